Background: an optimization exercise with open tools, aiming at small area and a short achievable clock period. Do not read the settings as production practice.
At most, simulation tests tie the RTL to the original design; equivalence was not proved.
Order is by start time. A run may have started before the one above it ended, and the first run may already hold edits.
Not every run is shown, and edits may drop behaviour that the tests do not exercise.
For run 2, only the layout was checked, not whether the RTL still works.
Power and IR drop assume default switching activity.

==> design.v <==
`default_nettype none
package rename_pkg;
    localparam int INSTR_W = 32;
    localparam int OP_W = 4;
    localparam int FUNC_W = 3;
    localparam int LREG_W = 5;
    localparam int NUM_LREGS = 32;
    typedef enum logic [OP_W-1:0] {
        Alu    = 4'd0,
        AluImm = 4'd1,
        Mem    = 4'd2,
        Branch = 4'd3,
        Jump   = 4'd4,
        Lui    = 4'd5
    } opcode_e;
    typedef enum logic [FUNC_W-1:0] {
        Add  = 3'd0,
        Sub  = 3'd1,
        And  = 3'd2,
        Or   = 3'd3,
        Xor  = 3'd4,
        Sll  = 3'd5,
        Mull = 3'd6
    } alu_func_e;
    typedef enum logic [FUNC_W-1:0] {
        Beq  = 3'd0,
        Bne  = 3'd1,
        Blt  = 3'd2,
        Beqz = 3'd3
    } branch_func_e;
    typedef enum logic [FUNC_W-1:0] {
        Load  = 3'd0,
        Store = 3'd1
    } mem_func_e;
    typedef enum logic [FUNC_W-1:0] {
        Jal  = 3'd0,
        Jalr = 3'd1
    } jump_func_e;
    typedef struct packed {
        logic [OP_W-1:0]   op;
        logic [FUNC_W-1:0] func;
        logic [LREG_W-1:0] dst;
        logic [LREG_W-1:0] src1;
        logic [LREG_W-1:0] src2;
        logic [9:0]        unused;
    } r_fmt_t;
    typedef struct packed {
        logic [OP_W-1:0]   op;
        logic [FUNC_W-1:0] func;
        logic [LREG_W-1:0] dst;
        logic [LREG_W-1:0] src1;
        logic [14:0]       imm15;
    } i_fmt_t;
    typedef struct packed {
        logic [OP_W-1:0]   op;
        logic [FUNC_W-1:0] func;
        logic [LREG_W-1:0] dst;
        logic [19:0]       imm20;
    } j_fmt_t;
    typedef union packed {
        r_fmt_t r;
        i_fmt_t i;
        j_fmt_t j;
    } instr_u;
endpackage
`default_nettype wire
`timescale 1ns/1ps
`default_nettype none
module instr_decoder #(
    parameter int SUPER = 2
) (
    input  logic [SUPER-1:0][rename_pkg::INSTR_W-1:0]     in_instr,
    input  logic                                          in_valid,
    output logic [SUPER-1:0]                              lane_valid,
    output logic [SUPER-1:0][rename_pkg::OP_W-1:0]        op,
    output logic [SUPER-1:0][rename_pkg::FUNC_W-1:0]      func,
    output logic [SUPER-1:0][rename_pkg::LREG_W-1:0]      src1,
    output logic [SUPER-1:0][rename_pkg::LREG_W-1:0]      src2,
    output logic [SUPER-1:0]                              reads_src1,
    output logic [SUPER-1:0]                              reads_src2,
    output logic [SUPER-1:0][rename_pkg::LREG_W-1:0]      dst,
    output logic [SUPER-1:0]                              has_dst,
    output logic [SUPER-1:0][rename_pkg::INSTR_W-1:0]     imm_out
);
    always_comb begin
        logic [rename_pkg::INSTR_W-1:0]    w;
        logic                              legal;
        logic                              rd1;
        logic                              rd2;
        logic                              wr;
        logic                              is_jump;
        logic                              ok;
        logic                              jump_seen;
        logic [rename_pkg::LREG_W-1:0]     s1;
        logic [rename_pkg::LREG_W-1:0]     s2;
        logic [rename_pkg::LREG_W-1:0]     d;
        logic [rename_pkg::INSTR_W-1:0]    imm;
        jump_seen = 1'b0;
        for (int l = 0; l < SUPER; l++) begin
            w = in_instr[l];
            legal = 1'b0;
            rd1 = 1'b0;
            rd2 = 1'b0;
            wr = 1'b0;
            is_jump = 1'b0;
            s1 = '0;
            s2 = '0;
            d = '0;
            imm = '0;
            case (w[31:28])
                rename_pkg::Alu: begin
                    legal = w[27:25] <= rename_pkg::Mull;
                    {rd1, rd2, wr} = 3'b111;
                    s1 = w[19:15];
                    s2 = w[14:10];
                    d = w[24:20];
                end
                rename_pkg::AluImm: begin
                    legal = w[27:25] <= rename_pkg::Mull;
                    {rd1, wr} = 2'b11;
                    s1 = w[19:15];
                    d = w[24:20];
                    imm = {{17{w[14]}}, w[14:0]};
                end
                rename_pkg::Mem: begin
                    case (w[27:25])
                        rename_pkg::Load: begin
                            {legal, rd1, wr} = 3'b111;
                            s1 = w[19:15];
                            d = w[24:20];
                            imm = {{17{w[14]}}, w[14:0]};
                        end
                        rename_pkg::Store: begin
                            {legal, rd1, rd2} = 3'b111;
                            s1 = w[19:15];
                            s2 = w[14:10];
                        end
                        default: legal = 1'b0;
                    endcase
                end
                rename_pkg::Branch: begin
                    legal = w[27:25] <= rename_pkg::Beqz;
                    {rd1, rd2} = 2'b11;
                    s1 = w[19:15];
                    s2 = w[14:10];
                end
                rename_pkg::Jump: begin
                    case (w[27:25])
                        rename_pkg::Jal: begin
                            {legal, wr, is_jump} = 3'b111;
                            d = w[24:20];
                            imm = {{12{w[19]}}, w[19:0]};
                        end
                        rename_pkg::Jalr: begin
                            {legal, rd1, wr, is_jump} = 4'b1111;
                            s1 = w[19:15];
                            d = w[24:20];
                            imm = {{17{w[14]}}, w[14:0]};
                        end
                        default: legal = 1'b0;
                    endcase
                end
                rename_pkg::Lui: begin
                    legal = w[27:25] == '0;
                    wr = 1'b1;
                    d = w[24:20];
                    imm = {{12{w[19]}}, w[19:0]};
                end
                default: legal = 1'b0;
            endcase
            ok = in_valid && legal && !jump_seen;
            lane_valid[l] = ok;
            op[l] = ok ? w[31:28] : '0;
            func[l] = ok ? w[27:25] : '0;
            reads_src1[l] = ok && rd1;
            reads_src2[l] = ok && rd2;
            src1[l] = (ok && rd1) ? s1 : '0;
            src2[l] = (ok && rd2) ? s2 : '0;
            has_dst[l] = ok && wr && (d != '0);
            dst[l] = (ok && wr) ? d : '0;
            imm_out[l] = ok ? imm : '0;
            jump_seen = jump_seen || (ok && is_jump);
        end
    end
endmodule
`default_nettype wire
`timescale 1ns/1ps
`default_nettype none
module free_list #(
    parameter int SUPER = 2,
    parameter int PHYS_SZ = 48,
    localparam int PREG_W = $clog2(PHYS_SZ),
    localparam int CNT_W = $clog2(PHYS_SZ + 1)
) (
    input  logic                          clk,
    input  logic                          rst,
    input  logic [SUPER-1:0]                              lane_valid,
    input  logic [SUPER-1:0]                              reads_src1,
    input  logic [SUPER-1:0]                              reads_src2,
    input  logic [SUPER-1:0][rename_pkg::LREG_W-1:0]      src1,
    input  logic [SUPER-1:0][rename_pkg::LREG_W-1:0]      src2,
    input  logic [SUPER-1:0][rename_pkg::LREG_W-1:0]      dst,
    input  logic [SUPER-1:0]                              has_dst,
    input  logic [SUPER-1:0]              commit_valid,
    input  logic [SUPER-1:0][PREG_W-1:0]  commit_preg,
    output logic [SUPER-1:0][PREG_W-1:0]  alloc_preg,
    output logic                          stall
);
    localparam int INIT_FREE = PHYS_SZ - rename_pkg::NUM_LREGS;
    localparam logic [PREG_W:0] DEPTH = PHYS_SZ;
    logic [PREG_W-1:0]              queue [PHYS_SZ];
    logic [PREG_W-1:0]              head;
    logic [PREG_W-1:0]              tail;
    logic [CNT_W-1:0]               count;
    logic [CNT_W-1:0]               n_alloc;
    logic [CNT_W-1:0]               n_rel;
    logic [SUPER-1:0][PREG_W-1:0]   rel_idx;
    function automatic logic [PREG_W-1:0] step(input logic [PREG_W-1:0] base,
                                               input logic [CNT_W-1:0] off);
        logic [PREG_W:0] sum;
        logic [PREG_W:0] offx;
        offx = off;
        sum = {1'b0, base} + offx;
        if (sum >= DEPTH) begin
            sum = sum - DEPTH;
        end
        step = sum[PREG_W-1:0];
    endfunction
    assign stall = count < CNT_W'(SUPER);
    always_comb begin
        n_alloc = '0;
        n_rel = '0;
        for (int l = 0; l < SUPER; l++) begin
            alloc_preg[l] = '0;
            if (lane_valid[l] && has_dst[l]) begin
                alloc_preg[l] = queue[step(head, n_alloc)];
                n_alloc = n_alloc + 1'b1;
            end
            rel_idx[l] = step(tail, n_rel);
            if (commit_valid[l]) begin
                n_rel = n_rel + 1'b1;
            end
        end
    end
    always_ff @(posedge clk) begin
        if (rst) begin
            head <= '0;
            tail <= PREG_W'(INIT_FREE);
            count <= CNT_W'(INIT_FREE);
        end else begin
            head <= stall ? head : step(head, n_alloc);
            tail <= step(tail, n_rel);
            count <= count - (stall ? '0 : n_alloc) + n_rel;
        end
    end
    always_ff @(posedge clk) begin
        if (rst) begin
            for (int e = 0; e < PHYS_SZ; e++) begin
                queue[e] <= (e < INIT_FREE) ? PREG_W'(rename_pkg::NUM_LREGS + e) : '0;
            end
        end else begin
            for (int l = 0; l < SUPER; l++) begin
                if (commit_valid[l]) begin
                    queue[rel_idx[l]] <= commit_preg[l];
                end
            end
        end
    end
endmodule
`default_nettype wire
`timescale 1ns/1ps
`default_nettype none
module map_table #(
    parameter int SUPER = 2,
    parameter int PHYS_SZ = 48,
    localparam int PREG_W = $clog2(PHYS_SZ)
) (
    input  logic                          clk,
    input  logic                          rst,
    input  logic [SUPER-1:0]                              lane_valid,
    input  logic [SUPER-1:0]                              reads_src1,
    input  logic [SUPER-1:0]                              reads_src2,
    input  logic [SUPER-1:0][rename_pkg::LREG_W-1:0]      src1,
    input  logic [SUPER-1:0][rename_pkg::LREG_W-1:0]      src2,
    input  logic [SUPER-1:0][rename_pkg::LREG_W-1:0]      dst,
    input  logic [SUPER-1:0]                              has_dst,
    input  logic [SUPER-1:0][PREG_W-1:0]  alloc_preg,
    input  logic                          stall,
    output logic [SUPER-1:0][PREG_W-1:0]  src1_p,
    output logic [SUPER-1:0][PREG_W-1:0]  src2_p,
    output logic [SUPER-1:0][PREG_W-1:0]  dst_p,
    output logic [SUPER-1:0][PREG_W-1:0]  old_dst_p
);
    logic [PREG_W-1:0]  map [rename_pkg::NUM_LREGS];
    logic [SUPER-1:0]   writes;
    assign writes = lane_valid & has_dst;
    function automatic logic [PREG_W-1:0] newest(input logic [rename_pkg::LREG_W-1:0] lreg,
                                                 input int lane);
        logic [PREG_W-1:0] p;
        p = map[lreg];
        for (int k = 0; k < SUPER; k++) begin
            if (k < lane && writes[k] && dst[k] == lreg) begin
                p = alloc_preg[k];
            end
        end
        newest = p;
    endfunction
    always_comb begin
        for (int l = 0; l < SUPER; l++) begin
            if (reads_src1[l] && src1[l] != '0) begin
                src1_p[l] = newest(src1[l], l);
            end else begin
                src1_p[l] = '0;
            end
            if (reads_src2[l] && src2[l] != '0) begin
                src2_p[l] = newest(src2[l], l);
            end else begin
                src2_p[l] = '0;
            end
            if (writes[l]) begin
                dst_p[l] = alloc_preg[l];
                old_dst_p[l] = newest(dst[l], l);
            end else begin
                dst_p[l] = '0;
                old_dst_p[l] = '0;
            end
        end
    end
    always_ff @(posedge clk) begin
        if (rst) begin
            for (int r = 0; r < rename_pkg::NUM_LREGS; r++) begin
                map[r] <= PREG_W'(r);
            end
        end else if (!stall) begin
            for (int l = 0; l < SUPER; l++) begin
                if (writes[l]) begin
                    map[dst[l]] <= alloc_preg[l];
                end
            end
        end
    end
endmodule
`default_nettype wire
`timescale 1ns/1ps
`default_nettype none
module rename_stage #(
    parameter int SUPER = 2,
    parameter int PHYS_SZ = 48,
    localparam int PREG_W = $clog2(PHYS_SZ)
) (
    input  logic                                        clk,
    input  logic                                        rst,
    input  logic                                        in_valid,
    input  logic [SUPER-1:0][rename_pkg::INSTR_W-1:0]   in_instr,
    output logic                                        stall,
    input  logic [SUPER-1:0]                            commit_valid,
    input  logic [SUPER-1:0][PREG_W-1:0]                commit_preg,
    output logic                                        out_valid,
    output logic [SUPER-1:0]                            out_lane_valid,
    output logic [SUPER-1:0][rename_pkg::OP_W-1:0]      out_op,
    output logic [SUPER-1:0][rename_pkg::FUNC_W-1:0]    out_func,
    output logic [SUPER-1:0][PREG_W-1:0]                out_src1_p,
    output logic [SUPER-1:0][PREG_W-1:0]                out_src2_p,
    output logic [SUPER-1:0][PREG_W-1:0]                out_dst_p,
    output logic [SUPER-1:0][PREG_W-1:0]                out_old_dst_p,
    output logic [SUPER-1:0][rename_pkg::INSTR_W-1:0]   out_imm
);
    logic [SUPER-1:0][PREG_W-1:0]               alloc_preg;
    logic [SUPER-1:0][PREG_W-1:0]               src1_p;
    logic [SUPER-1:0][PREG_W-1:0]               src2_p;
    logic [SUPER-1:0][PREG_W-1:0]               dst_p;
    logic [SUPER-1:0][PREG_W-1:0]               old_dst_p;
    logic [SUPER-1:0][rename_pkg::INSTR_W-1:0]  imm;
    logic                                       accept;
    logic [SUPER-1:0]                           dec_lane_valid;
    logic [SUPER-1:0][rename_pkg::OP_W-1:0]     dec_op;
    logic [SUPER-1:0][rename_pkg::FUNC_W-1:0]   dec_func;
    logic [SUPER-1:0][rename_pkg::LREG_W-1:0]   dec_src1;
    logic [SUPER-1:0][rename_pkg::LREG_W-1:0]   dec_src2;
    logic [SUPER-1:0]                           dec_reads_src1;
    logic [SUPER-1:0]                           dec_reads_src2;
    logic [SUPER-1:0][rename_pkg::LREG_W-1:0]   dec_dst;
    logic [SUPER-1:0]                           dec_has_dst;
    instr_decoder #(.SUPER(SUPER)) decoder_0 (
        .in_instr (in_instr),
        .in_valid (in_valid),
        .lane_valid (dec_lane_valid),
        .op         (dec_op),
        .func       (dec_func),
        .src1       (dec_src1),
        .src2       (dec_src2),
        .reads_src1 (dec_reads_src1),
        .reads_src2 (dec_reads_src2),
        .dst        (dec_dst),
        .has_dst    (dec_has_dst),
        .imm_out  (imm)
    );
    free_list #(.SUPER(SUPER), .PHYS_SZ(PHYS_SZ)) free_list_0 (
        .clk          (clk),
        .rst          (rst),
        .lane_valid   (dec_lane_valid),
        .reads_src1   (dec_reads_src1),
        .reads_src2   (dec_reads_src2),
        .src1         (dec_src1),
        .src2         (dec_src2),
        .dst          (dec_dst),
        .has_dst      (dec_has_dst),
        .commit_valid (commit_valid),
        .commit_preg  (commit_preg),
        .alloc_preg   (alloc_preg),
        .stall        (stall)
    );
    map_table #(.SUPER(SUPER), .PHYS_SZ(PHYS_SZ)) map_table_0 (
        .clk        (clk),
        .rst        (rst),
        .lane_valid   (dec_lane_valid),
        .reads_src1   (dec_reads_src1),
        .reads_src2   (dec_reads_src2),
        .src1         (dec_src1),
        .src2         (dec_src2),
        .dst          (dec_dst),
        .has_dst      (dec_has_dst),
        .alloc_preg (alloc_preg),
        .stall      (stall),
        .src1_p     (src1_p),
        .src2_p     (src2_p),
        .dst_p      (dst_p),
        .old_dst_p  (old_dst_p)
    );
    assign accept = in_valid && !stall;
    always_ff @(posedge clk) begin
        if (rst) begin
            out_valid <= 1'b0;
            out_lane_valid <= '0;
        end else begin
            out_valid <= accept;
            out_lane_valid <= accept ? dec_lane_valid : '0;
        end
    end
    always_ff @(posedge clk) begin
        if (accept) begin
            out_op <= dec_op;
            out_func <= dec_func;
            out_src1_p <= src1_p;
            out_src2_p <= src2_p;
            out_dst_p <= dst_p;
            out_old_dst_p <= old_dst_p;
            out_imm <= imm;
        end
    end
endmodule
`default_nettype wire
==> run.sh <==
#!/bin/bash
# synth_recipe.tcl (not shown) runs the flow's synth.tcl, then flattens the netlist and writes it again
# the make line also repeats each setting of config.mk as NAME=value (left out here)
make -C /OpenROAD-flow-scripts/flow DESIGN_CONFIG=/design/flow/config.mk WORK_HOME=/design/flow/orfs CLKGATE_MAP_FILE= SYNTH_SCRIPT=/design/flow/synth_recipe.tcl finish
==> config.mk <==
export PLATFORM = sky130hd
export DESIGN_NAME = rename_stage
export DESIGN_NICKNAME = rename_stage
export VERILOG_FILES = /design/flow/design.v
export SDC_FILE = /design/flow/constraint.sdc
export NUM_CORES = 4
export LEC_CHECK = 0
export CAP_MARGIN = 20
export CORE_MARGIN = 2
export CORE_UTILIZATION = 40
export SLEW_MARGIN = 20
==> constraint.sdc <==
create_clock -name core_clock -period 8.0 [get_ports {clk}]
set_input_delay 1.6000 -clock core_clock [delete_from_list [all_inputs] [get_ports {clk}]]
set_output_delay 1.6000 -clock core_clock [all_outputs]
set_load 0.01 [all_outputs]
==> results of run 1 <==
## report_power, final
group / leakage (nW) / switching [mW] / internal, mW
registers: 6.65 / 0.222 / 4.20
logic: 9.88 / 1.05 / 0.734
clock network: 1.42 / 1.71 / 2.46
total: 18.0 / 2.98 / 7.39
## placed cells by master (no fill, tap or decap), types with 18 or more instances in the layout
master             n
a21oi_1          224
and3_1            61
nand2b_1          20
clkinv_1          23
o22ai_1           76
ha_1              23
o211ai_1          33
a22oi_1           74
nand2_1          609
nor3_1            74
nor2_1           353
clkdlybuf4s50_1  192
nand4_1           24
a2111oi_0         19
buf_4            121
a31oi_1           77
mux2_2           112
inv_1             81
dfxtp_1           18
or3_1             75
o2bb2ai_1         40
edfxtp_1         678
nor4_1            49
a211oi_1          58
o21ai_0          408
o221ai_1          18
nor2b_1           42
mux2i_1          167
and2_1            49
mux4_2           270
nand3_1          210
clkbuf_16         85
## area by class of cell
| type | count | area share |
|---|---|---|
| diodes | 7 | 0.000320 |
| clock buffers | 101 | 0.0400 |
| clock inverters | 54 | 0.0140 |
| inverters | 92 | 0.00631 |
| multi-input cells | 3507 | 0.467 |
| flip-flops and latches | 699 | 0.380 |
| well taps | 1612 | 0.0369 |
| repair buffers | 336 | 0.0560 |
## registers in the layout, indices dropped and copies added (netlist names)
signal,cells
map_table_0.map,192
out_src1_p,12
free_list_0.head,6
out_old_dst_p,12
free_list_0.queue,384
out_lane_valid,2
out_valid,1
out_imm,40
out_src2_p,12
out_func,6
free_list_0.tail,6
out_dst_p,12
out_op,8
free_list_0.count,6
## cells by family after synthesis
family,after synthesis,synth area share
AOI/OAI and AO/OA,1229,0.160
xor gates and xnor gates,26,0.00469
adders and majority gates,29,0.00808
buffers and inverters,622,0.0524
DFF,699,0.428
muxes,551,0.186
other,1,0.0000772
and+or+nand+nor,1664,0.161
## per-layer routing
| layer | track usage | share of wire |
|---|---|---|
| met5 | 0 | 0.000054 |
| met4 | 0.244 | 0.086 |
| met3 | 0.0854 | 0.12 |
| met2 | 0.518 | 0.43 |
| met1 | 0.448 | 0.36 |
## stage by stage
step	util	cell area, µm²	power, mW	setup WS, ns	hold slack, ns
CTS	0.454	54600	10.3	0.757	0.642
floorplan	-	48600	5.45	0.901	0.598
detailed placement	0.430	51700	6.22	0.0695	0.633
global route	0.455	54700	10.6	0.440	0.709
finish	0.455	54700	10.4	0.671	0.633
global placement	0.430	51700	6.21	0.215	0.612
## critical path, stage by stage
cell             delay, ns
clkdlybuf4s50_1       0.54
or3b_4                0.44
or4b_4                0.53
a31o_1                0.24
or3_1                 0.38
inv_1                 0.35
ha_4                  0.24
nand3_1               0.11
o21a_1                0.23
or2_2                 0.30
ha_1                  0.19
nor3b_1               0.17
a22o_1                0.24
a311oi_1              0.37
a21o_1                0.37
mux2i_1               0.24
mux2_2                0.27
or2_2                 0.67
o21ai_0               0.21
## worst paths after layout
check / end / depth (start not counted) / slack (ns)
max reg2reg: out_src2_p[9] / 8 / 3.01
min reg2reg: free_list_0.count[5] / 4 / 0.63
max: map_table_0.map[26][0] / 19 / 0.67
min: free_list_0.count[5] / 4 / 0.63
==> run notes, run 1 <==
- Setup tns final: 0 ns
- CP Class: primary input to flop
- Clock Skews: 0.0479 ns
- RSZ-0062 raised after global routing: false
- Starting density of the core: 0.404
- Die area: 0.124 mm²
- Share of cells above drive strength 1: 0.155
- DP HPWL: 155 mm
- Final hold vios: 0
- Layout Nets: 4830
- CTS Buf Count: 84
- Die H: 353 µm
- Multi-input combinational cell area: 0.0255 mm²
- GRT Util Overall: 0.349
- Routability cong.: 1.07
- Tightest Hold Check Type: flop to flop
- Startpoint class of the critical path: primary input
- Peak fanout along the critical path: 27
- Worst R2R Start: free_list_0.head[0]
- Cell Count, Final, Fillers Out: 6408
- Status: finished clean
- Htree depth: 3
- Leakage: 18.0 nW
- Max Slew Vio Count: 0
- Per-cell routed wire length: 34.9 µm
- Hold path startpoint: free_list_0.count[5]
- EDFF count, synth: 678
- Main area contributors after synthesis: edfxtp_1, mux4_2, nand2_1
- CTS tree: done
- CTS resizes: 0
- Req. time, crit path: 8.39 ns
- Gate Count Post-Synth: 4821
- Synth async-reset ratio: 0
- Worst-margin pin slew: 1.38 ns
- # port buffers: 210
- Count leader, synth: edfxtp_1
- Post-route DRC: 0
- Final setup violation count: 0
- Iter 0 DRT Violations: 7659
- Largest net degree at the start of global routing: 65
- Root buf cell: clkbuf_16
- Yosys reg bits: 699
- Die X: 353 µm
- Sink Count: 699
- Clk Latency, worst-skew pair: 0.70 ns
- Routed Antenna Nets: 0
- I/O Pins: 211
- Worst Setup End Kind: flop
- Worst slew margin: 0.0762
- Clock-pin slew on the worst setup and hold paths: 0.06 ns
- Mapped cell area: 0.0486 mm²
- Final cycle utilization of the critical path: 0.916
- Sequential Area: 0.0208 mm²
- Crit path from: in_instr[31]
- Via count: 44200
- Max Cap Violations: 0
- Max VDD drop: 0.185 mV
- Seq/Total Area, Yosys: 0.428
- Vias/cell: 6.89
- Tmin final: 7.33 ns
- Worst EP arrival: 7.72 ns
- First-pass DRT Iterations: 9
- Site row count: 127
- Post-CTS setup buffer count: 0
- Antenna violations before repair: 9
- Peak Freq: 136 MHz
- Syn_area_per_cell: 10.1 µm²
- Largest area contributor in the netlist: edfxtp_1
- YS warnings: 4
- Area Growth Syn to Fin: 12.6%
- Top cell type's share of synthesized area: 0.419
- Vias in the first global route: 40700
- Ys flop type: edfxtp_1
- Placed cells: 6246
- Fill cells: 11300
- DRT Wirelength: 224 mm
- PD cells: 190 mW/mm²
- CTS Hold Buffers Added: 0
- Synth cell types: 100
- Global-route wire length before repair: 313 mm
- Overflow after GRT: 0
- Deepest clock path buffer count: 3
- Synth cell count leaders: edfxtp_1, nand2_1, o21ai_0
- Core area: 0.120 mm²
==> run 2: changes to the inputs <==
==> design.v (replaced) <==
`default_nettype none
package rename_pkg;
    localparam int INSTR_W = 32;
    localparam int OP_W = 4;
    localparam int FUNC_W = 3;
    localparam int LREG_W = 5;
    localparam int NUM_LREGS = 32;
    typedef enum logic [OP_W-1:0] {
        Alu    = 4'd0,
        AluImm = 4'd1,
        Mem    = 4'd2,
        Branch = 4'd3,
        Jump   = 4'd4,
        Lui    = 4'd5
    } opcode_e;
    typedef enum logic [FUNC_W-1:0] {
        Add  = 3'd0,
        Sub  = 3'd1,
        And  = 3'd2,
        Or   = 3'd3,
        Xor  = 3'd4,
        Sll  = 3'd5,
        Mull = 3'd6
    } alu_func_e;
    typedef enum logic [FUNC_W-1:0] {
        Beq  = 3'd0,
        Bne  = 3'd1,
        Blt  = 3'd2,
        Beqz = 3'd3
    } branch_func_e;
    typedef enum logic [FUNC_W-1:0] {
        Load  = 3'd0,
        Store = 3'd1
    } mem_func_e;
    typedef enum logic [FUNC_W-1:0] {
        Jal  = 3'd0,
        Jalr = 3'd1
    } jump_func_e;
    typedef struct packed {
        logic [OP_W-1:0]   op;
        logic [FUNC_W-1:0] func;
        logic [LREG_W-1:0] dst;
        logic [LREG_W-1:0] src1;
        logic [LREG_W-1:0] src2;
        logic [9:0]        unused;
    } r_fmt_t;
    typedef struct packed {
        logic [OP_W-1:0]   op;
        logic [FUNC_W-1:0] func;
        logic [LREG_W-1:0] dst;
        logic [LREG_W-1:0] src1;
        logic [14:0]       imm15;
    } i_fmt_t;
    typedef struct packed {
        logic [OP_W-1:0]   op;
        logic [FUNC_W-1:0] func;
        logic [LREG_W-1:0] dst;
        logic [19:0]       imm20;
    } j_fmt_t;
    typedef union packed {
        r_fmt_t r;
        i_fmt_t i;
        j_fmt_t j;
    } instr_u;
endpackage
`default_nettype wire
`timescale 1ns/1ps
`default_nettype none
module rename_stage #(
    parameter int SUPER = 2,
    parameter int PHYS_SZ = 48,
    localparam int PREG_W = $clog2(PHYS_SZ)
) (
    input  logic                                        clk,
    input  logic                                        rst,
    input  logic                                        in_valid,
    input  logic [SUPER-1:0][rename_pkg::INSTR_W-1:0]   in_instr,
    output logic                                        stall,
    input  logic [SUPER-1:0]                            commit_valid,
    input  logic [SUPER-1:0][PREG_W-1:0]                commit_preg,
    output logic                                        out_valid,
    output logic [SUPER-1:0]                            out_lane_valid,
    output logic [SUPER-1:0][rename_pkg::OP_W-1:0]      out_op,
    output logic [SUPER-1:0][rename_pkg::FUNC_W-1:0]    out_func,
    output logic [SUPER-1:0][PREG_W-1:0]                out_src1_p,
    output logic [SUPER-1:0][PREG_W-1:0]                out_src2_p,
    output logic [SUPER-1:0][PREG_W-1:0]                out_dst_p,
    output logic [SUPER-1:0][PREG_W-1:0]                out_old_dst_p,
    output logic [SUPER-1:0][rename_pkg::INSTR_W-1:0]   out_imm
);
    localparam int NL = rename_pkg::NUM_LREGS;
    localparam int NF = PHYS_SZ - NL;           
    localparam int FW = $clog2(NF);             
    logic [1:0]        legal, wr, jump, lane_valid, writes;
    logic [1:0][4:0]   s1, s2, d;
    always_comb begin
        for (int l = 0; l < 2; l++) begin
            logic [3:0] op;
            logic [2:0] f;
            op = in_instr[l][31:28];
            f = in_instr[l][27:25];
            s1[l] = in_instr[l][19:15];
            s2[l] = in_instr[l][14:10];
            d[l] = in_instr[l][24:20];
            case (op)
                4'd0, 4'd1: legal[l] = f != 3'd7;
                4'd2, 4'd4: legal[l] = f[2:1] == 2'b00;
                4'd3:       legal[l] = !f[2];
                4'd5:       legal[l] = f == 3'd0;
                default:    legal[l] = 1'b0;
            endcase
            wr[l] = (op == 4'd0) || (op == 4'd1) || (op == 4'd4) || (op == 4'd5) ||
                    (op == 4'd2 && !f[0]);
            jump[l] = op == 4'd4;
        end
        lane_valid[0] = legal[0];
        lane_valid[1] = legal[1] && !(legal[0] && jump[0]);
        for (int l = 0; l < 2; l++) begin
            writes[l] = lane_valid[l] && wr[l] && (d[l] != 5'd0);
        end
    end
    logic [PREG_W-1:0] fq [NF];
    logic [FW-1:0]     head, tail;
    logic [FW:0]       cnt;
    logic              accept;
    logic [1:0][PREG_W-1:0] alloc;
    logic [FW-1:0]     head1, tail1;
    assign stall = cnt[FW:1] == '0;
    assign accept = in_valid && !stall;
    assign head1 = head + 1'b1;
    assign tail1 = tail + FW'(commit_valid[0]);
    assign alloc[0] = fq[head];
    assign alloc[1] = writes[0] ? fq[head1] : fq[head];
    always_ff @(posedge clk) begin
        if (rst) begin
            head <= '0;
            tail <= '0;
            cnt <= (FW+1)'(NF);
        end else begin
            head <= head + (accept ? FW'(writes[0]) + FW'(writes[1]) : '0);
            tail <= tail + FW'(commit_valid[0]) + FW'(commit_valid[1]);
            cnt <= cnt + (FW+1)'(commit_valid[0]) + (FW+1)'(commit_valid[1])
                       - (accept ? (FW+1)'(writes[0]) + (FW+1)'(writes[1]) : '0);
        end
    end
    always_ff @(posedge clk) begin
        if (rst) begin
            for (int e = 0; e < NF; e++) begin
                fq[e] <= PREG_W'(NL + e);
            end
        end else begin
            if (commit_valid[0]) fq[tail] <= commit_preg[0];
            if (commit_valid[1]) fq[tail1] <= commit_preg[1];
        end
    end
    logic [PREG_W-1:0] map [1:NL-1];
    function automatic logic [PREG_W-1:0] rd_map(input logic [4:0] r);
        rd_map = (r == 5'd0) ? '0 : map[r];
    endfunction
    always_ff @(posedge clk) begin
        if (rst) begin
            for (int r = 1; r < NL; r++) begin
                map[r] <= PREG_W'(r);
            end
        end else if (accept) begin
            if (writes[0]) map[d[0]] <= alloc[0];
            if (writes[1]) map[d[1]] <= alloc[1];
        end
    end
    logic [1:0][PREG_W-1:0] r_s1, r_s2, r_old, r_dst;
    logic [1:0][19:0]       r_imm;
    logic                   f_s1, f_s2, f_old;
    always_ff @(posedge clk) begin
        if (rst) begin
            out_valid <= 1'b0;
        end else begin
            out_valid <= accept;
        end
    end
    always_ff @(posedge clk) begin
        out_lane_valid <= lane_valid;
        for (int l = 0; l < 2; l++) begin
            out_op[l] <= in_instr[l][31:28];
            out_func[l] <= in_instr[l][27:25];
            r_imm[l] <= in_instr[l][19:0];
            r_s1[l] <= rd_map(s1[l]);
            r_s2[l] <= rd_map(s2[l]);
            r_old[l] <= rd_map(d[l]);
            r_dst[l] <= writes[l] ? alloc[l] : '0;
        end
        f_s1 <= writes[0] && s1[1] == d[0];
        f_s2 <= writes[0] && s2[1] == d[0];
        f_old <= writes[0] && d[1] == d[0];
    end
    always_comb begin
        for (int l = 0; l < 2; l++) begin
            logic [3:0] op;
            logic [2:0] f;
            logic rd1, rd2, wrl, s15, s20;
            logic [PREG_W-1:0] v1, v2, vo;
            op = out_op[l];
            f = out_func[l];
            rd1 = !op[2] || (!op[0] && f[0]);
            rd2 = !op[2] && (op[1] ? (op[0] || f[0]) : !op[0]);
            wrl = !op[1] || (!op[0] && !f[0]);
            s20 = op[2] && (op[0] || !f[0]);
            s15 = (!op[2] && !op[1] && op[0]) || (!op[2] && op[1] && !op[0] && !f[0]) ||
                  (op[2] && !op[0] && f[0]);
            v1 = r_s1[l];
            v2 = r_s2[l];
            vo = r_old[l];
            if (l == 1) begin
                if (f_s1) v1 = r_dst[0];
                if (f_s2) v2 = r_dst[0];
                if (f_old) vo = r_dst[0];
            end
            out_src1_p[l] = rd1 ? v1 : '0;
            out_src2_p[l] = rd2 ? v2 : '0;
            out_old_dst_p[l] = wrl ? vo : '0;
            out_dst_p[l] = r_dst[l];
            out_imm[l][14:0] = (s15 || s20) ? r_imm[l][14:0] : '0;
            out_imm[l][19:15] = s20 ? r_imm[l][19:15] : {5{s15 && r_imm[l][14]}};
            out_imm[l][31:20] = {12{s20 ? r_imm[l][19] : (s15 && r_imm[l][14])}};
        end
    end
endmodule
`default_nettype wire
==> run 2 against run 1 <==
Wire length down 46%. Setup slack gained 1.7 ns. Sequential power shrank 44%. Sequential share of layout area fell by 4.6 points. Combinational power is 28% lower. Non-clock buffer count decreased by 67. Global-route usage decreased by 3.0 points. Synthesized area decreased by 40%. Register-to-register slack better by 0.60 ns.
==> run notes, run 2 <==
- Top Registers: map x192, fq x96, r_imm x40
- Routability cong.: 1.01 (-5.6%)
- Antenna violations before repair: 4 (-5)
- Count leader, synth: mux4_2
- CP Class: primary input to flop
- Die area: 0.0747 mm² (-40%)
- Most frequent cells in the layout: mux4_2, edfxtp_1, clkdlybuf4s50_1
- Synth cell count leaders: mux4_2, edfxtp_1, nor2_1
- Tightest Hold Check Type: flop to flop
- Deepest clock path buffer count: 3 (unchanged)
- Final cycle utilization of the critical path: 0.705 (-0.211)
- Vias/cell: 7.17 (+4.0%)
- Largest net degree at the start of global routing: 65 (unchanged)
- Top cell type's share of synthesized area: 0.298 (-0.121)
- Critical path cell sequence: clkdlybuf4s50_1 > o31ai_1 > nand2b_1 > a21o_1 > or2_4 > buf_4 > nor3_4 > buf_4 > o32ai_1
- Setup tns final: 0 ns (unchanged)
- Max reg flops: 192 (-50%)
- Cell Count, Final, Fillers Out: 3458 (-46%)
- Syn_area_per_cell: 12.1 µm² (+20%)
- Htree depth: 2 (-1)
- CTS Buf Count: 48 (-43%)
- Max Slew Vio Count: 0 (unchanged)
- Mapped cell area: 0.0290 mm² (-40%)
- DRT Wirelength: 121 mm (-46%)
- Worst-margin pin slew: 1.25 ns (-0.126 ns)
- Peak Freq: 177 MHz (+30%)
- Fill cells: 6392 (-43%)
- Synth cell types: 86 (-14%)
- Status: finished clean
- Crit path largest cell delay: 0.83 ns (+0.16 ns)
- Layout Utilization: 0.463 (+0.00858)
- EDFF count, synth: 288 (-58%)
- Vias in the first global route: 23800 (-41%)
- Multi-input combinational cell area: 0.0165 mm² (-35%)
- Synth async-reset ratio: 0 (unchanged)
- Sequential Area: 0.0111 mm² (-47%)
- Share of cells above drive strength 1: 0.233 (+0.0780)
- Most common cell after layout, fill and taps aside: mux4_2
- RSZ-0062 raised after global routing: false
- Global-route wire length before repair: 173 mm (-45%)
- Final setup violation count: 0 (unchanged)
- First-pass DRT Iterations: 6 (-3)
- Worst EP arrival: 5.96 ns (-1.76 ns)
- Max Cap Violations: 0 (unchanged)
- Layout Nets: 2566 (-47%)
- # port buffers: 210 (unchanged)
- Post-CTS setup buffer count: 0 (unchanged)
- Post-route DRC: 0 (unchanged)
- Pre-CTS setup slack: 1.93 ns (+1.86 ns)
- Die X: 273 µm (-22%)
- Sink Count: 409 (-41%)
- Iter 0 DRT Violations: 4244 (-45%)
- Peak fanout along the critical path: 57 (+110%)
- Req. time, crit path: 8.32 ns (-0.07 ns)
- YS warnings: 1 (-3)
- Slack of the critical path: 2.36 ns (+1.69 ns)
- Site row count: 98 (-23%)
- CTS tree: done
- Max VDD drop: 0.142 mV (-23%)
- Startpoint class of the critical path: primary input
- Placed cells: 3368 (-46%)
- Per-cell routed wire length: 35.1 µm (+0.50%)
- Bufs and invs on worst path: 3 (+1)
- CP top delay family: simple AND/OR/NAND/NOR gates
- Worst R2R Start: head[0]
- Slowest cell on the critical path: o31ai_1
- Root buf cell: clkbuf_16
- Routed Antenna Nets: 0 (unchanged)
- Gate Count Post-Synth: 2407 (-50%)
- CTS Hold Buffers Added: 0 (unchanged)
- Area Growth Syn to Fin: 14.3%
- CP dominant cell by count: buf_4
- Most flops, register: map
- Yosys reg bits: 409 (-41%)
- Die H: 273 µm (-22%)
- Seq/Total Area, Yosys: 0.381 (-0.0462)
- Core area: 0.0716 mm² (-40%)
- Hold path startpoint: cnt[0]
- Largest area contributor in the netlist: edfxtp_1
- Main area contributors after synthesis: edfxtp_1, mux4_2, dfxtp_1
- Crit path from: in_instr[30]
- Tmin final: 5.64 ns (-1.69 ns)
- Ys flop type: edfxtp_1
- Hold WS: 0.588 ns (-0.0443 ns)
- Overflow after GRT: 0 (unchanged)
- DP HPWL: 86.7 mm (-44%)
- Final hold vios: 0 (unchanged)
- Leakage: 10.6 nW (-41%)
- CTS resizes: 0 (unchanged)
- Starting density of the core: 0.405 (+0.00132)
- PD cells: 183 mW/mm² (-3.7%)
- Worst Setup End Kind: flop
- Clk Latency, worst-skew pair: 0.62 ns (-0.08 ns)
- Clock-pin slew on the worst setup and hold paths: 0.06 ns (about the same)
- Clock Skews: 0.0408 ns (-0.00706 ns)
- Worst slew margin: 0.164 (+0.0876)
- GRT Util Overall: 0.320 (-0.0296)
- I/O Pins: 211 (unchanged)
- Via count: 24800 (-44%)
==> run 2: cell types whose count changed in the layout (fill, tap and decap cells not counted), moves of 131 or more <==
cell / previous run / this run
a21oi_1: 224 / 46
edfxtp_1: 678 / 288
nand2_1: 609 / 110
nand3_1: 210 / 79
nor2_1: 353 / 132
o21ai_0: 408 / 51
==> run 2: area by class of cell <==
type,instances,share of cell area
Multi-Input combinational cell,1676,0.498
Timing Repair Buffer,269,0.0751
Clock inverter,28,0.00988
Clock buffer,61,0.0402
Inverter,64,0.00724
Antenna cell,1,0.0000754
Sequential cell,409,0.334
Tap cell,950,0.0358
==> run 2: worst paths after layout <==
| check | slack [ns] | end | cells after the start |
|---|---|---|---|
| max | 2.36 | map[10][2] | 9 |
| min | 0.59 | cnt[0] | 3 |
| max reg2reg | 3.61 | map[26][2] | 8 |
| min reg2reg | 0.59 | cnt[0] | 3 |
==> run 2: cell families after synthesis <==
group | after synthesis | share of synthesized area
and+or+nand+nor | 648 | 0.116
AOI/OAI and AO/OA | 506 | 0.128
muxes | 474 | 0.306
DFF | 409 | 0.381
buffers and inverters | 327 | 0.0522
xor gates and xnor gates | 25 | 0.00754
adders and majority gates | 17 | 0.00810
other | 1 | 0.000129
==> run 2: routing by layer <==
| layer | global-route usage | vias to the layer above | wire (µm) | share of wire |
|---|---|---|---|---|
| li1 | - | 9881 | - | - |
| met1 | 0.395 | 12100 | 41300 | 0.34 |
| met2 | 0.493 | 2330 | 53500 | 0.44 |
| met3 | 0.0946 | 485 | 17200 | 0.14 |
| met4 | 0.193 | 12 | 9100 | 0.075 |
| met5 | 0.0128 | - | 187 | 0.0015 |
==> run 2: where the power goes <==
part	switching [mW]	internal, mW	leakage [nW]
Clock	0.963	1.35	0.807
Sequential	0.0961	2.37	3.55
Combinational	0.770	0.505	6.25
==> run 2: stage by stage <==
stage / power, mW / instance area [µm²]
after CTS: 6.03 / 33200
after detailed placement: 3.74 / 31500
after floorplan: 3.23 / 29000
after global placement: 3.73 / 31500
after global routing: 6.20 / 33200
final: 6.06 / 33200
==> run 2: worst reg2reg max path, cell delays in order (launching register included) <==
cell     delay (ns)
dfxtp_2        0.57
buf_4          0.57
mux4_2         0.59
a22o_1         0.30
nor2_2         0.11
buf_4          0.41
inv_1          0.40
nor2_2         0.92
o32ai_1        0.21
==> run 3: changes to the inputs <==
--- a/design.v
+++ b/design.v
@@ -91,7 +91,7 @@
     localparam int NL = rename_pkg::NUM_LREGS;
     localparam int NF = PHYS_SZ - NL;           
     localparam int FW = $clog2(NF);             
-    logic [1:0]        legal, wr, jump, lane_valid, writes;
+    logic [1:0]        legal, wr, jump, lane_valid, writes, rd1, rd2, i15, i20;
     logic [1:0][4:0]   s1, s2, d;
     always_comb begin
         for (int l = 0; l < 2; l++) begin
@@ -112,6 +112,11 @@
             wr[l] = (op == 4'd0) || (op == 4'd1) || (op == 4'd4) || (op == 4'd5) ||
                     (op == 4'd2 && !f[0]);
             jump[l] = op == 4'd4;
+            rd1[l] = (op == 4'd0) || (op == 4'd1) || (op == 4'd2) || (op == 4'd3) ||
+                     (op == 4'd4 && f[0]);
+            rd2[l] = (op == 4'd0) || (op == 4'd3) || (op == 4'd2 && f[0]);
+            i15[l] = (op == 4'd1) || (op == 4'd2 && !f[0]) || (op == 4'd4 && f[0]);
+            i20[l] = (op == 4'd4 && !f[0]) || (op == 4'd5);
         end
         lane_valid[0] = legal[0];
         lane_valid[1] = legal[1] && !(legal[0] && jump[0]);
@@ -131,16 +136,28 @@
     assign tail1 = tail + FW'(commit_valid[0]);
     assign alloc[0] = fq[head];
     assign alloc[1] = writes[0] ? fq[head1] : fq[head];
+    logic [1:0]    take;
+    logic [FW:0]   cnt_rel;
+    logic [FW:0]   cnt_next;
+    logic [FW-1:0] head_next;
+    assign take = accept ? writes : 2'b00;
+    assign cnt_rel = cnt + (FW+1)'(commit_valid[0]) + (FW+1)'(commit_valid[1]);
+    always_comb begin
+        case (take)
+            2'b00:        begin cnt_next = cnt_rel;        head_next = head;         end
+            2'b01, 2'b10: begin cnt_next = cnt_rel - 1'b1; head_next = head1;        end
+            default:      begin cnt_next = cnt_rel - 2'd2; head_next = head + 2'd2;  end
+        endcase
+    end
     always_ff @(posedge clk) begin
         if (rst) begin
             head <= '0;
             tail <= '0;
             cnt <= (FW+1)'(NF);
         end else begin
-            head <= head + (accept ? FW'(writes[0]) + FW'(writes[1]) : '0);
+            head <= head_next;
             tail <= tail + FW'(commit_valid[0]) + FW'(commit_valid[1]);
-            cnt <= cnt + (FW+1)'(commit_valid[0]) + (FW+1)'(commit_valid[1])
-                       - (accept ? (FW+1)'(writes[0]) + (FW+1)'(writes[1]) : '0);
+            cnt <= cnt_next;
         end
     end
     always_ff @(posedge clk) begin
@@ -154,8 +171,15 @@
         end
     end
     logic [PREG_W-1:0] map [1:NL-1];
+    logic [NL-1:0][PREG_W-1:0] mapv;
+    always_comb begin
+        mapv[0] = '0;
+        for (int r = 1; r < NL; r++) begin
+            mapv[r] = map[r];
+        end
+    end
     function automatic logic [PREG_W-1:0] rd_map(input logic [4:0] r);
-        rd_map = (r == 5'd0) ? '0 : map[r];
+        rd_map = mapv[r];
     endfunction
     always_ff @(posedge clk) begin
         if (rst) begin
@@ -167,8 +191,8 @@
             if (writes[1]) map[d[1]] <= alloc[1];
         end
     end
-    logic [1:0][PREG_W-1:0] r_s1, r_s2, r_old, r_dst;
-    logic [1:0][19:0]       r_imm;
+    logic [1:0][PREG_W-1:0] r_s1, r_s2, r_old;
+    logic [1:0][20:0]       r_imm;
     logic                   f_s1, f_s2, f_old;
     always_ff @(posedge clk) begin
         if (rst) begin
@@ -182,46 +206,28 @@
         for (int l = 0; l < 2; l++) begin
             out_op[l] <= in_instr[l][31:28];
             out_func[l] <= in_instr[l][27:25];
-            r_imm[l] <= in_instr[l][19:0];
-            r_s1[l] <= rd_map(s1[l]);
-            r_s2[l] <= rd_map(s2[l]);
-            r_old[l] <= rd_map(d[l]);
-            r_dst[l] <= writes[l] ? alloc[l] : '0;
-        end
-        f_s1 <= writes[0] && s1[1] == d[0];
-        f_s2 <= writes[0] && s2[1] == d[0];
-        f_old <= writes[0] && d[1] == d[0];
-    end
-    always_comb begin
-        for (int l = 0; l < 2; l++) begin
-            logic [3:0] op;
-            logic [2:0] f;
-            logic rd1, rd2, wrl, s15, s20;
-            logic [PREG_W-1:0] v1, v2, vo;
-            op = out_op[l];
-            f = out_func[l];
-            rd1 = !op[2] || (!op[0] && f[0]);
-            rd2 = !op[2] && (op[1] ? (op[0] || f[0]) : !op[0]);
-            wrl = !op[1] || (!op[0] && !f[0]);
-            s20 = op[2] && (op[0] || !f[0]);
-            s15 = (!op[2] && !op[1] && op[0]) || (!op[2] && op[1] && !op[0] && !f[0]) ||
-                  (op[2] && !op[0] && f[0]);
-            v1 = r_s1[l];
-            v2 = r_s2[l];
-            vo = r_old[l];
-            if (l == 1) begin
-                if (f_s1) v1 = r_dst[0];
-                if (f_s2) v2 = r_dst[0];
-                if (f_old) vo = r_dst[0];
-            end
-            out_src1_p[l] = rd1 ? v1 : '0;
-            out_src2_p[l] = rd2 ? v2 : '0;
-            out_old_dst_p[l] = wrl ? vo : '0;
-            out_dst_p[l] = r_dst[l];
-            out_imm[l][14:0] = (s15 || s20) ? r_imm[l][14:0] : '0;
-            out_imm[l][19:15] = s20 ? r_imm[l][19:15] : {5{s15 && r_imm[l][14]}};
-            out_imm[l][31:20] = {12{s20 ? r_imm[l][19] : (s15 && r_imm[l][14])}};
-        end
+            r_s1[l] <= rd1[l] ? rd_map(s1[l]) : '0;
+            r_s2[l] <= rd2[l] ? rd_map(s2[l]) : '0;
+            r_old[l] <= wr[l] ? rd_map(d[l]) : '0;
+            out_dst_p[l] <= writes[l] ? alloc[l] : '0;
+            r_imm[l][14:0] <= (i15[l] || i20[l]) ? in_instr[l][14:0] : '0;
+            r_imm[l][19:15] <= i20[l] ? in_instr[l][19:15] : {5{i15[l] && in_instr[l][14]}};
+            r_imm[l][20] <= i20[l] ? in_instr[l][19] : (i15[l] && in_instr[l][14]);
+        end
+        f_s1 <= rd1[1] && writes[0] && s1[1] == d[0];
+        f_s2 <= rd2[1] && writes[0] && s2[1] == d[0];
+        f_old <= wr[1] && writes[0] && d[1] == d[0];
+    end
+    always_comb begin
+        for (int l = 0; l < 2; l++) begin
+            out_imm[l] = {{11{r_imm[l][20]}}, r_imm[l]};
+        end
+        out_src1_p[0] = r_s1[0];
+        out_src2_p[0] = r_s2[0];
+        out_old_dst_p[0] = r_old[0];
+        out_src1_p[1] = f_s1 ? out_dst_p[0] : r_s1[1];
+        out_src2_p[1] = f_s2 ? out_dst_p[0] : r_s2[1];
+        out_old_dst_p[1] = f_old ? out_dst_p[0] : r_old[1];
     end
 endmodule
 `default_nettype wire
--- a/config.mk
+++ b/config.mk
@@ -8,4 +8,5 @@
 export CAP_MARGIN = 20
 export CORE_MARGIN = 2
 export CORE_UTILIZATION = 40
+export SETUP_SLACK_MARGIN = 4.5
 export SLEW_MARGIN = 20
==> run 3 against run 2 <==
Still clean. Power shrank 5.5%. Clock-buffer cell count shrank 4. Worst hold slack lost 0.028 ns. Critical endpoint is now map[25][5]. Clock power shrank 4%. Critical path type unchanged. Synthesized area shrank 0.66%. Cell area grew 3.5%. Register-to-register slack gained 1.0 ns. Utilization grew 1.7 points.
==> run notes, run 3 <==
- Clock Skews: 0.0355 ns (-0.00526 ns)
- Sink Count: 407 (-0.49%)
- Hold Path End: head[3]
- Synth cell count leaders: mux4_2, edfxtp_1, clkbuf_1
- CP Class: primary input to flop
- CTS Buf Count: 46 (-4.2%)
- Max reg flops: 186 (-3.1%)
- Yosys reg bits: 407 (-0.49%)
- PD cells: 167 mW/mm² (-8.7%)
- Leakage: 10.8 nW (+1.6%)
- Clk Latency, worst-skew pair: 0.64 ns (+0.02 ns)
- Post-route DRC: 0 (unchanged)
- Worst slew margin: 0.228 (+0.0647)
- Req. time, crit path: 8.38 ns (+0.06 ns)
- DP HPWL: 84.0 mm (-3.0%)
- Htree depth: 2 (unchanged)
- Max VDD drop: 0.174 mV (+23%)
- YS warnings: 1 (unchanged)
- Routed Antenna Nets: 0 (unchanged)
- Bufs and invs on worst path: 1 (-2)
- Synth async-reset ratio: 0 (unchanged)
- Setup tns final: 0 ns (unchanged)
- Global-route wire length before repair: 169 mm (-2.2%)
- Syn_area_per_cell: 12.1 µm² (+0.30%)
- Per-cell routed wire length: 34.5 µm (-1.6%)
- GRT Util Overall: 0.315 (-0.00434)
- Vias/cell: 7.12 (-0.68%)
- Most frequent cells in the layout: mux4_2, edfxtp_1, clkdlybuf4s50_1
- Top cell type's share of synthesized area: 0.294 (-0.00428)
- Worst R2R Start: head[0]
- Antenna violations before repair: 8 (+4)
- Largest net degree at the start of global routing: 55 (-15%)
- Most common cell after layout, fill and taps aside: mux4_2
- Synth cell types: 75 (-13%)
- Seq/Total Area, Yosys: 0.380 (-0.000956)
- Overflow after GRT: 0 (unchanged)
- Main area contributors after synthesis: edfxtp_1, mux4_2, dfxtp_1
- Hold path startpoint: head[3]
- Crit path largest cell delay: 0.68 ns (-0.15 ns)
- Peak Freq: 286 MHz (+61%)
- First-pass DRT Iterations: 6 (unchanged)
- Root buf cell: clkbuf_16
- Layout Nets: 2542 (-0.94%)
- Iter 0 DRT Violations: 3948 (-7.0%)
- Status: finished clean
- Multi-input combinational cell area: 0.0174 mm² (+5.5%)
- Core area: 0.0715 mm² (-0.17%)
- Startpoint class of the critical path: primary input
- I/O Pins: 211 (unchanged)
- Final cycle utilization of the critical path: 0.437 (-0.268)
- Reg2reg end: map[16][1]
- Pre-CTS setup slack: 2.57 ns (+0.644 ns)
- Tightest Hold Check Type: flop to flop
- DRT Wirelength: 119 mm (-2.0%)
- Slack of the critical path: 4.50 ns (+2.14 ns)
- Worst Setup End Kind: flop
- Final hold vios: 0 (unchanged)
- CTS tree: done
- Largest area contributor in the netlist: edfxtp_1
- Critical path cell sequence: buf_4 > nor3b_4 > nand2_1 > or3_1 > o311ai_0
- Total Power: 5.72 mW (-5.5%)
- Sequential Area: 0.0110 mm² (-0.81%)
- Layout Utilization: 0.480 (+0.0171)
- Slowest cell on the critical path: nor3b_4
- Max Slew Vio Count: 0 (unchanged)
- Top Registers: map x186, fq x96, r_imm x40
- FF-to-FF path depth: 8 (unchanged)
- Site row count: 98 (unchanged)
- Die area: 0.0743 mm² (-0.65%)
- Peak fanout along the critical path: 27 (-53%)
- Hold Path Stages: 2 (-1)
- RSZ-0062 raised after global routing: true
- # port buffers: 210 (unchanged)
- Vias in the first global route: 23500 (-1.2%)
- CTS Hold Buffers Added: 0 (unchanged)
- Die H: 272 µm (-0.32%)
- Area Growth Syn to Fin: 19.1%
- Routability cong.: 1.04 (+2.8%)
- Share of cells above drive strength 1: 0.340 (+0.107)
- Die X: 272 µm (-0.32%)
- Most flops, register: map
- CP top delay family: simple AND/OR/NAND/NOR gates
- Gate Count Post-Synth: 2384 (-0.96%)
- Count leader, synth: mux4_2
- Starting density of the core: 0.403 (-0.00197)
- EDFF count, synth: 282 (-2.1%)
- R2r setup slk: 4.63 ns (+1.02 ns)
- Via count: 24500 (-1.1%)
- Tmin final: 3.50 ns (-2.14 ns)
- Deepest clock path buffer count: 3 (unchanged)
- Fill cells: 6280 (-1.8%)
- Clock-pin slew on the worst setup and hold paths: 0.06 ns (about the same)
- Worst EP arrival: 3.88 ns (-2.08 ns)
- Worst-margin pin slew: 1.15 ns (-0.0980 ns)
- Final setup violation count: 0 (unchanged)
- Max Cap Violations: 0 (unchanged)
- Mapped cell area: 0.0288 mm² (-0.66%)
- Ys flop type: edfxtp_1
[run 3: changes by cell type after synthesis, sizes merged, moves of 22 or more]
cell / delta
inv: -29
a221oi: -26
a22o: +27
nor3: -27
clkbuf: +22
o32ai: -54
mux2: +40
mux2i: -69
nor4: +26
and3: -25
[run 3: tightest hold or removal path, stage by stage, from the launching register on]
cell     delay (ns)
dfxtp_1        0.32
xnor2_1        0.14
nor2_1         0.05
[run 3: layout make-up]
type / count / area share
tap: 950 / 0.0346
multi-input combinational: 1646 / 0.508
timing repair buffer: 314 / 0.0877
sequential: 407 / 0.320
antenna: 5 / 0.000364
clock buffer: 57 / 0.0363
inverter: 34 / 0.00372
clock inverter: 29 / 0.00973
[run 3: per-stage QoR]
stage	std cells	instance area, µm²	hold WS, ns
finish	3442	34300	0.560
global route	3441	34300	0.590
CTS	3430	34000	0.569
floorplan	2384	29400	0.506
global placement	3291	31400	0.529
detailed placement	3291	31400	0.546
[run 3: power breakdown]
part / switching [mW] / internal, mW / leakage [nW]
registers: 0.0870 / 2.33 / 3.50
logic: 0.647 / 0.445 / 6.51
clock network: 0.959 / 1.26 / 0.768
[run 3: what timing repair did]
action / in CTS / in global routing
cloned: 2 / 0
setup buffers: 51 / 7
gates resized for setup: 168 / 80
endpoints found under the setup margin: 588 / 388
pin swaps: 24 / 20
[run 3: layer usage]
metal	track usage	share of wire	wire length, µm
met2	0.475	0.44	52300
met3	0.0908	0.13	15800
met1	0.401	0.35	41700
met4	0.197	0.075	8960
met5	0	0.00040	48
[run 3: how the worst max path moves through the flow]
stage                         start          to  slack, ns  depth (start not counted)
finish                 in_instr[52]  map[25][5]       4.50                          5
global route           in_instr[30]  map[18][1]       4.41                          8
CTS                 commit_valid[0]   fq[15][0]       4.40                          7
detailed placement     in_instr[24]  map[23][0]       2.57                          8
global placement       in_instr[24]  map[27][1]       2.73                          8
floorplan              in_instr[62]        flop       3.99                         14
[run 3: logic make-up (layout without fill, tap and decap cells)]
family / after synthesis / in the layout / share of synthesized area
buffers and inverters: 333 / 434 / 0.0531
other: 0 / 5 / 0
muxes: 465 / 465 / 0.316
DFF: 407 / 407 / 0.380
adders and majority gates: 13 / 13 / 0.00586
and+or+nand+nor: 663 / 665 / 0.120
xor gates and xnor gates: 31 / 31 / 0.00942
AOI/OAI and AO/OA: 472 / 472 / 0.116
==> run 4: changes to the inputs <==
--- a/design.v
+++ b/design.v
@@ -129,11 +129,12 @@
     logic [FW:0]       cnt;
     logic              accept;
     logic [1:0][PREG_W-1:0] alloc;
-    logic [FW-1:0]     head1, tail1;
+    logic [FW-1:0]     head1;
     assign stall = cnt[FW:1] == '0;
     assign accept = in_valid && !stall;
     assign head1 = head + 1'b1;
-    assign tail1 = tail + FW'(commit_valid[0]);
+    logic [NF-1:0]     tail_oh;
+    assign tail_oh = NF'(1) << tail;
     assign alloc[0] = fq[head];
     assign alloc[1] = writes[0] ? fq[head1] : fq[head];
     logic [1:0]    take;
@@ -166,8 +167,14 @@
                 fq[e] <= PREG_W'(NL + e);
             end
         end else begin
-            if (commit_valid[0]) fq[tail] <= commit_preg[0];
-            if (commit_valid[1]) fq[tail1] <= commit_preg[1];
+            for (int e = 0; e < NF; e++) begin
+                if (tail_oh[e] && commit_valid[0]) begin
+                    fq[e] <= commit_preg[0];
+                end else if ((tail_oh[e] && !commit_valid[0] ||
+                              tail_oh[(e + NF - 1) % NF] && commit_valid[0]) && commit_valid[1]) begin
+                    fq[e] <= commit_preg[1];
+                end
+            end
         end
     end
     logic [PREG_W-1:0] map [1:NL-1];
==> flow/run.sh (new file) <==
#!/bin/bash
set -euo pipefail
bash standard.sh "BUFFER_PORTS_ARGS=-buffer_cell sky130_fd_sc_hd__buf_4" finish > flow_make.log 2>&1
==> standard.sh (new file) <==
#!/bin/bash
# synth_recipe.tcl (not shown) runs the flow's synth.tcl, then flattens the netlist and writes it again
# the make line also repeats each setting of config.mk as NAME=value (left out here)
make -C /OpenROAD-flow-scripts/flow DESIGN_CONFIG=/design/flow/config.mk WORK_HOME=/design/flow/orfs CLKGATE_MAP_FILE= SYNTH_SCRIPT=/design/flow/synth_recipe.tcl "${@:-finish}"
removed: run.sh
==> run 4 against run 3 <==
Still clean. Utilization decreased by 1.2 points. Critical path depth increased by 3. Cell area decreased by 2.8%. Clock skew increased by 0.014 ns. Sequential share of layout area decreased by 2.2 points. Non-clock buffer count decreased by 20. Critical endpoint is now map[15][0]. Largest power group unchanged.
==> run notes, run 4 <==
- DRT Wirelength: 123 mm (+3.8%)
- Clock-pin slew on the worst setup and hold paths: 0.06 ns (about the same)
- FF-to-FF path depth: 11 (+3)
- Antenna violations before repair: 2 (-6)
- Worst-margin pin slew: 1.19 ns (+0.0363 ns)
- Max VDD drop: 0.147 mV (-15%)
- Worst R2R Start: head[0]
- Gate Count Post-Synth: 2633 (+10%)
- Main area contributors after synthesis: mux4_2, edfxtp_1, dfxtp_1
- Die H: 272 µm (-0.18%)
- Worst EP arrival: 3.82 ns (-0.06 ns)
- Post-route DRC: 0 (unchanged)
- Per-cell routed wire length: 33.7 µm (-2.4%)
- Req. time, crit path: 8.32 ns (-0.06 ns)
- Share of cells above drive strength 1: 0.332 (-0.00766)
- Synth async-reset ratio: 0 (unchanged)
- Top cell type's share of synthesized area: 0.238 (-0.0554)
- Max reg flops: 186 (unchanged)
- Count leader, synth: mux4_2
- Largest area contributor in the netlist: mux4_2
- Synth cell count leaders: mux4_2, nor2_1, dfxtp_1
- Max Cap Violations: 0 (unchanged)
- CP Class: primary input to flop
- Site row count: 98 (unchanged)
- Area Growth Syn to Fin: 16.2%
- Sink Count: 403 (-0.98%)
- Vias/cell: 7.16 (+0.57%)
- Vias in the first global route: 24800 (+5.4%)
- CTS Hold Buffers Added: 0 (unchanged)
- Hold path startpoint: fq[15][0]
- Peak fanout along the critical path: 70 (+160%)
- Status: finished clean
- Most common cell after layout, fill and taps aside: mux4_2
- Tightest Hold Check Type: flop to flop
- Worst Setup End Kind: flop
- Layout Utilization: 0.469 (-0.0117)
- Die X: 272 µm (-0.18%)
- Reg2reg end: map[2][0]
- Setup tns final: 0 ns (unchanged)
- Hold Path End: fq[15][0]
- GRT Util Overall: 0.323 (+0.00810)
- Deepest clock path buffer count: 3 (unchanged)
- Mapped cell area: 0.0287 mm² (-0.37%)
- PD cells: 175 mW/mm² (+5.2%)
- Starting density of the core: 0.403 (about the same)
- DP HPWL: 86.0 mm (+2.3%)
- Sw frac: 0.303 (+0.00669)
- Layout Nets: 2765 (+8.8%)
- RSZ-0062 raised after global routing: true
- Final setup violation count: 0 (unchanged)
- Tmin final: 3.50 ns (+0.00105 ns)
- YS warnings: 2 (+1)
- Hold WS: 0.507 ns (-0.0525 ns)
- Final hold vios: 0 (unchanged)
- Max Slew Vio Count: 0 (unchanged)
- Seq/Total Area, Yosys: 0.346 (-0.0348)
- Global-route wire length before repair: 175 mm (+3.6%)
- Root buf cell: clkbuf_16
- Routed Antenna Nets: 0 (unchanged)
- Clock Power Share: 0.399 (+0.011)
- # port buffers: 210 (unchanged)
- CTS Buf Count: 47 (+2.2%)
- Overflow after GRT: 0 (unchanged)
- Die area: 0.0740 mm² (-0.36%)
- Most flops, register: map
- Routability cong.: 1.01 (-2.7%)
- R2r setup slk: 4.54 ns (-0.09 ns)
- Clk Latency, worst-skew pair: 0.63 ns (about the same)
- Htree depth: 2 (unchanged)
- Combinational Power Share: 0.204 (+0.013)
- Clock Skews: 0.0496 ns (+0.0140 ns)
- Worst slew margin: 0.204 (-0.0247)
- Peak Freq: 286 MHz (about the same)
- Yosys reg bits: 403 (-0.98%)
- EDFF count, synth: 186 (-34%)
- Via count: 26200 (+6.9%)
- I/O Pins: 211 (unchanged)
- Iter 0 DRT Violations: 4165 (+5.5%)
- Synth cell types: 92 (+23%)
- Startpoint class of the critical path: primary input
- Most frequent cells in the layout: mux4_2, buf_4, dfxtp_1
- Largest net degree at the start of global routing: 71 (+29%)
- Final cycle utilization of the critical path: 0.438 (about the same)
- CTS tree: done
- Reg power frac: 0.397 (-0.025)
- P_int: 4.08 mW (+1.3%)
- Leakage: 11.2 nW (+4.0%)
- Syn_area_per_cell: 10.9 µm² (-9.8%)
- Hold Path Stages: 2 (unchanged)
- Ys flop type: dfxtp_1
- First-pass DRT Iterations: 6 (unchanged)
- Top Registers: map x186, fq x96, r_imm x40
- Core area: 0.0712 mm² (-0.34%)
- Net Switching: 1.77 mW (+4.6%)
[run 4: worst max-delay path by stage]
stage | from | end | slack, ns | depth (start not counted)
6_report | rst | map[15][0] | 4.50 | 8
3_3_place_gp | in_valid | map[29][0] | 3.29 | 7
2_1_floorplan | in_instr[28] | cnt[3] | 4.06 | 15
3_5_place_dp | in_valid | map[29][0] | 3.19 | 7
4_1_cts | in_instr[57] | map[29][4] | 4.48 | 8
5_1_grt | head[0] | map[12][5] | 4.46 | 9
[run 4: layout make-up]
class                      instances  area, µm²
fill                            6384      37800
tap                              950       1190
timing repair buffer             294       2470
multi-input combinational       1888      18000
antenna                            2       5.00
clock inverter                    20        268
sequential                       403       9930
inverter                          35        139
clock buffer                      67       1410
[run 4: worst max-delay path, cell delays in order]
cell     delay [ns]
buf_4          0.22
inv_2          0.15
buf_12         0.36
nand4_1        0.17
nor3_2         0.37
nand2_1        0.20
nor2_1         0.41
or3_4          0.27
[run 4: metrics by stage]
stage / instance area, µm² / cells / setup slack (ns) / power [mW]
after floorplan: 29400 / 2633 / 4.06 / 3.05
after global placement: 30800 / 3518 / 3.29 / 3.45
after detailed placement: 30800 / 3518 / 3.19 / 3.47
after CTS: 33100 / 3644 / 4.48 / 5.81
after global routing: 33400 / 3657 / 4.46 / 5.99
final: 33400 / 3659 / 4.50 / 5.85
[run 4: kinds of logic after synthesis]
family                     count (synthesis)  share of synthesized area
DFF                                      403                      0.346
adders and majority gates                 15                    0.00706
and+or+nand+nor                          730                      0.125
buffers and inverters                    344                     0.0539
AOI/OAI and AO/OA                        633                      0.157
muxes                                    478                      0.302
xor gates and xnor gates                  30                    0.00941
[run 4: metal layers]
layer / up-vias / track usage / wire [µm]
li1: 10500 / - / -
met1: 12700 / 0.402 / 42300
met2: 2361 / 0.494 / 53500
met3: 563 / 0.0809 / 16800
met4: 4 / 0.228 / 10700
met5: - / 0 / 30
[run 4: what timing repair did]
item	CTS	global route
resized for setup	63	36
gates cloned	2	2
endpoints found under the setup margin	382	227
setup buffers	37	11
pin swaps	19	9
[run 4: power groups by stage]
| stage | Clock (mW) | Combinational, mW | Sequential (mW) |
|---|---|---|---|
| 2_1_floorplan | 0 | 0.733 | 2.32 |
| 3_3_place_gp | 0 | 1.09 | 2.36 |
| 3_5_place_dp | 0 | 1.11 | 2.36 |
| 4_1_cts | 2.35 | 1.14 | 2.32 |
| 5_1_grt | 2.44 | 1.23 | 2.33 |
| 6_report | 2.33 | 1.19 | 2.33 |
==> run 5: changes to the inputs <==
--- a/config.mk
+++ b/config.mk
@@ -8,5 +8,6 @@
 export CAP_MARGIN = 20
 export CORE_MARGIN = 2
 export CORE_UTILIZATION = 40
+export CTS_BUF_LIST = sky130_fd_sc_hd__clkbuf_4
 export SETUP_SLACK_MARGIN = 4.5
 export SLEW_MARGIN = 20
==> run 5 against run 4 <==
Still clean. Sequential share of layout area is 0.60 points higher. Utilization down 0.91 points. Non-clock buffer count decreased by 22. Largest power group unchanged.
==> run notes, run 5 <==
- Clk Latency, worst-skew pair: 0.97 ns (+0.34 ns)
- Fin area: 0.0327 mm² (-1.9%)
- Sequential Area: 0.00994 mm² (about the same)
- Synth async-reset ratio: 0 (unchanged)
- Root buf cell: clkbuf_4
- EDFF count, synth: 186 (unchanged)
- Most frequent cells in the layout: mux4_2, buf_4, dfxtp_1
- Layout Nets: 2805 (+1.4%)
- Overflow after GRT: 0 (unchanged)
- Startpoint class of the critical path: primary input
- Share of cells above drive strength 1: 0.342 (+0.00957)
- Main area contributors after synthesis: mux4_2, edfxtp_1, dfxtp_1
- Placed inst area: 0.0308 mm² (unchanged)
- CTS Buf Count: 109 (+130%)
- DP HPWL: 86.0 mm (unchanged)
- Post-route DRC: 0 (unchanged)
- Top Registers: map x186, fq x96, r_imm x40
- Met2 wire len: 53.7 mm (+0.47%)
- Max Slew Vio Count: 0 (unchanged)
- Top cell type's share of synthesized area: 0.238 (unchanged)
- CP Class: primary input to flop
- Synth cell types: 92 (unchanged)
- Peak fanout along the critical path: 31 (-56%)
- Worst EP arrival: 4.05 ns (+0.23 ns)
- RSZ-0062 raised after global routing: false
- GRT Util Overall: 0.325 (+0.00124)
- Count leader, synth: mux4_2
- Core area: 0.0712 mm² (unchanged)
- Largest net degree at the start of global routing: 71 (unchanged)
- Htree depth: 3 (+1)
- Iter 0 DRT Violations: 4116 (-1.2%)
- Gate Count Post-Synth: 2633 (unchanged)
- Max Cap Violations: 0 (unchanged)
- Global-route wire length before repair: 176 mm (+0.23%)
- M1 WL: 42.3 mm (about the same)
- Max VDD drop: 0.143 mV (-3.2%)
- # port buffers: 210 (unchanged)
- Clock Skews: 0.106 ns (+0.0565 ns)
- Worst Setup End Kind: flop
- Multi-input combinational cell area: 0.0179 mm² (-0.41%)
- YS warnings: 2 (unchanged)
- Setup tns final: 0 ns (unchanged)
- Top layer in use: met5
- Ys flop type: dfxtp_1
- Peak Freq: 286 MHz (+0.24%)
- Site row count: 98 (unchanged)
- Status: finished clean
- Mapped cell area: 0.0287 mm² (unchanged)
- Leakage: 11.0 nW (-1.7%)
- Vias/cell: 7.01 (-2.1%)
- PD cells: 165 mW/mm² (-6.1%)
- Area Growth Syn to Fin: 14.0%
- Most flops, register: map
- Die H: 272 µm (unchanged)
- Final setup violation count: 0 (unchanged)
- WL met3: 16.7 mm (-0.69%)
- Largest area contributor in the netlist: mux4_2
- Sink Count: 403 (unchanged)
- Final hold vios: 0 (unchanged)
- Worst-margin pin slew: 1.24 ns (+0.0513 ns)
- Seq/Total Area, Yosys: 0.346 (unchanged)
- Die X: 272 µm (unchanged)
- Via count: 26300 (+0.43%)
- Yosys reg bits: 403 (unchanged)
- Final cycle utilization of the critical path: 0.437 (-0.00105)
- Tmin final: 3.49 ns (-0.00838 ns)
- Tightest Hold Check Type: flop to flop
- Per-cell routed wire length: 32.9 µm (-2.3%)
- Worst slew margin: 0.169 (-0.0343)
- Deepest clock path buffer count: 3 (unchanged)
- Hold WS: 0.509 ns (+0.00186 ns)
- Starting density of the core: 0.403 (unchanged)
- I/O Pins: 211 (unchanged)
- Routability cong.: 1.01 (unchanged)
- Fill cells: 6539 (+2.4%)
- CTS tree: done
- Antenna violations before repair: 6 (+4)
- Synth cell count leaders: mux4_2, nor2_1, dfxtp_1
- Clock-pin slew on the worst setup and hold paths: 0.08 ns (+0.02 ns)
- Die area: 0.0740 mm² (unchanged)
- Most common cell after layout, fill and taps aside: mux4_2
- Max reg flops: 186 (unchanged)
- Vias in the first global route: 25300 (+2.0%)
- CTS Hold Buffers Added: 0 (unchanged)
- Syn_area_per_cell: 10.9 µm² (unchanged)
- DRT Wirelength: 124 mm (+0.17%)
- First-pass DRT Iterations: 7 (+1)
- Routed Antenna Nets: 0 (unchanged)
- Req. time, crit path: 8.55 ns (+0.23 ns)
-- run 5: cell counts after synthesis --
Identical to the previous run, type by type.
-- run 5: logic make-up (layout without fill, tap and decap cells) --
family          after synthesis  count (layout)  share of synthesized area
flops                       403             403                      0.346
buf+inv                     344             507                     0.0539
xor+xnor                     30              30                    0.00941
compound gates              633             633                      0.157
fa+ha+maj                    15              15                    0.00706
simple gates                730             731                      0.125
other cells                   0               4                          0
mux                         478             479                      0.302
-- run 5: critical path: stages --
cell	delay, ns
buf_4	0.50
nor2b_2	0.49
o2111a_1	0.44
o21ai_2	0.35
nor2_1	0.31
or3_1	0.30
-- run 5: what timing repair did --
action	in CTS	in global routing
hold endpoints to repair	0	0
setup buffers	19	6
gates cloned	1	3
gates resized for setup	44	22
setup endpoints to repair	286	149
pin swaps	14	5
-- run 5: per-stage QoR --
| stage | setup slack [ns] | power [mW] | utilization | std cells |
|---|---|---|---|---|
| 6_report | 4.51 | 5.39 | 0.460 | 3752 |
| 2_1_floorplan | 4.06 | 3.05 | - | 2633 |
| 3_3_place_gp | 3.29 | 3.45 | 0.432 | 3518 |
| 5_1_grt | 4.50 | 5.56 | 0.460 | 3752 |
| 4_1_cts | 4.49 | 5.35 | 0.457 | 3738 |
| 3_5_place_dp | 3.19 | 3.47 | 0.432 | 3518 |
-- run 5: final timing paths --
| kind | start | cells past startpoint | slack (ns) | to |
|---|---|---|---|---|
| max | in_instr[20] | 6 | 4.51 | map[25][3] |
| min | fq[15][0] | 2 | 0.51 | fq[15][0] |
| max reg2reg | head[1] | 9 | 4.55 | map[5][3] |
| min reg2reg | fq[15][0] | 2 | 0.51 | fq[15][0] |
-- run 5: layout make-up --
type / instances / area share
Multi-Input combinational cell: 1888 / 0.547
Sequential cell: 403 / 0.303
Timing Repair Buffer: 272 / 0.0664
Tap cell: 950 / 0.0363
Clock buffer: 149 / 0.0342
Clock inverter: 51 / 0.00848
Inverter: 35 / 0.00416
Antenna cell: 4 / 0.000306
-- run 5: layer usage --
metal	vias to the layer above	GRT usage
met5	-	0.00193
met1	12700	0.396
met4	6	0.242
met3	577	0.0924
met2	2330	0.489
li1	10700	-
-- run 5: where the power goes --
part / internal (mW) / switching, mW
sequential: 2.23 / 0.0994
clock: 0.937 / 0.937
combinational: 0.452 / 0.737
total: 3.61 / 1.77
==> run 6: changes to the inputs <==
==> flow/run.sh (replaced) <==
#!/bin/bash
set -euo pipefail
bash standard.sh "BUFFER_PORTS_ARGS=-buffer_cell sky130_fd_sc_hd__buf_1" MATCH_CELL_FOOTPRINT=0 finish > flow_make.log 2>&1
==> run 6 against run 5 <==
Synthesized cell count unchanged. Worst hold slack got worse by 0.0020 ns. Die area stayed put. Sequential cell count did not move. Cell area decreased by 1.9%. Sequential share of layout area grew 0.59 points. Largest cell class unchanged. Critical path type unchanged. Cell count increased by 0.21%.
==> run notes, run 6 <==
- Status: finished clean
- Iter 0 DRT Violations: 4408 (+7.1%)
- Antenna violations before repair: 6 (unchanged)
- Sink Count: 403 (unchanged)
- Max reg flops: 186 (unchanged)
- Most frequent cells in the layout: mux4_2, dfxtp_1, nor2_1
- PD cells: 165 mW/mm² (+0.31%)
- Worst EP arrival: 4.10 ns (+0.05 ns)
- CTS Hold Buffers Added: 0 (unchanged)
- Main area contributors after synthesis: mux4_2, edfxtp_1, dfxtp_1
- Post-route DRC: 0 (unchanged)
- Max VDD drop: 0.0928 mV (-35%)
- Area Growth Syn to Fin: 11.8%
- Routed Antenna Nets: 0 (unchanged)
- Tmin final: 3.55 ns (+0.0534 ns)
- Ys flop type: dfxtp_1
- Synth cell count leaders: mux4_2, nor2_1, dfxtp_1
- Top Registers: map x186, fq x96, r_imm x40
- Req. time, crit path: 8.56 ns (about the same)
- Via count: 26300 (-0.057%)
- Clock-pin slew on the worst setup and hold paths: 0.06 ns (-0.02 ns)
- Worst slew margin: 0.174 (+0.00482)
- Clock Skews: 0.121 ns (+0.0151 ns)
- Worst-margin pin slew: 1.23 ns (-0.0140 ns)
- Most flops, register: map
- Top cell type's share of synthesized area: 0.238 (unchanged)
- Overflow after GRT: 0 (unchanged)
- Mapped cell area: 0.0287 mm² (unchanged)
- Clk Latency, worst-skew pair: 0.95 ns (-0.02 ns)
- Vias/cell: 6.99 (-0.27%)
- Die H: 272 µm (unchanged)
- Critical path cell sequence: buf_2 > inv_4 > buf_12 > o2111a_1 > o21ai_4 > nor2_1 > or3_1
- I/O Pins: 211 (unchanged)
- Htree depth: 3 (unchanged)
- Max Slew Vio Count: 0 (unchanged)
- # port buffers: 210 (unchanged)
- YS warnings: 2 (unchanged)
- Count leader, synth: mux4_2
- Global-route wire length before repair: 173 mm (-1.7%)
- RSZ-0062 raised after global routing: true
- Setup tns final: 0 ns (unchanged)
- Per-cell routed wire length: 31.9 µm (-3.1%)
- Most common cell after layout, fill and taps aside: mux4_2
- Peak Freq: 282 MHz (-1.5%)
- GRT Util Overall: 0.317 (-0.00774)
- CP Class: primary input to flop
- Synth cell types: 92 (unchanged)
- Starting density of the core: 0.403 (unchanged)
- Crit path largest cell delay: 0.51 ns (about the same)
- CTS tree: done
- First-pass DRT Iterations: 7 (unchanged)
- Core area: 0.0712 mm² (unchanged)
- Leakage: 10.3 nW (-6.1%)
- Hold WS: 0.507 ns (-0.00198 ns)
- Cell Count, Final, Fillers Out: 3760 (+0.21%)
- Largest area contributor in the netlist: mux4_2
- Layout Nets: 2826 (+0.75%)
- Gate Count Post-Synth: 2633 (unchanged)
- EDFF count, synth: 186 (unchanged)
- Die area: 0.0740 mm² (unchanged)
- Final setup violation count: 0 (unchanged)
- Die X: 272 µm (unchanged)
- Peak fanout along the critical path: 51 (+65%)
- Syn_area_per_cell: 10.9 µm² (unchanged)
- Tightest Hold Check Type: flop to flop
- Placed cells: 3538 (+0.57%)
- Final hold vios: 0 (unchanged)
- Vias in the first global route: 25200 (-0.35%)
- Seq/Total Area, Yosys: 0.346 (unchanged)
- Routability cong.: 1.04 (+2.9%)
- Yosys reg bits: 403 (unchanged)
- Root buf cell: clkbuf_4
- Site row count: 98 (unchanged)
- Worst Setup End Kind: flop
- CTS Buf Count: 106 (-2.8%)
- DP HPWL: 84.8 mm (-1.4%)
- Max Cap Violations: 0 (unchanged)
- Synth async-reset ratio: 0 (unchanged)
- Startpoint class of the critical path: primary input
- Final cycle utilization of the critical path: 0.443 (+0.00667)
- Slowest cell on the critical path: or3_1
- Largest net degree at the start of global routing: 64 (-9.9%)
- DRT Wirelength: 120 mm (-2.9%)
- Deepest clock path buffer count: 3 (unchanged)
- Share of cells above drive strength 1: 0.280 (-0.0619)
run 6: cell counts after synthesis:
No cell type changed its count.
run 6: logic make-up after synthesis:
kind of cell / synth area share
AOI/OAI and AO/OA: 0.157
xor gates and xnor gates: 0.00941
adders and majority gates: 0.00706
buffers and inverters: 0.0539
DFF: 0.346
muxes: 0.302
and+or+nand+nor: 0.125
run 6: what timing repair did:
item	CTS	global route
gates cloned	1	0
setup endpoints to repair	359	302
pin swaps	9	5
setup buffers	24	9
resized for setup	45	43
run 6: path summary, 6_finish.rpt:
path	cells past startpoint	slack [ns]	start	end
worst max-delay path	7	4.45	rst	map[25][2]
worst min-delay path	2	0.51	fq[7][0]	fq[7][0]
worst max register to register	9	4.51	head[0]	map[22][3]
worst min register to register	2	0.51	fq[7][0]	fq[7][0]
run 6: cell type report:
| class | instances | area, µm² |
|---|---|---|
| antenna | 4 | 10.0 |
| fill | 6654 | 39100 |
| clock inverter | 31 | 191 |
| inverter | 35 | 141 |
| tap | 950 | 1190 |
| clock buffer | 153 | 1150 |
| sequential | 403 | 9930 |
| multi-input combinational | 1887 | 17900 |
| timing repair buffer | 297 | 1620 |
run 6: worst max-delay path, delay by kind of cell:
| family | cells | cell delay [ns] |
|---|---|---|
| AND/OR/NAND/NOR | 2 | 0.69 |
| buffers and inverters | 3 | 1.04 |
| AO/OA/AOI/OAI | 2 | 0.64 |
run 6: layer usage:
metal | vias to the layer above | wire length (µm) | global-route usage
met2 | 2425 | 52300 | 0.476
met1 | 12700 | 41300 | 0.403
met4 | 2 | 9460 | 0.210
met5 | - | 11 | 0
li1 | 10700 | - | -
met3 | 518 | 16900 | 0.0838
run 6: per-stage QoR:
stage | utilization | setup WS, ns | cell area, µm² | total power, mW
after global routing | 0.451 | 4.43 | 32100 | 5.48
after CTS | 0.447 | 4.45 | 31900 | 5.27
after global placement | 0.423 | 2.83 | 30100 | 3.40
after floorplan | - | 4.08 | 29300 | 3.05
after detailed placement | 0.423 | 2.70 | 30100 | 3.42
final | 0.451 | 4.45 | 32100 | 5.30
run 6: power by group:
part | leakage [nW] | switching [mW] | internal (mW)
Clock | 0.805 | 0.917 | 0.918
Sequential | 3.43 | 0.100 | 2.23
Combinational | 6.12 | 0.723 | 0.418
Total | 10.3 | 1.74 | 3.56
==> run 7: changes to the inputs <==
--- a/design.v
+++ b/design.v
@@ -93,6 +93,9 @@
     localparam int FW = $clog2(NF);             
     logic [1:0]        legal, wr, jump, lane_valid, writes, rd1, rd2, i15, i20;
     logic [1:0][4:0]   s1, s2, d;
+    logic [1:0]        wl, dnz;
+    logic              jmp0, op0_is4;
+    assign op0_is4 = in_instr[0][31:28] == 4'd4;
     always_comb begin
         for (int l = 0; l < 2; l++) begin
             logic [3:0] op;
@@ -111,6 +114,11 @@
             endcase
             wr[l] = (op == 4'd0) || (op == 4'd1) || (op == 4'd4) || (op == 4'd5) ||
                     (op == 4'd2 && !f[0]);
+            wl[l] = (op[3:1] == 3'b000 && f != 3'd7) ||
+                    (op == 4'd2 && f == 3'd0) ||
+                    (op == 4'd4 && f[2:1] == 2'b00) ||
+                    (op == 4'd5 && f == 3'd0);
+            dnz[l] = d[l] != 5'd0;
             jump[l] = op == 4'd4;
             rd1[l] = (op == 4'd0) || (op == 4'd1) || (op == 4'd2) || (op == 4'd3) ||
                      (op == 4'd4 && f[0]);
@@ -120,9 +128,9 @@
         end
         lane_valid[0] = legal[0];
         lane_valid[1] = legal[1] && !(legal[0] && jump[0]);
-        for (int l = 0; l < 2; l++) begin
-            writes[l] = lane_valid[l] && wr[l] && (d[l] != 5'd0);
-        end
+        jmp0 = op0_is4 && in_instr[0][27:26] == 2'b00;
+        writes[0] = wl[0] && dnz[0];
+        writes[1] = wl[1] && dnz[1] && !jmp0;
     end
     logic [PREG_W-1:0] fq [NF];
     logic [FW-1:0]     head, tail;
@@ -143,13 +151,17 @@
     logic [FW-1:0] head_next;
     assign take = accept ? writes : 2'b00;
     assign cnt_rel = cnt + (FW+1)'(commit_valid[0]) + (FW+1)'(commit_valid[1]);
-    always_comb begin
-        case (take)
-            2'b00:        begin cnt_next = cnt_rel;        head_next = head;         end
-            2'b01, 2'b10: begin cnt_next = cnt_rel - 1'b1; head_next = head1;        end
-            default:      begin cnt_next = cnt_rel - 2'd2; head_next = head + 2'd2;  end
-        endcase
-    end
+    logic [FW:0]   cnt_m1, cnt_m2;
+    logic [FW-1:0] head2;
+    logic [FW:0]   cnt_t0;
+    logic [FW-1:0] head_t0;
+    assign cnt_m1 = cnt_rel - 1'b1;
+    assign cnt_m2 = cnt_rel - 2'd2;
+    assign head2 = head + 2'd2;
+    assign cnt_t0 = take[0] ? cnt_m1 : cnt_rel;
+    assign head_t0 = take[0] ? head1 : head;
+    assign cnt_next = take[1] ? (take[0] ? cnt_m2 : cnt_m1) : cnt_t0;
+    assign head_next = take[1] ? (take[0] ? head2 : head1) : head_t0;
     always_ff @(posedge clk) begin
         if (rst) begin
             head <= '0;
==> run 7 against run 6 <==
Cell area is 0.56% higher. Critical path depth unchanged. First-iteration DRC count decreased by 5.3%. Fmax is 0.99% lower. Die area rose by 0.67%. Clock-buffer cell count increased by 13. Sequential power about the same. Non-clock buffer count up 6. Synthesized cell count decreased by 2.2%. Clock skew fell by 0.0066 ns. Critical path type unchanged. Largest cell class unchanged. Highest routed layer is now met4.
==> run notes, run 7 <==
- YS warnings: 2 (unchanged)
- Sink Count: 403 (unchanged)
- Startpoint class of the critical path: primary input
- Max reg flops: 186 (unchanged)
- Routed Antenna Nets: 0 (unchanged)
- Antenna violations before repair: 2 (-4)
- Synth cell types: 87 (-5.4%)
- RSZ-0062 raised after global routing: true
- Hold Path Stages: 1 (-1)
- Slowest cell on the critical path: nand2b_2
- Deepest clock path buffer count: 3 (unchanged)
- Largest area contributor in the netlist: mux4_2
- R2r setup slk: 4.53 ns (+0.02 ns)
- Worst EP arrival: 4.11 ns (about the same)
- Most flops, register: map
- Setup tns final: 0 ns (unchanged)
- Die H: 273 µm (+0.34%)
- Max Slew Vio Count: 0 (unchanged)
- Reg2reg end: map[15][2]
- Clock-pin slew on the worst setup and hold paths: 0.06 ns (about the same)
- Syn_area_per_cell: 11.2 µm² (+3.0%)
- Peak fanout along the critical path: 39 (-24%)
- Worst slew margin: 0.193 (+0.0188)
- Instance count on the critical path: 7 (unchanged)
- Die area: 0.0745 mm² (+0.67%)
- Yosys reg bits: 403 (unchanged)
- Ys flop type: dfxtp_1
- EDFF count, synth: 186 (unchanged)
- Peak Freq: 279 MHz (-0.99%)
- Clk Latency, worst-skew pair: 0.94 ns (about the same)
- Seq/Total Area, Yosys: 0.343 (-0.00235)
- Final cycle utilization of the critical path: 0.448 (+0.00442)
- Total Power: 5.56 mW (+4.9%)
- Clock Skews: 0.115 ns (-0.00656 ns)
- Per-cell routed wire length: 32.7 µm (+2.3%)
- Count leader, synth: mux4_2
- Area Growth Syn to Fin: 11.7%
- Gate Count Post-Synth: 2575 (-2.2%)
- Routability cong.: 1.05 (+0.66%)
- Layout Nets: 2788 (-1.3%)
- Top cell type's share of synthesized area: 0.237 (-0.000840)
- Most common cell after layout, fill and taps aside: mux4_2
- Htree depth: 3 (unchanged)
- Final hold vios: 0 (unchanged)
- Main area contributors after synthesis: mux4_2, edfxtp_1, dfxtp_1
- Max Cap Violations: 0 (unchanged)
- FF-to-FF path depth: 10 (+1)
- Bufs and invs on worst path: 2 (-1)
- # port buffers: 210 (unchanged)
- Worst-margin pin slew: 1.21 ns (-0.0168 ns)
- Max VDD drop: 0.125 mV (+35%)
- I/O Pins: 211 (unchanged)
- Critical path cell sequence: clkbuf_4 > nand2b_2 > nor2_2 > buf_4 > nand3_2 > nor2_1 > or3_1
- Crit path largest cell delay: 0.51 ns (about the same)
- Global-route wire length before repair: 174 mm (+0.78%)
- Status: finished clean
- Leakage: 10.4 nW (+0.54%)
- CTS Buf Count: 108 (+1.9%)
- Post-route DRC: 0 (unchanged)
- Root buf cell: clkbuf_4
- Vias/cell: 6.99 (about the same)
- Mapped cell area: 0.0289 mm² (+0.68%)
- Share of cells above drive strength 1: 0.299 (+0.0193)
- Overflow after GRT: 0 (unchanged)
- Core area: 0.0715 mm² (+0.34%)
- CP top delay family: simple AND/OR/NAND/NOR gates
- Vias in the first global route: 24400 (-3.1%)
- Req. time, crit path: 8.53 ns (-0.03 ns)
- Starting density of the core: 0.405 (+0.00136)
- Hold path startpoint: fq[10][5]
- Synth async-reset ratio: 0 (unchanged)
- Largest net degree at the start of global routing: 110 (+72%)
- PD cells: 172 mW/mm² (+4.3%)
- First-pass DRT Iterations: 9 (+2)
- Synth cell count leaders: mux4_2, dfxtp_1, nor2_1
- Hold Path End: fq[10][5]
- Tightest Hold Check Type: flop to flop
- Worst Setup End Kind: flop
- Layout Utilization: 0.452 (+0.000991)
- Final setup violation count: 0 (unchanged)
- Tmin final: 3.58 ns (+0.0353 ns)
- Top Registers: map x186, fq x96, r_imm x40
- Site row count: 98 (unchanged)
- Via count: 26100 (-0.83%)
- Worst R2R Start: head[1]
- Iter 0 DRT Violations: 4176 (-5.3%)
- CTS tree: done
- GRT Util Overall: 0.321 (+0.00406)
- DP HPWL: 85.9 mm (+1.2%)
- CP Class: primary input to flop
- Die X: 273 µm (+0.34%)
- DRT Wirelength: 122 mm (+1.5%)
- Most frequent cells in the layout: mux4_2, dfxtp_1, buf_1
run 7: changes by cell type in the layout (fill, tap and decap cells not counted), sizes merged, moves of 14 or more:
cell | previous run | this run
o211ai | 40 | 7
nor4 | 25 | 9
nor3 | 43 | 61
o32ai | 3 | 17
o21ai | 105 | 49
mux2 | 69 | 84
nand2 | 178 | 111
a211o | 2 | 27
nor2 | 222 | 196
or3 | 17 | 34
a21oi | 45 | 64
mux2i | 105 | 151
run 7: worst max path at each step:
stage	to	slack [ns]	start
2_1_floorplan	map[3][0]	4.25	in_instr[60]
3_3_place_gp	map[3][0]	2.76	in_instr[61]
3_5_place_dp	map[3][0]	2.71	in_instr[61]
4_1_cts	map[20][3]	4.50	in_instr[55]
5_1_grt	stall	4.50	cnt[1]
6_report	map[15][2]	4.42	rst
run 7: layout make-up:
| cell class | count | area [µm²] |
|---|---|---|
| clock buffers | 166 | 1250 |
| flip-flops and latches | 403 | 9940 |
| well taps | 950 | 1190 |
| diodes | 5 | 12.5 |
| inverters | 25 | 93.8 |
| multi-input cells | 1853 | 18000 |
| clock inverters | 25 | 113 |
| fillers | 6689 | 39200 |
| repair buffers | 303 | 1670 |
run 7: metal layers:
| metal | part of all wire | global-route usage | up-vias |
|---|---|---|---|
| met3 | 0.12 | 0.0761 | 385 |
| li1 | - | - | 10600 |
| met1 | 0.36 | 0.418 | 12900 |
| met2 | 0.45 | 0.490 | 2163 |
| met4 | 0.064 | 0.185 | 0 |
| met5 | 0 | 0 | - |
run 7: power breakdown:
| part | leakage (nW) | internal, mW | switching, mW |
|---|---|---|---|
| combinational | 6.17 | 0.492 | 0.892 |
| clock | 0.822 | 0.938 | 0.895 |
| sequential | 3.41 | 2.23 | 0.108 |
run 7: timing repair:
action	CTS	global route
setup buffers	9	15
cloned	1	0
setup endpoints to repair	382	233
hold buffers	0	0
pin swaps	4	7
resized for setup	29	24
run 7: per-stage QoR:
step                setup WS (ns)  hold WS [ns]  cell area (µm²)  instances
floorplan                    4.25         0.449            29200       2575
global placement             2.76         0.468            30400       3504
detailed placement           2.71         0.483            30500       3506
CTS                          4.50         0.498            32000       3707
global route                 4.50         0.520            32300       3730
finish                       4.42         0.499            32300       3730
run 7: worst register-to-register path: stages (launching register included):
cell     delay [ns]
dfxtp_1        0.45
inv_1          0.13
ha_1           0.20
buf_4          0.29
a22oi_1        0.39
mux2i_1        0.19
a22oi_1        0.24
nand4_1        0.27
nor2_2         0.38
buf_4          0.40
a22oi_1        0.17
run 7: cells by family after synthesis:
| group | share of synthesized area |
|---|---|
| and+or+nand+nor | 0.123 |
| AOI/OAI and AO/OA | 0.146 |
| muxes | 0.322 |
| DFF | 0.343 |
| buffers and inverters | 0.0508 |
| xor gates and xnor gates | 0.00848 |
| adders and majority gates | 0.00649 |
==> run 8: changes to the inputs <==
==> design.v: back to that of run 4 <==
--- a/config.mk
+++ b/config.mk
@@ -7,7 +7,7 @@
 export LEC_CHECK = 0
 export CAP_MARGIN = 20
 export CORE_MARGIN = 2
-export CORE_UTILIZATION = 40
+export CORE_UTILIZATION = 50
 export CTS_BUF_LIST = sky130_fd_sc_hd__clkbuf_4
 export SETUP_SLACK_MARGIN = 4.5
 export SLEW_MARGIN = 20
==> run 8 against run 7 <==
Sequential power is essentially flat. Synthesized area shrank 0.68%. Non-clock buffer count grew 1. Via count grew 2.3%. Global-route usage grew 9.9 points. Critical path type unchanged. Critical endpoint is now fq[0][5]. Largest power group unchanged.
==> run notes, run 8 <==
- YS warnings: 2 (unchanged)
- Clock Skews: 0.0689 ns (-0.0457 ns)
- Ys flop type: dfxtp_1
- Setup tns final: 0 ns (unchanged)
- Routed Antenna Nets: 0 (unchanged)
- Synth cell types: 92 (+5.7%)
- Total Power: 5.49 mW (-1.3%)
- Placed cells: 3347 (-4.5%)
- Peak Freq: 285 MHz (+2.2%)
- CTS Buf Count: 105 (-2.8%)
- Largest net degree at the start of global routing: 66 (-40%)
- Status: finished clean
- DP HPWL: 89.6 mm (+4.4%)
- Tightest Hold Check Type: flop to flop
- Top Registers: map x186, fq x96, r_imm x40
- R2r setup slk: 4.55 ns (+0.02 ns)
- FF-to-FF path depth: 9 (-1)
- Tmin final: 3.51 ns (-0.0758 ns)
- DRT Wirelength: 127 mm (+3.9%)
- Slack of the critical path: 4.49 ns (+0.0758 ns)
- Layout Nets: 2832 (+1.6%)
- Worst setup path end: fq[0][5]
- Per-cell routed wire length: 35.3 µm (+8.1%)
- Die X: 244 µm (-11%)
- Die H: 244 µm (-11%)
- Final setup violation count: 0 (unchanged)
- Starting density of the core: 0.508 (+0.103)
- First-pass DRT Iterations: 6 (-3)
- Top cell type's share of synthesized area: 0.238 (+0.000840)
- Global-route wire length before repair: 180 mm (+3.4%)
- Vias/cell: 7.44 (+6.5%)
- Count leader, synth: mux4_2
- Root buf cell: clkbuf_4
- Syn_area_per_cell: 10.9 µm² (-2.9%)
- Mapped cell area: 0.0287 mm² (-0.68%)
- Max Slew Vio Count: 0 (unchanged)
- Worst Setup End Kind: flop
- Worst EP arrival: 4.28 ns (+0.17 ns)
- Vias in the first global route: 25400 (+4.1%)
- Deepest clock path buffer count: 3 (unchanged)
- EDFF count, synth: 186 (unchanged)
- Gate Count Post-Synth: 2633 (+2.3%)
- Crit path from: commit_valid[0]
- Yosys reg bits: 403 (unchanged)
- Final cycle utilization of the critical path: 0.438 (-0.00947)
- Worst-margin pin slew: 1.20 ns (-0.00587 ns)
- Sink Count: 403 (unchanged)
- Worst slew margin: 0.197 (+0.00392)
- Share of cells above drive strength 1: 0.284 (-0.0156)
- Most frequent cells in the layout: mux4_2, dfxtp_1, nor2_1
- Main area contributors after synthesis: mux4_2, edfxtp_1, dfxtp_1
- Pre-CTS setup slack: 3.16 ns (+0.450 ns)
- Max VDD drop: 0.114 mV (-8.4%)
- Overflow after GRT: 0 (unchanged)
- Routability cong.: 1.01 (-3.6%)
- PD cells: 171 mW/mm² (-0.78%)
- Seq/Total Area, Yosys: 0.346 (+0.00235)
- Via count: 26700 (+2.3%)
- Core area: 0.0566 mm² (-21%)
- I/O Pins: 211 (unchanged)
- Antenna violations before repair: 5 (+3)
- Peak fanout along the critical path: 10 (-74%)
- Worst R2R Start: head[3]
- GRT Util Overall: 0.420 (+0.0993)
- CP Class: primary input to flop
- RSZ-0062 raised after global routing: true
- Max reg flops: 186 (unchanged)
- Clock-pin slew on the worst setup and hold paths: 0.07 ns (about the same)
- Req. time, crit path: 8.78 ns (+0.25 ns)
- # port buffers: 210 (unchanged)
- Reg2reg end: map[12][5]
- Synth async-reset ratio: 0 (unchanged)
- Cell Count, Final, Fillers Out: 3585 (-3.9%)
- Final hold vios: 0 (unchanged)
- Most flops, register: map
- Hold WS: 0.514 ns (+0.0148 ns)
- Most common cell after layout, fill and taps aside: mux4_2
- Iter 0 DRT Violations: 3924 (-6.0%)
- CTS tree: done
- Post-route DRC: 0 (unchanged)
- Leakage: 10.5 nW (+0.55%)
- Startpoint class of the critical path: primary input
- Clk Latency, worst-skew pair: 0.95 ns (about the same)
- CTS Hold Buffers Added: 0 (unchanged)
- Max Cap Violations: 0 (unchanged)
- Die area: 0.0594 mm² (-20%)
- Htree depth: 3 (unchanged)
- Synth cell count leaders: mux4_2, nor2_1, dfxtp_1
- Site row count: 87 (-11%)
- Area Growth Syn to Fin: 11.8%
- Largest area contributor in the netlist: mux4_2
[run 8: worst max-delay path, cell delays in order]
cell and delay [ns]:
buf_1 0.63, nand3_1 0.35, nor2_2 0.62, o21ai_1 0.54, mux2i_1 0.29, nand2_1 0.07
o21ai_0 0.09, nand2_1 0.07
[run 8: kinds of logic (layout without fill, tap and decap cells)]
family,count (synthesis),in the layout,share of synthesized area
mux,478,478,0.302
simple gates,730,731,0.125
fa+ha+maj,15,15,0.00706
buf+inv,344,535,0.0539
other cells,0,4,0
compound gates,633,633,0.157
xor+xnor,30,30,0.00941
flops,403,403,0.346
[run 8: cell type report]
type                       count  area (µm²)
sequential                   403        9940
tap                          756         946
clock inverter                36         262
timing repair buffer         304        1750
clock buffer                 160        1200
fill                        4924       24500
multi-input combinational   1887       17900
antenna                        4        10.0
inverter                      35         139
[run 8: repair_timing]
action / in CTS / in global routing
endpoints found under the setup margin: 339 / 236
cloned: 1 / 0
setup buffers: 20 / 14
pin swaps: 9 / 3
gates resized for setup: 47 / 51
[run 8: stage by stage]
step	cell area, µm²	util
floorplan	29300	-
detailed placement	29900	0.528
finish	32100	0.567
global route	32100	0.567
global placement	29900	0.528
CTS	31800	0.561
[run 8: how the worst min path moves through the flow]
stage                   start   endpoint  slack (ns)  cells past startpoint
floorplan            fq[3][0]   fq[3][0]        0.46                      1
global placement    fq[11][3]  fq[11][3]        0.49                      2
detailed placement   fq[1][5]   fq[1][5]        0.50                      2
CTS                  fq[1][5]   fq[1][5]        0.51                      2
global route         fq[7][1]   fq[7][1]        0.54                      2
finish               fq[1][5]   fq[1][5]        0.51                      2
[run 8: where the power goes]
| group | total (mW) | switching (mW) | internal (mW) |
|---|---|---|---|
| combinational | 1.17 | 0.748 | 0.426 |
| sequential | 2.33 | 0.104 | 2.22 |
| clock | 1.98 | 0.939 | 1.04 |
[run 8: layer usage]
metal  share of wire  vias to the layer above  global-route usage  routed length [µm]
li1                -                    10700                   -                   -
met1            0.33                    12900               0.504               41700
met2            0.44                     2426               0.637               55300
met3            0.14                      633               0.129               18000
met4           0.091                        4               0.314               11500
met5         0.00022                        -             0.00245                  28
==> run 9: changes to the inputs <==
--- a/config.mk
+++ b/config.mk
@@ -7,7 +7,9 @@
 export LEC_CHECK = 0
 export CAP_MARGIN = 20
 export CORE_MARGIN = 2
-export CORE_UTILIZATION = 50
+export CORE_UTILIZATION = 40
 export CTS_BUF_LIST = sky130_fd_sc_hd__clkbuf_4
+export CTS_CLUSTER_DIAMETER = 40
+export CTS_CLUSTER_SIZE = 8
 export SETUP_SLACK_MARGIN = 4.5
 export SLEW_MARGIN = 20
==> run 9 against run 8 <==
Synthesized area did not move. Clock skew rose by 0.031 ns. Worst hold slack improved by 0.0027 ns. Wire length fell by 5.3%. Non-clock buffer count rose by 4. Critical endpoint is now map[25][0].
==> run notes, run 9 <==
- Antenna violations before repair: 4 (-1)
- Hold Path End: head[1]
- Status: finished clean
- Starting density of the core: 0.403 (-0.104)
- Largest area contributor in the netlist: mux4_2
- Worst slew margin: 0.235 (+0.0385)
- Routed Antenna Nets: 0 (unchanged)
- Final hold vios: 0 (unchanged)
- RSZ-0062 raised after global routing: true
- First-pass DRT Iterations: 7 (+1)
- Clk Latency, worst-skew pair: 0.91 ns (-0.04 ns)
- Max reg flops: 186 (unchanged)
- Worst EP arrival: 4.06 ns (-0.22 ns)
- Max Cap Violations: 0 (unchanged)
- Gate Count Post-Synth: 2633 (unchanged)
- EDFF count, synth: 186 (unchanged)
- Die H: 272 µm (+12%)
- # port buffers: 210 (unchanged)
- DP HPWL: 84.8 mm (-5.4%)
- Reg2reg end: map[3][2]
- P_int: 3.49 mW (-5.4%)
- Startpoint class of the critical path: primary input
- Mapped cell area: 0.0287 mm² (unchanged)
- Area Growth Syn to Fin: 11.6%
- FF-to-FF path depth: 10 (+1)
- Crit path from: rst
- Reg power frac: 0.447 (+0.022)
- Most common cell after layout, fill and taps aside: mux4_2
- Clock Power Share: 0.331 (-0.030)
- Max Slew Vio Count: 0 (unchanged)
- Most flops, register: map
- Global-route wire length before repair: 173 mm (-4.1%)
- Vias/cell: 7.05 (-5.3%)
- Final cycle utilization of the critical path: 0.440 (+0.00223)
- Main area contributors after synthesis: mux4_2, edfxtp_1, dfxtp_1
- Root buf cell: clkbuf_4
- Die X: 272 µm (+12%)
- CTS Buf Count: 76 (-28%)
- Worst Setup End Kind: flop
- CTS Hold Buffers Added: 0 (unchanged)
- Worst R2R Start: head[0]
- Count leader, synth: mux4_2
- Sink Count: 403 (unchanged)
- Synth async-reset ratio: 0 (unchanged)
- Final setup violation count: 0 (unchanged)
- Net Switching: 1.70 mW (-5.3%)
- M1 GR Usage: 0.400 (-0.104)
- Sw frac: 0.327 (about the same)
- Via count: 26200 (-1.8%)
- Ys flop type: dfxtp_1
- Die area: 0.0740 mm² (+25%)
- GRT Util Overall: 0.317 (-0.103)
- Synth cell types: 92 (unchanged)
- Tmin final: 3.52 ns (+0.0178 ns)
- Share of cells above drive strength 1: 0.270 (-0.0132)
- GR Util met3: 0.0888 (-0.0405)
- CP Class: primary input to flop
- Met2 Usage GRT: 0.477 (-0.160)
- Fill cells: 6647 (+35%)
- Worst-margin pin slew: 1.14 ns (-0.0620 ns)
- Cell Count, Final, Fillers Out: 3716 (+3.7%)
- CTS tree: done
- YS warnings: 2 (unchanged)
- Top cell type's share of synthesized area: 0.238 (unchanged)
- Site row count: 98 (+13%)
- Placed cells: 3538 (+5.7%)
- Layout Nets: 2809 (-0.81%)
- Largest net degree at the start of global routing: 64 (-3.0%)
- Iter 0 DRT Violations: 4457 (+14%)
- Seq/Total Area, Yosys: 0.346 (unchanged)
- Overflow after GRT: 0 (unchanged)
- Hold path startpoint: head[1]
- Htree depth: 3 (unchanged)
- Core area: 0.0712 mm² (+26%)
- Busiest grt layer: met2
- Syn_area_per_cell: 10.9 µm² (unchanged)
- Peak Freq: 284 MHz (-0.51%)
- Hold Path Stages: 2 (unchanged)
- Most frequent cells in the layout: mux4_2, dfxtp_1, nor2_1
- Top Registers: map x186, fq x96, r_imm x40
- Setup tns final: 0 ns (unchanged)
- Clock Skews: 0.0998 ns (+0.0309 ns)
- Leakage: 10.2 nW (-2.2%)
- Vias in the first global route: 24900 (-1.9%)
- Routability cong.: 1.04 (+3.1%)
- Req. time, crit path: 8.54 ns (-0.24 ns)
- PD cells: 162 mW/mm² (-5.2%)
- I/O Pins: 211 (unchanged)
- Per-cell routed wire length: 32.2 µm (-8.7%)
- Combinational Power Share: 0.222 (+0.008)
- Peak fanout along the critical path: 51 (+41)
- Tightest Hold Check Type: flop to flop
- Synth cell count leaders: mux4_2, nor2_1, dfxtp_1
- R2r setup slk: 4.58 ns (+0.03 ns)
- Yosys reg bits: 403 (unchanged)
- Clock-pin slew on the worst setup and hold paths: 0.08 ns (about the same)
- DRT Wirelength: 120 mm (-5.3%)
- Max VDD drop: 0.100 mV (-12%)
- Deepest clock path buffer count: 3 (unchanged)
- Post-route DRC: 0 (unchanged)
run 9: cell counts after synthesis:
No cell type changed its count.
run 9: repair_timing:
action	CTS	global route
pin swaps	12	8
setup buffers	31	13
cloned	1	2
endpoints found under the setup margin	368	317
resized for setup	51	34
run 9: worst max-delay path by stage:
| stage | endpoint | slack, ns | cells after the start |
|---|---|---|---|
| after global routing | map[31][1] | 4.47 | 9 |
| after global placement | map[2][2] | 2.83 | 10 |
| after CTS | map[2][2] | 4.49 | 10 |
| final | map[25][0] | 4.48 | 7 |
| after detailed placement | map[3][2] | 2.70 | 10 |
| after floorplan | cnt[3] | 4.08 | 15 |
run 9: cell type report:
class | instances | area, µm² | area share
Multi-Input combinational cell | 1889 | 17900 | 0.559
Tap cell | 950 | 1190 | 0.0371
Timing Repair Buffer | 308 | 1750 | 0.0545
Antenna cell | 3 | 7.51 | 0.000234
Clock buffer | 89 | 668 | 0.0208
Inverter | 35 | 144 | 0.00449
Sequential cell | 403 | 9930 | 0.310
Clock inverter | 39 | 454 | 0.0142
run 9: routing by layer:
metal  wire length [µm]  share of wire  vias to the layer above
met4              10000          0.084                        2
met2              51800           0.43                     2367
met5                 11       0.000092                        -
met3              16800           0.14                      547
li1                   -              -                    10600
met1              41200           0.34                    12700
run 9: kinds of logic after synthesis:
group                    count (synthesis)  synth area share
multiplexers                           478             0.302
XOR/XNOR                                30           0.00941
flip-flops                             403             0.346
buffers and inverters                  344            0.0539
AND/OR/NAND/NOR                        730             0.125
AO/OA/AOI/OAI                          633             0.157
adder cells (fa/ha/maj)                 15           0.00706
run 9: power by group through the flow:
| stage | Sequential (mW) | Combinational, mW | Clock (mW) |
|---|---|---|---|
| after floorplan | 2.32 | 0.731 | 0 |
| after detailed placement | 2.36 | 1.06 | 0 |
| after CTS | 2.31 | 1.10 | 1.73 |
| final | 2.32 | 1.15 | 1.72 |
| after global routing | 2.33 | 1.19 | 1.83 |
| after global placement | 2.36 | 1.04 | 0 |
run 9: critical path, cell delays in order:
cell      delay [ns]
buf_2           0.52
inv_6           0.23
buf_12          0.26
o2111a_1        0.31
o21ai_4         0.32
nor2_1          0.18
or3_1           0.51
run 9: through the flow:
step	hold WS (ns)	utilization	setup WS, ns	instance area, µm²	power [mW]
final	0.517	0.450	4.48	32100	5.19
after global routing	0.532	0.450	4.47	32100	5.35
after CTS	0.510	0.446	4.49	31800	5.14
after detailed placement	0.499	0.423	2.70	30100	3.42
after global placement	0.486	0.423	2.83	30100	3.40
after floorplan	0.458	-	4.08	29300	3.05
==> run 10: changes to the inputs <==
--- a/config.mk
+++ b/config.mk
@@ -7,7 +7,7 @@
 export LEC_CHECK = 0
 export CAP_MARGIN = 20
 export CORE_MARGIN = 2
-export CORE_UTILIZATION = 40
+export CORE_UTILIZATION = 50
 export CTS_BUF_LIST = sky130_fd_sc_hd__clkbuf_4
 export CTS_CLUSTER_DIAMETER = 40
 export CTS_CLUSTER_SIZE = 8
==> run 10 against run 9 <==
Sequential power about the same. Critical path depth unchanged. Combinational power about the same. Critical path type unchanged. Highest routed layer unchanged. Utilization increased by 11 points. Synthesized cell count unchanged. Critical endpoint is now map[25][1].
==> run notes, run 10 <==
- Status: finished clean
- Via count: 26500 (+1.1%)
- Net Switching: 1.74 mW (+2.4%)
- Overflow after GRT: 0 (unchanged)
- CP top delay family: buffers and inverters
- EDFF count, synth: 186 (unchanged)
- Worst-margin pin slew: 1.23 ns (+0.0885 ns)
- Starting density of the core: 0.508 (+0.104)
- CTS tree: done
- Clock Power Share: 0.323 (-0.008)
- Most frequent cells in the layout: mux4_2, dfxtp_1, nor2_1
- CTS Buf Count: 75 (-1.3%)
- Clock Skews: 0.0808 ns (-0.0190 ns)
- Die area: 0.0594 mm² (-20%)
- M1 GR Usage: 0.508 (+0.108)
- DRT Wirelength: 126 mm (+5.6%)
- Hold path startpoint: fq[7][1]
- Site row count: 87 (-11%)
- Antenna violations before repair: 6 (+2)
- Area Growth Syn to Fin: 10.3%
- Reg power frac: 0.451 (+0.004)
- Fin area: 0.0317 mm² (-1.1%)
- Setup tns final: 0 ns (unchanged)
- Most flops, register: map
- Crit path from: rst
- # port buffers: 210 (unchanged)
- Tightest Hold Check Type: flop to flop
- PD cells: 163 mW/mm² (+0.56%)
- Gate Count Post-Synth: 2633 (unchanged)
- Worst Setup End Kind: flop
- Peak fanout along the critical path: 61 (+20%)
- Ys flop type: dfxtp_1
- Layout Nets: 2798 (-0.39%)
- Count leader, synth: mux4_2
- Syn_area_per_cell: 10.9 µm² (unchanged)
- Slack of the critical path: 4.43 ns (-0.0462 ns)
- Met2 Usage GRT: 0.636 (+0.159)
- Layout Utilization: 0.560 (+0.110)
- Top Registers: map x186, fq x96, r_imm x40
- Seq/Total Area, Yosys: 0.346 (unchanged)
- Combinational Power Share: 0.226 (+0.004)
- Die X: 244 µm (-10%)
- CTS Hold Buffers Added: 0 (unchanged)
- Global-route wire length before repair: 180 mm (+4.0%)
- Busiest grt layer: met2
- Peak Freq: 280 MHz (-1.3%)
- Worst slew margin: 0.179 (-0.0562)
- Largest area contributor in the netlist: mux4_2
- Final cycle utilization of the critical path: 0.446 (+0.00578)
- Pre-CTS setup slack: 3.16 ns (+0.466 ns)
- DP HPWL: 89.6 mm (+5.7%)
- Post-route DRC: 0 (unchanged)
- Iter 0 DRT Violations: 4137 (-7.2%)
- Max Cap Violations: 0 (unchanged)
- Most common cell after layout, fill and taps aside: mux4_2
- Bufs and invs on worst path: 3 (unchanged)
- Mapped cell area: 0.0287 mm² (unchanged)
- I/O Pins: 211 (unchanged)
- Main area contributors after synthesis: mux4_2, edfxtp_1, dfxtp_1
- YS warnings: 2 (unchanged)
- Vias in the first global route: 25100 (+0.56%)
- Synth cell count leaders: mux4_2, nor2_1, dfxtp_1
- Max reg flops: 186 (unchanged)
- Final hold vios: 0 (unchanged)
- Htree depth: 3 (unchanged)
- Worst EP arrival: 4.11 ns (+0.05 ns)
- Vias/cell: 7.54 (+6.9%)
- Root buf cell: clkbuf_4
- GR Util met3: 0.128 (+0.0393)
- Slowest cell on the critical path: or3_1
- Req. time, crit path: 8.54 ns (about the same)
- Clk Latency, worst-skew pair: 0.90 ns (about the same)
- Share of cells above drive strength 1: 0.272 (+0.00187)
- Startpoint class of the critical path: primary input
- Clock-pin slew on the worst setup and hold paths: 0.09 ns (about the same)
- Max Slew Vio Count: 0 (unchanged)
- Placed inst area: 0.0299 mm² (-0.73%)
- Max VDD drop: 0.139 mV (+39%)
- CP Class: primary input to flop
- Synth async-reset ratio: 0 (unchanged)
- Top cell type's share of synthesized area: 0.238 (unchanged)
- Largest net degree at the start of global routing: 66 (+3.1%)
- Core area: 0.0566 mm² (-21%)
- Tmin final: 3.57 ns (+0.0462 ns)
- Final setup violation count: 0 (unchanged)
- Sink Count: 403 (unchanged)
- P_int: 3.42 mW (-2.0%)
- Leakage: 10.2 nW (-0.36%)
- Routability cong.: 1.01 (-3.0%)
- GRT Util Overall: 0.420 (+0.103)
- Die H: 244 µm (-10%)
- Critical path cell sequence: buf_2 > inv_4 > buf_12 > o2111a_2 > o21ai_2 > nor2_1 > or3_1
- Sw frac: 0.337 (+0.00982)
- Yosys reg bits: 403 (unchanged)
- RSZ-0062 raised after global routing: true
- Crit path largest cell delay: 0.55 ns (+0.03 ns)
- Deepest clock path buffer count: 3 (unchanged)
- Worst R2R Start: head[3]
- Per-cell routed wire length: 36.0 µm (+12%)
- Routed Antenna Nets: 0 (unchanged)
- Synth cell types: 92 (unchanged)
- First-pass DRT Iterations: 8 (+1)
## run 10: stage by stage
step	power (mW)	hold WS (ns)	instances
finish	5.16	0.522	3514
global route	5.29	0.542	3513
CTS	5.10	0.513	3501
detailed placement	3.45	0.500	3347
global placement	3.43	0.493	3347
floorplan	3.05	0.458	2633
## run 10: cell type report
cell class,count,area (µm²)
fill,4941,24900
multi-input combinational,1888,17900
sequential,403,9940
timing repair buffer,299,1700
tap,756,946
clock buffer,98,736
clock inverter,32,342
inverter,35,138
antenna,3,7.51
## run 10: worst min-delay path: stages, from the launching register on
cell      delay, ns
dfxtp_1        0.34
nand2_1        0.06
o211ai_1       0.08
## run 10: logic make-up (layout without fill, tap and decap cells)
| logic type | Yosys count | in the layout | share of synthesized area |
|---|---|---|---|
| adder cells (fa/ha/maj) | 15 | 15 | 0.00706 |
| flip-flops | 403 | 403 | 0.346 |
| AO/OA/AOI/OAI | 633 | 633 | 0.157 |
| other | 0 | 3 | 0 |
| AND/OR/NAND/NOR | 730 | 731 | 0.125 |
| buffers and inverters | 344 | 464 | 0.0539 |
| multiplexers | 478 | 479 | 0.302 |
| XOR/XNOR | 30 | 30 | 0.00941 |
## run 10: power groups by stage
stage / clock, mW / combinational (mW) / sequential, mW
after floorplan: 0 / 0.731 / 2.32
after global placement: 0 / 1.07 / 2.36
after detailed placement: 0 / 1.08 / 2.37
after CTS: 1.67 / 1.11 / 2.32
after global routing: 1.77 / 1.19 / 2.33
final: 1.67 / 1.16 / 2.33
## run 10: path summary, 6_finish.rpt
check / endpoint / slack [ns] / depth (start not counted)
setup / recovery: map[25][1] / 4.43 / 7
hold / removal: fq[7][1] / 0.52 / 2
setup reg to reg: map[2][1] / 4.53 / 7
hold reg to reg: fq[7][1] / 0.52 / 2
## run 10: repair_timing
action | CTS | global route
setup buffers | 22 | 8
pin swaps | 10 | 3
gates cloned | 2 | 0
gates resized for setup | 55 | 43
endpoints found under the setup margin | 366 | 258
## run 10: routing by layer
metal,part of all wire,vias up
li1,-,10600
met1,0.33,12900
met2,0.44,2397
met3,0.14,633
met4,0.090,8
met5,0.00044,-
==> run 11: changes to the inputs <==
--- a/design.v
+++ b/design.v
@@ -93,6 +93,9 @@
     localparam int FW = $clog2(NF);             
     logic [1:0]        legal, wr, jump, lane_valid, writes, rd1, rd2, i15, i20;
     logic [1:0][4:0]   s1, s2, d;
+    logic [1:0]        wl, dnz;
+    logic              jmp0, op0_is4;
+    assign op0_is4 = in_instr[0][31:28] == 4'd4;
     always_comb begin
         for (int l = 0; l < 2; l++) begin
             logic [3:0] op;
@@ -111,6 +114,11 @@
             endcase
             wr[l] = (op == 4'd0) || (op == 4'd1) || (op == 4'd4) || (op == 4'd5) ||
                     (op == 4'd2 && !f[0]);
+            wl[l] = (op[3:1] == 3'b000 && f != 3'd7) ||
+                    (op == 4'd2 && f == 3'd0) ||
+                    (op == 4'd4 && f[2:1] == 2'b00) ||
+                    (op == 4'd5 && f == 3'd0);
+            dnz[l] = d[l] != 5'd0;
             jump[l] = op == 4'd4;
             rd1[l] = (op == 4'd0) || (op == 4'd1) || (op == 4'd2) || (op == 4'd3) ||
                      (op == 4'd4 && f[0]);
@@ -120,65 +128,84 @@
         end
         lane_valid[0] = legal[0];
         lane_valid[1] = legal[1] && !(legal[0] && jump[0]);
-        for (int l = 0; l < 2; l++) begin
-            writes[l] = lane_valid[l] && wr[l] && (d[l] != 5'd0);
-        end
+        jmp0 = op0_is4 && in_instr[0][27:26] == 2'b00;
+        writes[0] = wl[0] && dnz[0];
+        writes[1] = wl[1] && dnz[1] && !jmp0;
+    end
+    logic rst_q;
+    always_ff @(posedge clk) begin
+        rst_q <= rst;
     end
     logic [PREG_W-1:0] fq [NF];
-    logic [FW-1:0]     head, tail;
-    logic [FW:0]       cnt;
+    logic [NF-1:0][PREG_W-1:0] fqv;             
+    logic [FW-1:0]     head, tail, head_e, tail_e;
+    logic [FW:0]       cnt, cnt_e;
     logic              accept;
     logic [1:0][PREG_W-1:0] alloc;
     logic [FW-1:0]     head1;
-    assign stall = cnt[FW:1] == '0;
+    always_comb begin
+        for (int e = 0; e < NF; e++) begin
+            fqv[e] = rst_q ? PREG_W'(NL + e) : fq[e];
+        end
+    end
+    assign head_e = rst_q ? '0 : head;
+    assign tail_e = rst_q ? '0 : tail;
+    assign cnt_e = rst_q ? (FW+1)'(NF) : cnt;
+    logic              stall_q;
+    assign stall = stall_q;
     assign accept = in_valid && !stall;
-    assign head1 = head + 1'b1;
+    assign head1 = head_e + 1'b1;
     logic [NF-1:0]     tail_oh;
-    assign tail_oh = NF'(1) << tail;
-    assign alloc[0] = fq[head];
-    assign alloc[1] = writes[0] ? fq[head1] : fq[head];
+    assign tail_oh = NF'(1) << tail_e;
+    assign alloc[0] = fqv[head_e];
+    assign alloc[1] = writes[0] ? fqv[head1] : fqv[head_e];
     logic [1:0]    take;
     logic [FW:0]   cnt_rel;
     logic [FW:0]   cnt_next;
     logic [FW-1:0] head_next;
     assign take = accept ? writes : 2'b00;
-    assign cnt_rel = cnt + (FW+1)'(commit_valid[0]) + (FW+1)'(commit_valid[1]);
-    always_comb begin
-        case (take)
-            2'b00:        begin cnt_next = cnt_rel;        head_next = head;         end
-            2'b01, 2'b10: begin cnt_next = cnt_rel - 1'b1; head_next = head1;        end
-            default:      begin cnt_next = cnt_rel - 2'd2; head_next = head + 2'd2;  end
-        endcase
-    end
+    assign cnt_rel = cnt_e + (FW+1)'(commit_valid[0]) + (FW+1)'(commit_valid[1]);
+    logic [FW:0]   cnt_m1, cnt_m2;
+    logic [FW-1:0] head2;
+    logic [FW:0]   cnt_t0;
+    logic [FW-1:0] head_t0;
+    assign cnt_m1 = cnt_rel - 1'b1;
+    assign cnt_m2 = cnt_rel - 2'd2;
+    assign head2 = head_e + 2'd2;
+    assign cnt_t0 = take[0] ? cnt_m1 : cnt_rel;
+    assign head_t0 = take[0] ? head1 : head_e;
+    assign cnt_next = take[1] ? (take[0] ? cnt_m2 : cnt_m1) : cnt_t0;
+    assign head_next = take[1] ? (take[0] ? head2 : head1) : head_t0;
+    logic [2:0]    lt2;                         
+    assign lt2 = {cnt_rel < (FW+1)'(4), cnt_rel < (FW+1)'(3), cnt_rel < (FW+1)'(2)};
     always_ff @(posedge clk) begin
         if (rst) begin
-            head <= '0;
-            tail <= '0;
-            cnt <= (FW+1)'(NF);
+            stall_q <= 1'b0;
         end else begin
-            head <= head_next;
-            tail <= tail + FW'(commit_valid[0]) + FW'(commit_valid[1]);
-            cnt <= cnt_next;
-        end
-    end
-    always_ff @(posedge clk) begin
-        if (rst) begin
-            for (int e = 0; e < NF; e++) begin
+            stall_q <= take[1] ? (take[0] ? lt2[2] : lt2[1]) : (take[0] ? lt2[1] : lt2[0]);
+        end
+    end
+    always_ff @(posedge clk) begin
+        head <= head_next;
+        tail <= tail_e + FW'(commit_valid[0]) + FW'(commit_valid[1]);
+        cnt <= cnt_next;
+    end
+    always_ff @(posedge clk) begin
+        for (int e = 0; e < NF; e++) begin
+            if (tail_oh[e] && commit_valid[0]) begin
+                fq[e] <= commit_preg[0];
+            end else if ((tail_oh[e] && !commit_valid[0] ||
+                          tail_oh[(e + NF - 1) % NF] && commit_valid[0]) && commit_valid[1]) begin
+                fq[e] <= commit_preg[1];
+            end else if (rst_q) begin
                 fq[e] <= PREG_W'(NL + e);
             end
-        end else begin
-            for (int e = 0; e < NF; e++) begin
-                if (tail_oh[e] && commit_valid[0]) begin
-                    fq[e] <= commit_preg[0];
-                end else if ((tail_oh[e] && !commit_valid[0] ||
-                              tail_oh[(e + NF - 1) % NF] && commit_valid[0]) && commit_valid[1]) begin
-                    fq[e] <= commit_preg[1];
-                end
-            end
         end
     end
     logic [PREG_W-1:0] map [1:NL-1];
     logic [NL-1:0][PREG_W-1:0] mapv;
+    logic [1:0]        wv;                      
+    assign wv = lane_valid & wr;
     always_comb begin
         mapv[0] = '0;
         for (int r = 1; r < NL; r++) begin
@@ -186,27 +213,24 @@
         end
     end
     function automatic logic [PREG_W-1:0] rd_map(input logic [4:0] r);
-        rd_map = mapv[r];
+        rd_map = rst_q ? PREG_W'(r) : mapv[r];
     endfunction
     always_ff @(posedge clk) begin
-        if (rst) begin
-            for (int r = 1; r < NL; r++) begin
+        for (int r = 1; r < NL; r++) begin
+            if (accept && wv[1] && d[1] == 5'(r)) begin
+                map[r] <= alloc[1];
+            end else if (accept && wv[0] && d[0] == 5'(r)) begin
+                map[r] <= alloc[0];
+            end else if (rst_q) begin
                 map[r] <= PREG_W'(r);
             end
-        end else if (accept) begin
-            if (writes[0]) map[d[0]] <= alloc[0];
-            if (writes[1]) map[d[1]] <= alloc[1];
         end
     end
     logic [1:0][PREG_W-1:0] r_s1, r_s2, r_old;
     logic [1:0][20:0]       r_imm;
     logic                   f_s1, f_s2, f_old;
     always_ff @(posedge clk) begin
-        if (rst) begin
-            out_valid <= 1'b0;
-        end else begin
-            out_valid <= accept;
-        end
+        out_valid <= accept && !rst;
     end
     always_ff @(posedge clk) begin
         out_lane_valid <= lane_valid;
==> run 11 against run 10 <==
Cell area is 4.9% higher. Sequential power rose by 2%. Clock skew rose by 0.0099 ns. Setup slack better by 0.022 ns. Die area increased by 2.4%. Worst hold slack better by 0.066 ns. Clock power is essentially flat. Largest power group unchanged. Still clean. Fmax up 0.61%. Via count increased by 2.2%. Critical endpoint is now map[14][4]. Largest cell class unchanged.
==> run notes, run 11 <==
- Status: finished clean
- # port buffers: 210 (unchanged)
- Post-route DRC: 0 (unchanged)
- Synth async-reset ratio: 0 (unchanged)
- Most flops, register: map
- Site row count: 88 (+1.1%)
- Placed inst area: 0.0310 mm² (+3.7%)
- EDFF count, synth: 186 (unchanged)
- Bufs and invs on worst path: 4 (+1)
- Count leader, synth: mux4_2
- Seq/Total Area, Yosys: 0.339 (-0.00672)
- Antenna violations before repair: 14 (+8)
- Via count: 27100 (+2.2%)
- Final hold vios: 0 (unchanged)
- CP top delay family: buffers and inverters
- Max Slew Vio Count: 0 (unchanged)
- Vias in the first global route: 25500 (+1.6%)
- Leakage: 10.6 nW (+4.1%)
- Vias/cell: 7.53 (-0.14%)
- Routed Antenna Nets: 0 (unchanged)
- Die H: 247 µm (+1.2%)
- Yosys reg bits: 405 (+0.50%)
- PD cells: 163 mW/mm² (+0.30%)
- Setup tns final: 0 ns (unchanged)
- Peak fanout along the critical path: 32 (-48%)
- Tightest Hold Check Type: flop to flop
- Slowest cell on the critical path: o211ai_1
- Most frequent cells in the layout: mux4_2, dfxtp_1, edfxtp_1
- Iter 0 DRT Violations: 3777 (-8.7%)
- Area Growth Syn to Fin: 13.1%
- Clock Skews: 0.0907 ns (+0.00990 ns)
- CP dominant cell by count: buf_4
- Global-route wire length before repair: 180 mm (+0.27%)
- Max Cap Violations: 0 (unchanged)
- Routability cong.: 0.980 (-2.9%)
- Hold WS: 0.588 ns (+0.0661 ns)
- Die X: 247 µm (+1.2%)
- Final cycle utilization of the critical path: 0.443 (-0.00271)
- Synth cell types: 96 (+4.3%)
- Req. time, crit path: 8.53 ns (about the same)
- Max VDD drop: 0.111 mV (-20%)
- DP HPWL: 87.3 mm (-2.6%)
- Clock-pin slew on the worst setup and hold paths: 0.08 ns (about the same)
- Clk Latency, worst-skew pair: 0.93 ns (+0.03 ns)
- Sequential Area: 0.00998 mm² (+0.45%)
- CP Class: primary input to flop
- Share of cells above drive strength 1: 0.318 (+0.0462)
- Critical path cell sequence: clkbuf_2 > buf_4 > buf_6 > nor2b_1 > buf_4 > nand2b_1 > o211ai_1
- Worst EP arrival: 4.08 ns (-0.03 ns)
- Largest area contributor in the netlist: mux4_2
- Top Registers: map x186, fq x96, r_imm x40
- Largest net degree at the start of global routing: 61 (-7.6%)
- Max reg flops: 186 (unchanged)
- Final setup violation count: 0 (unchanged)
- Mapped cell area: 0.0294 mm² (+2.4%)
- Root buf cell: clkbuf_4
- I/O Pins: 211 (unchanged)
- GRT Util Overall: 0.413 (-0.00715)
- Fin area: 0.0333 mm² (+4.9%)
- Gate Count Post-Synth: 2661 (+1.1%)
- RSZ-0062 raised after global routing: true
- Core area: 0.0579 mm² (+2.3%)
- Deepest clock path buffer count: 3 (unchanged)
- Synth cell count leaders: mux4_2, dfxtp_1, nor2_1
- Overflow after GRT: 0 (unchanged)
- Startpoint class of the critical path: primary input
- Total Power: 5.43 mW (+5.3%)
- DRT Wirelength: 127 mm (+0.10%)
- Htree depth: 3 (unchanged)
- Sink Count: 405 (+0.50%)
- Starting density of the core: 0.508 (about the same)
- CTS tree: done
- First-pass DRT Iterations: 9 (+1)
- Most common cell after layout, fill and taps aside: mux4_2
- Fill cells: 4897 (-0.89%)
- Die area: 0.0608 mm² (+2.4%)
- Multi-input combinational cell area: 0.0189 mm² (+5.8%)
- CTS Buf Count: 77 (+2.7%)
- Top cell type's share of synthesized area: 0.269 (+0.0312)
- Peak Freq: 282 MHz (+0.61%)
- Worst Setup End Kind: flop
- Worst-margin pin slew: 1.17 ns (-0.0644 ns)
- Per-cell routed wire length: 35.2 µm (-2.2%)
- Syn_area_per_cell: 11.1 µm² (+1.3%)
- Tmin final: 3.55 ns (-0.0217 ns)
- Ys flop type: dfxtp_1
- Main area contributors after synthesis: mux4_2, edfxtp_1, dfxtp_1
- Layout Nets: 2853 (+2.0%)
- Worst slew margin: 0.214 (+0.0347)
- Crit path largest cell delay: 0.70 ns (+0.15 ns)
- YS warnings: 3 (+1)
==> run 11: changes by cell type in the layout (fill, tap and decap cells not counted), sizes merged, moves of 21 or more <==
| cell | change |
|---|---|
| a31oi | +21 |
| and2 | -28 |
| a22oi | -74 |
| nor2 | -24 |
| nor2b | +21 |
| nor3b | +33 |
| o21ai | +66 |
| nand4 | -27 |
| mux4 | +48 |
| a21oi | +27 |
| buf | +46 |
| a22o | -22 |
| nand3 | -30 |
==> run 11: cell families after synthesis <==
logic type	synth area share
flip-flops	0.339
AND/OR/NAND/NOR	0.119
adder cells (fa/ha/maj)	0.00468
buffers and inverters	0.0538
AO/OA/AOI/OAI	0.155
multiplexers	0.322
XOR/XNOR	0.00715
==> run 11: routing by layer <==
metal	share of wire	global-route usage
met1	0.33	0.498
met2	0.43	0.625
met3	0.15	0.151
met4	0.085	0.265
met5	0.00041	0.00245
==> run 11: path summary, 6_finish.rpt <==
check | start | endpoint | slack [ns] | cells after the start
worst max-delay path | in_instr[21] | map[14][4] | 4.45 | 7
worst min-delay path | fq[12][1] | fq[12][1] | 0.59 | 2
worst max register to register | head[0] | map[25][2] | 4.57 | 7
worst min register to register | fq[12][1] | fq[12][1] | 0.59 | 2
==> run 11: what timing repair did <==
| item | CTS | global route |
|---|---|---|
| hold buffers | 0 | 0 |
| pin swaps | 24 | 9 |
| cloned | 2 | 2 |
| setup buffers | 46 | 14 |
| gates resized for setup | 62 | 57 |
| endpoints found under the setup margin | 429 | 265 |
==> run 11: layout make-up <==
cell class,instances,share of cell area
clock inverters,38,0.00925
multi-input cells,1899,0.569
inverters,37,0.00444
well taps,765,0.0288
flip-flops and latches,405,0.300
clock buffers,101,0.0228
diodes,9,0.000677
repair buffers,343,0.0646
==> run 11: worst min-delay path, delay by kind of cell (launching register included) <==
family	cells	cell delay (ns)
compound gates	2	0.20
flops	1	0.36
==> run 11: metrics by stage <==
stage               setup slack (ns)  std cells  utilization
global route                    4.48       3593        0.574
floorplan                       4.05       2661            -
finish                          4.45       3597        0.574
detailed placement              2.41       3384        0.536
CTS                             4.49       3571        0.568
global placement                2.53       3384        0.535
==> run 11: power breakdown <==
group	internal [mW]	leakage, nW	switching, mW
logic	0.534	6.54	0.889
registers	2.26	3.43	0.110
clock network	0.741	0.630	0.899
total	3.53	10.6	1.90
==> run 12: changes to the inputs <==
==> design.v: back to that of run 7 <==
==> run 12 against run 11 <==
Synthesized area decreased by 1.7%. Non-clock buffer count decreased by 45. Critical path depth unchanged. Critical path type unchanged. Fmax decreased by 0.51%. Utilization decreased by 2.0 points. Clock skew increased by 0.0070 ns. First-iteration DRC count increased by 5.3%. Largest cell class unchanged. Via count decreased by 3.7%. Power increased by 0.24%. Critical endpoint is now map[4][2]. Still clean. Sequential cell count decreased by 2.
==> run notes, run 12 <==
- Status: finished clean
- Global-route wire length before repair: 175 mm (-2.7%)
- R2r setup slk: 4.54 ns (-0.03 ns)
- Die area: 0.0598 mm² (-1.6%)
- Starting density of the core: 0.503 (-0.00466)
- Ys flop type: dfxtp_1
- Most common cell after layout, fill and taps aside: mux4_2
- Synth cell count leaders: mux4_2, dfxtp_1, nor2_1
- Mapped cell area: 0.0289 mm² (-1.7%)
- Top cell type's share of synthesized area: 0.237 (-0.0320)
- Synth async-reset ratio: 0 (unchanged)
- Iter 0 DRT Violations: 3976 (+5.3%)
- CTS Buf Count: 76 (-1.3%)
- Core area: 0.0575 mm² (-0.76%)
- Layout Nets: 2750 (-3.6%)
- Sink Count: 403 (-0.49%)
- Largest area contributor in the netlist: mux4_2
- Max reg flops: 186 (unchanged)
- Count leader, synth: mux4_2
- Seq/Total Area, Yosys: 0.343 (+0.00438)
- DRT Wirelength: 123 mm (-3.0%)
- Worst-margin pin slew: 1.21 ns (+0.0460 ns)
- Clk Latency, worst-skew pair: 0.91 ns (-0.02 ns)
- Most frequent cells in the layout: mux4_2, dfxtp_1, buf_1
- Syn_area_per_cell: 11.2 µm² (+1.6%)
- CTS tree: done
- Worst Setup End Kind: flop
- Site row count: 88 (unchanged)
- Die H: 245 µm (-0.83%)
- Per-cell routed wire length: 35.3 µm (+0.26%)
- Leakage: 10.2 nW (-3.6%)
- Layout Utilization: 0.554 (-0.0200)
- GRT Util Overall: 0.406 (-0.00725)
- Clock Skews: 0.0977 ns (+0.00700 ns)
- Vias in the first global route: 24700 (-2.9%)
- PD cells: 171 mW/mm² (+4.7%)
- EDFF count, synth: 186 (unchanged)
- Antenna violations before repair: 3 (-11)
- Largest net degree at the start of global routing: 76 (+25%)
- Area Growth Syn to Fin: 10.1%
- Placed inst area: 0.0302 mm² (-2.5%)
- Top Registers: map x186, fq x96, r_imm x40
- # port buffers: 210 (unchanged)
- Main area contributors after synthesis: mux4_2, edfxtp_1, dfxtp_1
- Slack of the critical path: 4.43 ns (-0.0181 ns)
- Startpoint class of the critical path: primary input
- Worst EP arrival: 4.19 ns (+0.11 ns)
- I/O Pins: 211 (unchanged)
- Max Slew Vio Count: 0 (unchanged)
- Peak Freq: 280 MHz (-0.51%)
- CP Class: primary input to flop
- Max Cap Violations: 0 (unchanged)
- Tmin final: 3.57 ns (+0.0181 ns)
- Via count: 26100 (-3.7%)
- Hold WS: 0.499 ns (-0.0886 ns)
- Share of cells above drive strength 1: 0.290 (-0.0289)
- Overflow after GRT: 0 (unchanged)
- Clock-pin slew on the worst setup and hold paths: 0.10 ns (+0.02 ns)
- Cell Count, Final, Fillers Out: 3480 (-3.3%)
- YS warnings: 2 (-1)
- Final hold vios: 0 (unchanged)
- CTS Hold Buffers Added: 0 (unchanged)
- Die X: 245 µm (-0.83%)
- Gate Count Post-Synth: 2575 (-3.2%)
- Fin area: 0.0319 mm² (-4.2%)
- Vias/cell: 7.50 (-0.45%)
- Routed Antenna Nets: 0 (unchanged)
- DP HPWL: 86.1 mm (-1.4%)
- Final setup violation count: 0 (unchanged)
- Req. time, crit path: 8.62 ns (+0.09 ns)
- Synth cell types: 87 (-9.4%)
- Yosys reg bits: 403 (-0.49%)
- Setup tns final: 0 ns (unchanged)
- RSZ-0062 raised after global routing: true
- Post-route DRC: 0 (unchanged)
- Placed cells: 3320 (-1.9%)
- Routability cong.: 1.01 (+2.9%)
- Most flops, register: map
- Max VDD drop: 0.112 mV (+1.6%)
- Deepest clock path buffer count: 3 (unchanged)
- Total Power: 5.44 mW (+0.24%)
- Fill cells: 4949 (+1.1%)
- First-pass DRT Iterations: 7 (-2)
- Peak fanout along the critical path: 11 (-66%)
- Final cycle utilization of the critical path: 0.446 (+0.00226)
- Root buf cell: clkbuf_4
- Htree depth: 3 (unchanged)
- Pre-CTS setup slack: 3.08 ns (+0.667 ns)
- Worst slew margin: 0.190 (-0.0242)
- Tightest Hold Check Type: flop to flop
run 12: cell count changes after synthesis, sizes merged, moves of 21 or more:
cell    delta
o21ai    -123
a22oi     +73
nand2     -73
mux2i     +61
mux4      -47
nand3     +41
clkbuf    -37
nand4     +34
nor3b     -31
mux2      +27
a31oi     -24
o31ai     -23
a211o     +22
o211ai    -21
run 12: final cells by class:
type	instances	area (µm²)	area share
multi-input combinational	1852	18100	0.568
sequential	403	9940	0.312
timing repair buffer	298	1620	0.0510
tap	765	957	0.0300
clock buffer	93	698	0.0219
clock inverter	40	434	0.0136
inverter	25	93.8	0.00295
antenna	4	10.0	0.000314
run 12: what timing repair did:
| item | 4_1_cts | 5_1_grt |
|---|---|---|
| setup buffers | 14 | 9 |
| pin swaps | 6 | 8 |
| resized for setup | 30 | 29 |
| cloned | 0 | 0 |
| endpoints found under the setup margin | 337 | 220 |
run 12: worst max-delay path: stages:
cell       delay, ns
clkbuf_2        0.26
buf_4           0.32
or3_1           0.45
nand2_1         0.44
nor3_1          0.67
mux2i_2         0.24
a2bb2oi_1       0.19
run 12: power by group:
group / switching [mW] / total (mW) / internal, mW
Combinational: 0.888 / 1.37 / 0.484
Clock: 0.891 / 1.72 / 0.832
Sequential: 0.117 / 2.35 / 2.23
Total: 1.90 / 5.44 / 3.55
run 12: cell families after synthesis:
kind of cell,synth area share
simple gates,0.123
buf+inv,0.0508
xor+xnor,0.00848
compound gates,0.146
mux,0.322
flops,0.343
fa+ha+maj,0.00649
run 12: routing by layer:
| layer | vias up | wire (µm) | track usage |
|---|---|---|---|
| li1 | 10500 | - | - |
| met1 | 12800 | 41400 | 0.504 |
| met2 | 2282 | 53300 | 0.599 |
| met3 | 540 | 17400 | 0.125 |
| met4 | 0 | 10700 | 0.298 |
| met5 | - | 0 | 0 |
run 12: worst paths after layout:
kind | from | endpoint | depth (start not counted)
hold reg to reg | fq[7][2] | fq[7][2] | 1
setup reg to reg | head[2] | map[25][5] | 9
setup / recovery | in_instr[24] | map[4][2] | 7
hold / removal | fq[7][2] | fq[7][2] | 1

-- what the ideal ports hide --
How much do the figures lean on ideal ports? The routed layouts below were timed once more, with nothing changed but the port constraints.
Step 1 assumes that a clkbuf_16 drives the clock port and a buf_2 every other input.
Step 2 moves the port delays by t, midway between the first and last clock arrival at a register: inputs arrive t later, outputs are due t later. That takes back most of the time a late clock gives input paths.
Three values: ideal ports, drivers, drivers and shift; two values: the first two.
| run | t, ns | setup slack, ns | worst hold slack (ns) | worst setup path after step 2 | cell pins on the clock port's net |
|---|---|---|---|---|---|
| run 1 | 0.758 | 0.671 / 0.724 / -0.034 | 0.633 / 0.633 / 0.633 | input to register | 1 |
| run 2 | 0.666 | 2.360 / 2.394 / 1.728 | 0.588 / 0.588 / 0.588 | input to register | 1 |
| run 3 | 0.687 | 4.500 / 4.450 / 3.807 | 0.560 / 0.560 / 0.560 | input to register | 1 |
| run 4 | 0.666 | 4.499 / 4.502 / 3.835 | 0.507 / 0.507 / 0.507 | input to register | 1 |
| run 5 | 0.977 | 4.508 / 4.500 / 3.523 | 0.509 / 0.509 / 0.509 | input to register | 1 |
| run 6 | 0.952 | 4.454 / 4.479 / 3.527 | 0.507 / 0.507 / 0.507 | input to register | 1 |
| run 7 | 0.947 | 4.419 / 4.453 / 3.506 | 0.499 / 0.499 / 0.499 | input to register | 1 |
| run 8 | 0.966 | 4.495 / 4.518 / 3.551 | 0.514 / 0.514 / 0.514 | input to register | 1 |
| run 9 | 0.927 | 4.477 / 4.487 / 3.585 | 0.517 / 0.517 / 0.517 | input to register | 1 |
| run 10 | 0.914 | 4.431 / 4.462 / 3.548 | 0.522 / 0.522 / 0.522 | input to register | 1 |
| run 11 | 0.944 | 4.452 / 4.482 / 3.539 | 0.588 / 0.588 / 0.588 | input to register | 1 |
| run 12 | 0.913 | 4.434 / 4.464 / 3.551 | 0.499 / 0.499 / 0.499 | input to register | 1 |
With both steps, setup timing fails in run 1, where it was met with ideal ports. The setup slack of run 5, which loses most, moves by -0.008 ns with the drivers and by -0.985 ns with both steps.
